This design comes from an exercise in tuning for small area on the open sky130 flow, not from production work. Function was checked by simulation only, so behaviour that the tests miss may differ from the original. Order is by start time. A run may have started before the one above it ended, and the first run may already hold edits. Some runs may be left out. An edit can pass the tests and still lose a function that they never use. No activity file was given, so power comes from the tool's default toggle rates.

`design/flow/constraint.sdc`:
```
create_clock -name core_clock -period 5.0 [get_ports {CE}]
set_input_delay 1.0000 -clock core_clock [delete_from_list [all_inputs] [get_ports {CE}]]
set_output_delay 1.0000 -clock core_clock [all_outputs]
set_load 0.01 [all_outputs]
```
`design/flow/config.mk`:
```
export PLATFORM = sky130hd
export DESIGN_NAME = sram_2rw_param
export DESIGN_NICKNAME = sram_2rw_param
export VERILOG_FILES = /design/flow/design.v
export SDC_FILE = /design/flow/constraint.sdc
export NUM_CORES = 4
export LEC_CHECK = 0
export CAP_MARGIN = 20
export CORE_MARGIN = 2
export CORE_UTILIZATION = 40
export SLEW_MARGIN = 20
```
`design/flow/run.sh`:
```
#!/bin/bash
# synth_recipe.tcl (not shown) runs the flow's synth.tcl, then flattens the netlist and writes it again
# the make line also repeats each setting of config.mk as NAME=value (left out here)
make -C /OpenROAD-flow-scripts/flow DESIGN_CONFIG=/design/flow/config.mk WORK_HOME=/design/flow/orfs CLKGATE_MAP_FILE= SYNTH_SCRIPT=/design/flow/synth_recipe.tcl finish
```
`design/flow/design.v`:
```
package sram_2rw_pkg;
  typedef enum logic {
    RW_READ_FIRST  = 1'b0,
    RW_WRITE_FIRST = 1'b1
  } rw_mode_e;
  localparam int MAX_WIDTH = 256;
  function automatic logic [MAX_WIDTH-1:0] merge_mask(
    input logic [MAX_WIDTH-1:0] old_word,
    input logic [MAX_WIDTH-1:0] data_word,
    input logic [MAX_WIDTH-1:0] mask_word
  );
    merge_mask = (old_word & ~mask_word) | (data_word & mask_word);
  endfunction
endpackage
module sram_2rw_rdpipe #(
  parameter int WIDTH   = 33,
  parameter int OUT_REG = 0
) (
  input  logic             clk,
  input  logic             rst,
  input  logic             rd_vld,
  input  logic [WIDTH-1:0] rd_dat,
  output logic [WIDTH-1:0] o,
  output logic             ov
);
  logic [WIDTH-1:0] s1_dat;
  logic             s1_vld;
  always_ff @(posedge clk or posedge rst) begin
    if (rst) begin
      s1_dat <= '0;
      s1_vld <= 1'b0;
    end else begin
      s1_vld <= rd_vld;
      if (rd_vld) begin
        s1_dat <= rd_dat;
      end
    end
  end
  if (OUT_REG != 0) begin : g_out_reg
    logic [WIDTH-1:0] s2_dat;
    logic             s2_vld;
    always_ff @(posedge clk or posedge rst) begin
      if (rst) begin
        s2_dat <= '0;
        s2_vld <= 1'b0;
      end else begin
        s2_vld <= s1_vld;
        if (s1_vld) begin
          s2_dat <= s1_dat;
        end
      end
    end
    assign o  = s2_dat;
    assign ov = s2_vld;
  end else begin : g_no_out_reg
    assign o  = s1_dat;
    assign ov = s1_vld;
  end
endmodule
module sram_2rw_param #(
  parameter int       WIDTH   = 33,
  parameter int       DEPTH   = 32,
  parameter int       ADDR_W  = $clog2(DEPTH),
  parameter int       OUT_REG = 0,
  parameter logic     RW_MODE = sram_2rw_pkg::RW_READ_FIRST
) (
  input  logic              CE,
  input  logic              RST,
  input  logic              CSB1,
  input  logic              WEB1,
  input  logic              OEB1,
  input  logic [ADDR_W-1:0] A1,
  input  logic [WIDTH-1:0]  I1,
  input  logic [WIDTH-1:0]  WM1,
  output logic [WIDTH-1:0]  O1,
  output logic              OV1,
  input  logic              CSB2,
  input  logic              WEB2,
  input  logic              OEB2,
  input  logic [ADDR_W-1:0] A2,
  input  logic [WIDTH-1:0]  I2,
  input  logic [WIDTH-1:0]  WM2,
  output logic [WIDTH-1:0]  O2,
  output logic              OV2,
  output logic              COLL,
  output logic              OOR
);
  function automatic logic [WIDTH-1:0] merge_w(
    input logic [WIDTH-1:0] old_word,
    input logic [WIDTH-1:0] data_word,
    input logic [WIDTH-1:0] mask_word
  );
    merge_w = WIDTH'(sram_2rw_pkg::merge_mask(sram_2rw_pkg::MAX_WIDTH'(old_word),
                                             sram_2rw_pkg::MAX_WIDTH'(data_word),
                                             sram_2rw_pkg::MAX_WIDTH'(mask_word)));
  endfunction
  logic [WIDTH-1:0] mem [DEPTH];
  logic in_rng1, in_rng2;
  if (DEPTH == (1 << ADDR_W)) begin : g_pow2
    assign in_rng1 = 1'b1;
    assign in_rng2 = 1'b1;
  end else begin : g_npow2
    localparam logic [ADDR_W:0] DEPTH_X = (ADDR_W + 1)'(DEPTH);
    assign in_rng1 = ({1'b0, A1} < DEPTH_X);
    assign in_rng2 = ({1'b0, A2} < DEPTH_X);
  end
  logic             re1, re2, we1, we2, acc1, acc2;
  logic             same_addr, both_wr;
  logic [WIDTH-1:0] old1, old2, wdat1, wdat2, wboth;
  logic [WIDTH-1:0] rd1, rd2;
  assign re1  = ~CSB1 & ~OEB1;
  assign re2  = ~CSB2 & ~OEB2;
  assign we1  = ~CSB1 & ~WEB1 & in_rng1;
  assign we2  = ~CSB2 & ~WEB2 & in_rng2;
  assign acc1 = ~CSB1 & (~WEB1 | ~OEB1);
  assign acc2 = ~CSB2 & (~WEB2 | ~OEB2);
  assign old1 = in_rng1 ? mem[A1] : '0;
  assign old2 = in_rng2 ? mem[A2] : '0;
  assign wdat1 = merge_w(old1, I1, WM1);
  assign wdat2 = merge_w(old2, I2, WM2);
  assign same_addr = (A1 == A2);
  assign both_wr   = we1 & we2 & same_addr;
  assign wboth     = merge_w(wdat2, I1, WM1);
  always_comb begin
    rd1 = old1;
    rd2 = old2;
    if (RW_MODE == sram_2rw_pkg::RW_WRITE_FIRST) begin
      if (we1) rd1 = both_wr ? wboth : wdat1;
      if (we2) rd2 = both_wr ? wboth : wdat2;
    end
  end
  always_ff @(posedge CE) begin
    if (!RST) begin
      if (both_wr) begin
        mem[A1] <= wboth;
      end else begin
        if (we1) mem[A1] <= wdat1;
        if (we2) mem[A2] <= wdat2;
      end
    end
  end
  always_ff @(posedge CE or posedge RST) begin
    if (RST) begin
      COLL <= 1'b0;
      OOR  <= 1'b0;
    end else begin
      if (both_wr && ((WM1 & WM2) != '0)) COLL <= 1'b1;
      if ((acc1 & ~in_rng1) | (acc2 & ~in_rng2)) OOR <= 1'b1;
    end
  end
  sram_2rw_rdpipe #(.WIDTH(WIDTH), .OUT_REG(OUT_REG)) u_rdpipe1 (
    .clk    (CE),
    .rst    (RST),
    .rd_vld (re1),
    .rd_dat (rd1),
    .o      (O1),
    .ov     (OV1)
  );
  sram_2rw_rdpipe #(.WIDTH(WIDTH), .OUT_REG(OUT_REG)) u_rdpipe2 (
    .clk    (CE),
    .rst    (RST),
    .rd_vld (re2),
    .rd_dat (rd2),
    .o      (O2),
    .ov     (OV2)
  );
endmodule
```
==> Flow_metrics.wiki, run 1 <==
{| class="wikitable"
! Metric !! Value
|-
| Cell leakage power || 30.6 nW
|-
| Top-level port count || 220
|-
| Final global-route overflow total || 0
|-
| Setup repair after global routing missed its margin || no
|-
| Critical path data required time || approximately 5.6 ns
|-
| Max Fanout on Critical Path || 32
|-
| Syn_area_per_cell || 10.9 um2
|-
| Total of buffers placed on input and output ports || roughly 220
|-
| Worst-Skew Late Latency || 0.81 ns
|-
| H-tree depth || 4
|-
| Timing-limited maximum frequency || roughly 230 MHz
|-
| Post-route DRC || 0
|-
| Number of cells on the worst reg-to-reg path || 7
|-
| Synthesis-to-finish area growth || 16.7%
|-
| Worst slew margin relative to its limit || 0.215
|-
| Site Rows || between 150 and 200
|-
| Area share of the largest cell type after synthesis || 0.454
|-
| Top routing layer in use || met5
|-
| Fin crit share || 0.852
|-
| Library cell contributing the largest single delay on the critical path || sky130_fd_sc_hd__nor4_1
|-
| Number of buffers added by the clock tree synthesis step || about 140
|-
| Total global-route track usage || 0.384
|-
| Worst setup timing slack at the placement stage || ~0.34 ns
|-
| Routability congestion estimate from global placement || a little under 1
|-
| DRT iter0 DRCs || 11,900
|-
| Number of nets in the final layout || 6,588
|-
| Cells after Synth || between 6,000 and 7,000
|-
| Core Area || between 0.15 and 0.2 mm2
|-
| Actual slew at the worst max-slew pin || approximately 1.2 ns
|-
| Routed wire length || approximately 360 mm
|-
| Post-CTS sizing || 0
|-
| Hold/Removal Path Class || register to register
|-
| Status || finished clean
|-
| Worst voltage drop across the vdd grid || 263 uV
|-
| Count of vias placed by the detailed router || 64,000
|-
| Worst setup skew after layout || 0.0278 ns
|-
| Synthesized flop and latch total || around 1,100
|-
| Die Wd || roughly 420 um
|-
| Antenna violations before repair || 10
|-
| Cell-by-cell trace of the critical path || clkdlybuf4s50_1, buf_4, nand4bb_4, buf_12, o22ai_1, nor4_1, buf_4, a41oi_2, buf_12, o22a_1
|-
| Critical Path AT || a little under 5 ns
|-
| Via count of the first global-routing pass || ~60,000
|-
| Root buffer cell || sky130_fd_sc_hd__clkbuf_16
|-
| Aggregate negative setup slack || 0 ns
|-
| Element type at the critical path start || input pin
|-
| First-pass detailed-route iteration total || 6
|-
| Share of final-layout standard cells stronger than drive strength 1 || 0.136
|-
| Met3 wire len || 54.0 mm
|-
| CP Class || input pin to register
|-
| Kind of end point of the critical path || register
|-
| Async set-reset flop share out of synthesis || 0.0613
|-
| Maximum number of pins on one net before global-route repair || 67
|-
| Overall die area || approximately 0.18 mm2
|-
| Share of synthesized area occupied by flip-flops and latches || 0.479
|-
| Synth Flop Type || sky130_fd_sc_hd__edfxtp_1
|-
| Summed instance area of the synthesized netlist || approximately 0.07 mm2
|-
| Number of synthesized flops with an enable pin || 1,056
|-
| Final Hold Vio Count || 0
|-
| Clock tree from TritonCTS || done
|-
| CTS sink count || 1,125
|-
| Max stage delay on crit path || approximately 0.97 ns
|-
| Clock-pin transition on the worst setup and hold timing paths || around 0.070 ns
|-
| Time the worst path needs with I/O delays and setup || between 4 and 5 ns
|-
| Synth top area cells || sky130_fd_sc_hd__edfxtp_1 45%, sky130_fd_sc_hd__mux2i_1 15%, sky130_fd_sc_hd__o22a_1 13%, sky130_fd_sc_hd__nor2_1 6.5%, sky130_fd_sc_hd__o22ai_1 4.9%
|-
| Worst reg2reg endpoint || mem[2][7]$_DFFE_PP_
|-
| Final critical-path setup slack || ~0.74 ns
|-
| Initial core utilization || 0.402
|-
| Number of library cell types mapped by synthesis || 54
|-
| Number of setup buffers added after CTS || 0
|-
| Worst setup path endpoint || mem[2][7]$_DFFE_PP_
|-
| Warning count from the yosys run || 2
|-
| Total power density per cell area || 310 mW/mm2
|-
| Reg-to-reg slack, setup || ~2.2 ns
|-
| Beginning of the critical path || A1[3]
|-
| Global-route wire length before repair || between 400 and 500 mm
|-
| Final-report max-slew violation count || 0
|-
| Final HPWL DP || 209 mm
|-
| Count of max-cap constraint violations || 0
|-
| Setup violations, final || 0
|-
| Mean number of vias per cell || about 7
|-
| Vertical extent of the die || around 420 um
|-
| Cts hold-fix bufs || 0
|-
| Antenna Violating Nets Remaining || 0
|-
| Cell type contributing the most total cell area after synthesis || sky130_fd_sc_hd__edfxtp_1
|-
| Origin of the critical flop-to-flop path || mem[7][7]$_DFFE_PP_
|-
| Number of nets produced by synthesis || roughly 6,600
|-
| Detailed route wirelength on metal2 || 145 mm
|-
| Detailed-route wire length on metal 1 || around 120 mm
|-
| DR WL/cell || around 40 um
|-
| Maximum number of buffers from clock root to sink || 3
|}
## per-stage QoR
stage	cells	area [um2]	power (mW)	hold WS [ns]	util
6_report	8881	81500	25.3	0.534	0.469
5_1_grt	8874	81500	25.8	0.547	0.469
4_1_cts	8872	81400	25.1	0.540	0.469
3_5_place_dp	8624	77200	15.5	0.514	0.445
3_3_place_gp	8624	77200	15.4	0.519	0.445
2_1_floorplan	6410	69800	13.9	0.512	-
## flip-flops by register name (all words and copies together) (netlist names)
register	count
u_rdpipe1.s1_vld	1
u_rdpipe2.s1_vld	1
u_rdpipe1.s1_dat	33
COLL	1
mem	1056
u_rdpipe2.s1_dat	33
## layer usage
layer  vias up  track usage
met1     31300        0.480
met4         8        0.304
met3      1605        0.124
met2      6036        0.545
li1      25000            -
met5         -            0
## worst min-delay path by stage
| stage | from | slack, ns | cells after the start | end |
|---|---|---|---|---|
| 2_1_floorplan | COLL$_DFFE_PP0P_ | 0.51 | 1 | COLL$_DFFE_PP0P_ |
| 3_3_place_gp | COLL$_DFFE_PP0P_ | 0.52 | 1 | COLL$_DFFE_PP0P_ |
| 3_5_place_dp | COLL$_DFFE_PP0P_ | 0.51 | 1 | COLL$_DFFE_PP0P_ |
| 4_1_cts | COLL$_DFFE_PP0P_ | 0.54 | 1 | COLL$_DFFE_PP0P_ |
| 5_1_grt | COLL$_DFFE_PP0P_ | 0.55 | 1 | COLL$_DFFE_PP0P_ |
| 6_report | COLL$_DFFE_PP0P_ | 0.53 | 1 | COLL$_DFFE_PP0P_ |
## power by group
part,switching [mW],internal [mW],leakage (nW)
Combinational,2.68,1.99,18.3
Clock,4.39,5.45,2.06
Sequential,0.112,10.7,10.3
## cells in the final DEF, fill, tap and decap left out, types with 5 or more instances in the layout
| master | count |
|---|---|
| sky130_fd_sc_hd__nor2_1 | 1193 |
| sky130_fd_sc_hd__mux2i_1 | 1056 |
| sky130_fd_sc_hd__o22a_1 | 1056 |
| sky130_fd_sc_hd__edfxtp_1 | 1056 |
| sky130_fd_sc_hd__o22ai_1 | 528 |
| sky130_fd_sc_hd__buf_4 | 365 |
| sky130_fd_sc_hd__clkdlybuf4s50_1 | 215 |
| sky130_fd_sc_hd__clkbuf_16 | 138 |
| sky130_fd_sc_hd__nor4_1 | 133 |
| sky130_fd_sc_hd__buf_12 | 119 |
| sky130_fd_sc_hd__nand2_1 | 72 |
| sky130_fd_sc_hd__dfrtp_1 | 69 |
| sky130_fd_sc_hd__inv_1 | 67 |
| sky130_fd_sc_hd__a31oi_1 | 66 |
| sky130_fd_sc_hd__clkbuf_1 | 45 |
| sky130_fd_sc_hd__nand3_1 | 36 |
| sky130_fd_sc_hd__o21ai_2 | 33 |
| sky130_fd_sc_hd__a31oi_2 | 33 |
| sky130_fd_sc_hd__a41oi_2 | 33 |
| sky130_fd_sc_hd__a2111oi_4 | 32 |
| sky130_fd_sc_hd__o22ai_4 | 24 |
| sky130_fd_sc_hd__clkinv_1 | 20 |
| sky130_fd_sc_hd__clkinv_2 | 17 |
| sky130_fd_sc_hd__nor2_4 | 13 |
| sky130_fd_sc_hd__nand4bb_4 | 12 |
| sky130_fd_sc_hd__diode_2 | 8 |
| sky130_fd_sc_hd__or4b_4 | 8 |
| sky130_fd_sc_hd__o21bai_4 | 8 |
| sky130_fd_sc_hd__nand4b_1 | 7 |
| sky130_fd_sc_hd__clkbuf_8 | 7 |
| sky130_fd_sc_hd__nand3b_1 | 6 |
| sky130_fd_sc_hd__a22o_1 | 6 |
| sky130_fd_sc_hd__nand4_1 | 5 |
| sky130_fd_sc_hd__a221oi_1 | 5 |
| sky130_fd_sc_hd__inv_6 | 5 |
| sky130_fd_sc_hd__clkinv_8 | 5 |
## area by class of cell
cell class                      instances  area [um2]
Tap cell                             2325        2910
Antenna cell                            8        20.0
Inverter                               68         259
Timing Repair Buffer                  701        7300
Clock inverter                         58         529
Multi-Input combinational cell       4406       33300
Clock buffer                          190        3720
Sequential cell                      1125       33400
Fill cell                           15900       92100
## critical path, delay by kind of cell
| kind | cells | cell delay, ns |
|---|---|---|
| buffers and inverters | 5 | 1.95 |
| and+or+nand+nor | 2 | 1.25 |
| AOI/OAI and AO/OA | 3 | 0.52 |
## cells by family after synthesis
logic type / count (synthesis) / share of synthesized area
compound gates: 1835 / 0.218
mux: 1056 / 0.151
simple gates: 1509 / 0.0915
other cells: 1 / 0.0000537
buf+inv: 879 / 0.0593
flops: 1125 / 0.479
xor+xnor: 5 / 0.000627
## synthesized netlist by cell type (33+ instances only)
master	instances
sky130_fd_sc_hd__buf_4	39
sky130_fd_sc_hd__dfrtp_1	69
sky130_fd_sc_hd__a31oi_1	66
sky130_fd_sc_hd__o22ai_1	552
sky130_fd_sc_hd__buf_2	462
sky130_fd_sc_hd__nor4_1	133
sky130_fd_sc_hd__nor2_1	1205
sky130_fd_sc_hd__nand2_1	72
sky130_fd_sc_hd__a31oi_2	33
sky130_fd_sc_hd__mux2i_1	1056
sky130_fd_sc_hd__inv_1	68
sky130_fd_sc_hd__o21ai_1	33
sky130_fd_sc_hd__nand3_1	36
sky130_fd_sc_hd__clkbuf_1	273
sky130_fd_sc_hd__edfxtp_1	1056
sky130_fd_sc_hd__o22a_1	1056
==> inputs of run 2 (changes only) <==
--- a/design/flow/design.v
+++ b/design/flow/design.v
@@ -20,5 +20,6 @@
   input  logic             rst,
   input  logic             rd_vld,
-  input  logic [WIDTH-1:0] rd_dat,
+  input  logic [WIDTH-1:0] rd_nxt,
+  output logic [WIDTH-1:0] o_s1,
   output logic [WIDTH-1:0] o,
   output logic             ov
@@ -32,9 +33,8 @@
     end else begin
       s1_vld <= rd_vld;
-      if (rd_vld) begin
-        s1_dat <= rd_dat;
-      end
-    end
-  end
+      s1_dat <= rd_nxt;
+    end
+  end
+  assign o_s1 = s1_dat;
   if (OUT_REG != 0) begin : g_out_reg
     logic [WIDTH-1:0] s2_dat;
@@ -86,14 +86,4 @@
   output logic              OOR
 );
-  function automatic logic [WIDTH-1:0] merge_w(
-    input logic [WIDTH-1:0] old_word,
-    input logic [WIDTH-1:0] data_word,
-    input logic [WIDTH-1:0] mask_word
-  );
-    merge_w = WIDTH'(sram_2rw_pkg::merge_mask(sram_2rw_pkg::MAX_WIDTH'(old_word),
-                                             sram_2rw_pkg::MAX_WIDTH'(data_word),
-                                             sram_2rw_pkg::MAX_WIDTH'(mask_word)));
-  endfunction
-  logic [WIDTH-1:0] mem [DEPTH];
   logic in_rng1, in_rng2;
   if (DEPTH == (1 << ADDR_W)) begin : g_pow2
@@ -105,37 +95,69 @@
     assign in_rng2 = ({1'b0, A2} < DEPTH_X);
   end
-  logic             re1, re2, we1, we2, acc1, acc2;
-  logic             same_addr, both_wr;
-  logic [WIDTH-1:0] old1, old2, wdat1, wdat2, wboth;
-  logic [WIDTH-1:0] rd1, rd2;
+  logic re1, re2, we1, we2, acc1, acc2, both_wr;
   assign re1  = ~CSB1 & ~OEB1;
   assign re2  = ~CSB2 & ~OEB2;
-  assign we1  = ~CSB1 & ~WEB1 & in_rng1;
-  assign we2  = ~CSB2 & ~WEB2 & in_rng2;
+  assign we1  = ~RST & ~CSB1 & ~WEB1 & in_rng1;
+  assign we2  = ~RST & ~CSB2 & ~WEB2 & in_rng2;
   assign acc1 = ~CSB1 & (~WEB1 | ~OEB1);
   assign acc2 = ~CSB2 & (~WEB2 | ~OEB2);
-  assign old1 = in_rng1 ? mem[A1] : '0;
-  assign old2 = in_rng2 ? mem[A2] : '0;
-  assign wdat1 = merge_w(old1, I1, WM1);
-  assign wdat2 = merge_w(old2, I2, WM2);
-  assign same_addr = (A1 == A2);
-  assign both_wr   = we1 & we2 & same_addr;
-  assign wboth     = merge_w(wdat2, I1, WM1);
-  always_comb begin
-    rd1 = old1;
-    rd2 = old2;
-    if (RW_MODE == sram_2rw_pkg::RW_WRITE_FIRST) begin
-      if (we1) rd1 = both_wr ? wboth : wdat1;
-      if (we2) rd2 = both_wr ? wboth : wdat2;
-    end
-  end
-  always_ff @(posedge CE) begin
-    if (!RST) begin
-      if (both_wr) begin
-        mem[A1] <= wboth;
-      end else begin
-        if (we1) mem[A1] <= wdat1;
-        if (we2) mem[A2] <= wdat2;
+  assign both_wr = we1 & we2 & (A1 == A2);
+  logic [WIDTH-1:0] ex, sx, ey, sy;
+  assign ex = {WIDTH{we1}} & (WM1 | ({WIDTH{both_wr}} & WM2));
+  assign sx = {WIDTH{we1}} & ((WM1 & I1) | ({WIDTH{both_wr}} & ~WM1 & WM2 & I2));
+  assign ey = {WIDTH{we2 & ~both_wr}} & WM2;
+  assign sy = ey & I2;
+  logic [DEPTH-1:0] r1, r2, r1n, r2n;
+  for (genvar r = 0; r < DEPTH; r++) begin : g_dec
+    assign r1[r]  = (A1 == ADDR_W'(r));
+    assign r2[r]  = (A2 == ADDR_W'(r));
+    assign r1n[r] = (A1 != ADDR_W'(r));
+    assign r2n[r] = (A2 != ADDR_W'(r));
+  end
+  logic [WIDTH-1:0] mem [DEPTH];
+  for (genvar r = 0; r < DEPTH; r++) begin : g_row
+    for (genvar b = 0; b < WIDTH; b++) begin : g_bit
+      sram_2rw_bit u_bit (
+        .clk (CE),
+        .r1  (r1[r]),
+        .r2  (r2[r]),
+        .r1n (r1n[r]),
+        .r2n (r2n[r]),
+        .ex  (ex[b]),
+        .ey  (ey[b]),
+        .sxn (~sx[b]),
+        .syn (~sy[b]),
+        .q   (mem[r][b])
+      );
+    end
+  end
+  logic [DEPTH-1:0] rr1, rr2;
+  for (genvar r = 0; r < DEPTH; r++) begin : g_rdec
+    assign rr1[r] = re1 & (A1 == ADDR_W'(r));
+    assign rr2[r] = re2 & (A2 == ADDR_W'(r));
+  end
+  logic [WIDTH-1:0] q1, q2, nxt1, nxt2;
+  if (RW_MODE == sram_2rw_pkg::RW_WRITE_FIRST) begin : g_wf
+    logic [WIDTH-1:0] old1, old2, w2o, w1o;
+    for (genvar b = 0; b < WIDTH; b++) begin : g_rcol
+      logic [DEPTH-1:0] c;
+      for (genvar r = 0; r < DEPTH; r++) begin : g_c
+        assign c[r] = mem[r][b];
       end
+      sram_2rw_rdbit #(.N(DEPTH)) u_rd1 (.sel(rr1), .d(c), .o(old1[b]));
+      sram_2rw_rdbit #(.N(DEPTH)) u_rd2 (.sel(rr2), .d(c), .o(old2[b]));
+    end
+    assign w2o  = both_wr ? ((old1 & ~WM2) | (I2 & WM2)) : old1;
+    assign w1o  = (w2o & ~WM1) | (I1 & WM1);
+    assign nxt1 = re1 ? (we1 ? w1o : old1) : q1;
+    assign nxt2 = re2 ? (both_wr ? w1o : (we2 ? ((old2 & ~WM2) | (I2 & WM2)) : old2)) : q2;
+  end else begin : g_rf
+    for (genvar b = 0; b < WIDTH; b++) begin : g_rcol
+      logic [DEPTH-1:0] c;
+      for (genvar r = 0; r < DEPTH; r++) begin : g_c
+        assign c[r] = mem[r][b];
+      end
+      sram_2rw_rdbit #(.N(DEPTH + 1)) u_rd1 (.sel({~re1, rr1}), .d({q1[b], c}), .o(nxt1[b]));
+      sram_2rw_rdbit #(.N(DEPTH + 1)) u_rd2 (.sel({~re2, rr2}), .d({q2[b], c}), .o(nxt2[b]));
     end
   end
@@ -153,5 +175,6 @@
     .rst    (RST),
     .rd_vld (re1),
-    .rd_dat (rd1),
+    .rd_nxt (nxt1),
+    .o_s1   (q1),
     .o      (O1),
     .ov     (OV1)
@@ -161,7 +184,60 @@
     .rst    (RST),
     .rd_vld (re2),
-    .rd_dat (rd2),
+    .rd_nxt (nxt2),
+    .o_s1   (q2),
     .o      (O2),
     .ov     (OV2)
   );
 endmodule
+module sram_2rw_bit (
+  input  logic clk,
+  input  logic r1,
+  input  logic r2,
+  input  logic r1n,
+  input  logic r2n,
+  input  logic ex,
+  input  logic ey,
+  input  logic sxn,
+  input  logic syn,
+  output logic q
+);
+  logic keep, s;
+  assign keep = ~((r1 & ex) | (r2 & ey));
+  assign s    = ~((r1n | sxn) & (r2n | syn));
+  always_ff @(posedge clk) begin
+    q <= (q & keep) | s;
+  end
+endmodule
+module sram_2rw_rdbit #(
+  parameter int N = 32
+) (
+  input  logic [N-1:0] sel,
+  input  logic [N-1:0] d,
+  output logic         o
+);
+  localparam int G = (N + 2) / 3;
+  logic [3*G-1:0] s, v;
+  logic [G-1:0]   y;
+  assign s = (3*G)'(sel);
+  assign v = (3*G)'(d);
+  for (genvar g = 0; g < G; g++) begin : g_grp
+    sram_2rw_aoi222 u_aoi (
+      .a0 (s[3*g]),   .b0 (v[3*g]),
+      .a1 (s[3*g+1]), .b1 (v[3*g+1]),
+      .a2 (s[3*g+2]), .b2 (v[3*g+2]),
+      .y  (y[g])
+    );
+  end
+  assign o = ~&y;
+endmodule
+module sram_2rw_aoi222 (
+  input  logic a0,
+  input  logic b0,
+  input  logic a1,
+  input  logic b1,
+  input  logic a2,
+  input  logic b2,
+  output logic y
+);
+  assign y = ~((a0 & b0) | (a1 & b1) | (a2 & b2));
+endmodule
--- a/design/flow/config.mk
+++ b/design/flow/config.mk
@@ -10,2 +10,3 @@
 export CORE_UTILIZATION = 40
 export SLEW_MARGIN = 20
+export SYNTH_HIERARCHICAL = 1
==> run 2 against run 1 <==
Net effect:
- combinational power down 49%
- utilization up 2.3 points
- first-iteration DRC count rose by 56%
- non-clock buffer count fell by 76
- critical path type unchanged
- largest cell class is now multi-input combinational cells
- largest power group unchanged
==> Flow_metrics.wiki, run 2 <==
{| class="wikitable"
! Metric !! Value
|-
| Status || finished clean
|-
| Number of cells on the worst reg-to-reg path || 3 (-4)
|-
| Number of nets in the final layout || 6,754 (+2.5%)
|-
| Clock-pin transition on the worst setup and hold timing paths || 0.07 ns (about the same)
|-
| Count of max-cap constraint violations || 0 (unchanged)
|-
| Number of setup buffers added after CTS || 0 (unchanged)
|-
| Cts hold-fix bufs || 0 (unchanged)
|-
| Kind of end point of the critical path || register
|-
| Aggregate negative setup slack || 0 ns (unchanged)
|-
| Maximum number of buffers from clock root to sink || 3 (unchanged)
|-
| Final HPWL DP || 227 mm (+8.8%)
|-
| Clock tree from TritonCTS || done
|-
| DR WL/cell || 43.7 um (+9.1%)
|-
| Cell type contributing the most total cell area after synthesis || sky130_fd_sc_hd__dfxtp_1
|-
| Worst voltage drop across the vdd grid || 230 uV (-13%)
|-
| Routability congestion estimate from global placement || 1.08 (+12%)
|-
| Die Wd || 384 um (-9.0%)
|-
| Critical path data required time || 5.75 ns (+0.19 ns)
|-
| Synthesis-to-finish area growth || 22.4%
|-
| Share of synthesized area occupied by flip-flops and latches || 0.396 (-0.0827)
|-
| Global-route wire length before repair || 522 mm (+8.4%)
|-
| Max Fanout on Critical Path || 20 (-38%)
|-
| Antenna violations before repair || 34 (+24)
|-
| Worst setup timing slack at the placement stage || 0.361 ns (+0.0246 ns)
|-
| Top-level port count || 220 (unchanged)
|-
| Count leader, synth || sky130_fd_sc_hd__a22oi_1
|-
| CTS sink count || 1,125 (unchanged)
|-
| Largest registers || g_row.g_bit.u_bit.q x1056, u_rdpipe1.s1_dat x33, u_rdpipe2.s1_dat x33
|-
| Time the worst path needs with I/O delays and setup || 4.25 ns (-0.0143 ns)
|-
| Via count of the first global-routing pass || 69,500 (+15%)
|-
| Routed wire length || 377 mm (+6.1%)
|-
| Launch instance of the worst min-delay path || g_row[7].g_bit[6].u_bit.q$_DFF_P_
|-
| Fin crit share || 0.849 (-0.00286)
|-
| Synth Flop Type || sky130_fd_sc_hd__dfxtp_1
|-
| DRT iter0 DRCs || 18,500 (+56%)
|-
| Initial core utilization || 0.402 (about the same)
|-
| Actual slew at the worst max-slew pin || 1.26 ns (+0.0845 ns)
|-
| Hold-critical path depth || 1 (unchanged)
|-
| Count of vias placed by the detailed router || 75,300 (+18%)
|-
| Final Hold Vio Count || 0 (unchanged)
|-
| Post-layout utilization of the core || 0.492 (+0.0230)
|-
| Most frequent cells after synthesis || 1,060 x sky130_fd_sc_hd__a22oi_1, 1,056 x sky130_fd_sc_hd__a21o_1, 1,056 x sky130_fd_sc_hd__dfxtp_1, 1,056 x sky130_fd_sc_hd__o22ai_1, 726 x sky130_fd_sc_hd__a222oi_1
|-
| Layout filler cell count || 13,500 (-15%)
|-
| Syn_area_per_cell || 9.68 um2 (-11%)
|-
| Origin of the critical flop-to-flop path || g_row[15].g_bit[2].u_bit.q$_DFF_P_
|-
| Mean number of vias per cell || 8.72 (+21%)
|-
| Number of buffers added by the clock tree synthesis step || 136 (unchanged)
|-
| Final global-route overflow total || 0 (unchanged)
|-
| Warning count from the yosys run || 10 (+8)
|-
| Antenna Violating Nets Remaining || 0 (unchanged)
|-
| Top library cells by usage in the layout, fill and taps aside || 1,060 x sky130_fd_sc_hd__a22oi_1, 1,056 x sky130_fd_sc_hd__o22ai_1, 1,056 x sky130_fd_sc_hd__a21o_1, 1,056 x sky130_fd_sc_hd__dfxtp_1, 726 x sky130_fd_sc_hd__a222oi_1
|-
| Reg-to-reg slack, setup || 2.72 ns (+0.54 ns)
|-
| Number of flip-flops under the largest register name || 1,056 (unchanged)
|-
| Timing-limited maximum frequency || 235 MHz (+0.34%)
|-
| Final-report max-slew violation count || 0 (unchanged)
|-
| Worst slew margin relative to its limit || 0.157 (-0.0575)
|-
| Synthesized flop and latch total || 1,125 (unchanged)
|-
| Cells after Synth || 5,958 (-7.1%)
|-
| Critical Path AT || 4.99 ns (+0.17 ns)
|-
| Post-route DRC || 0 (unchanged)
|-
| Number of synthesized flops with an enable pin || 0 (-100%)
|-
| Endpoint with the worst hold slack || g_row[7].g_bit[6].u_bit.q$_DFF_P_
|-
| Vertical extent of the die || 384 um (-9.0%)
|-
| Most common cell after layout, fill and taps aside || sky130_fd_sc_hd__a22oi_1
|-
| Share of final-layout standard cells stronger than drive strength 1 || 0.127 (-0.00940)
|-
| Total of buffers placed on input and output ports || 218 (unchanged)
|-
| Number of library cell types mapped by synthesis || 38 (-30%)
|-
| Core Area || 0.143 mm2 (-17%)
|-
| Setup violations, final || 0 (unchanged)
|-
| Site Rows || 139 (-9.2%)
|-
| First-pass detailed-route iteration total || 17 (+11)
|-
| Async set-reset flop share out of synthesis || 0.0613 (unchanged)
|-
| Setup repair after global routing missed its margin || no
|-
| Hold/Removal Path Class || register to register
|-
| Final critical-path setup slack || 0.753 ns (+0.0143 ns)
|-
| Worst setup skew after layout || 0.0290 ns (+0.00120 ns)
|-
| H-tree depth || 4 (unchanged)
|-
| Post-CTS sizing || 0 (unchanged)
|-
| Post-route worst hold slack || 0.475 ns (-0.0582 ns)
|-
| Number of nets produced by synthesis || 6,108 (-6.9%)
|-
| Maximum number of pins on one net before global-route repair || 100 (+49%)
|-
| Root buffer cell || sky130_fd_sc_hd__clkbuf_16
|-
| Beginning of the critical path || A2[2]
|-
| Worst reg2reg endpoint || u_rdpipe2.s1_dat[2]$_DFF_PP0_
|-
| Cell leakage power || 30.0 nW (-2.2%)
|-
| Largest register by flop count || g_row.g_bit.u_bit.q
|-
| Element type at the critical path start || input pin
|-
| Total global-route track usage || 0.484 (+0.0998)
|-
| Area share of the largest cell type after synthesis || 0.366 (-0.0879)
|-
| Worst-Skew Late Latency || 0.82 ns (about the same)
|-
| Summed instance area of the synthesized netlist || 0.0577 mm2 (-17%)
|-
| Overall die area || 0.147 mm2 (-17%)
|-
| CP Class || input pin to register
|-
| Total power density per cell area || 333 mW/mm2 (+7.5%)
|-
| Synth top area cells || sky130_fd_sc_hd__dfxtp_1 37%, sky130_fd_sc_hd__a22oi_1 14%, sky130_fd_sc_hd__a21o_1 14%, sky130_fd_sc_hd__a222oi_1 13%, sky130_fd_sc_hd__o22ai_1 11%
|}
==> run 2: cell count changes in the layout (fill, tap and decap cells not counted), sizes merged, moves of 99 or more <==
cell,delta
o22a,-1056
mux2i,-1056
edfxtp,-1056
o22ai,+504
a31oi,-99
a222oi,+725
dfxtp,+1056
a21o,+1056
a22oi,+1058
nor4,-100
nor2,-1138
nand4,+130
==> run 2: Yosys stat by module, one instance, submodules excluded, excerpt <==
| module | flops+latches | cells | times used | area [um2] |
|---|---|---|---|---|
| sram_2rw_bit | 1 | 4 | 1056 | 41.3 |
| sram_2rw_aoi222 | 0 | 1 | 726 | 10.0 |
| sram_2rw_param | 1 | 608 | 1 | 3060 |
==> run 2: through the flow <==
stage	instances	area, um2	total power [mW]
6_report	8636	70600	23.5
5_1_grt	8620	70600	23.9
4_1_cts	8611	70500	23.2
3_5_place_dp	8367	66000	13.1
3_3_place_gp	8364	65900	13.0
2_1_floorplan	5958	57700	11.8
==> run 2: area by class of cell <==
cell class                 count  area, um2  share of cell area
multi-input combinational   4647      34700               0.492
timing repair buffer         625       5780              0.0818
antenna                       23       57.6            0.000815
sequential                  1125      22900               0.324
inverter                      69        263             0.00372
tap                         1903       2380              0.0337
clock inverter                30        345             0.00489
clock buffer                 214       4210              0.0595
==> run 2: routing by layer <==
metal	part of all wire	track usage	vias up	routed length, um
met2	0.37	0.636	8533	141000
met5	0.0018	0.0198	-	673
met1	0.34	0.591	36200	128000
met4	0.099	0.378	42	37400
met3	0.19	0.240	2253	70700
li1	-	-	28300	-
==> run 2: worst max-delay path by stage <==
stage               cells after the start  slack, ns                             end
floorplan                               7       1.10   u_rdpipe2.s1_dat[0]$_DFF_PP0_
global placement                        8       0.36   u_rdpipe2.s1_dat[3]$_DFF_PP0_
detailed placement                      8       0.36   u_rdpipe2.s1_dat[3]$_DFF_PP0_
CTS                                     8       1.19   u_rdpipe2.s1_dat[3]$_DFF_PP0_
global route                            8       0.84  u_rdpipe2.s1_dat[11]$_DFF_PP0_
finish                                  8       0.75  u_rdpipe2.s1_dat[11]$_DFF_PP0_
==> run 2: kinds of logic (layout without fill, tap and decap cells) <==
logic type                count (synthesis)  in the layout  synth area share
xor gates and xnor gates                  5              5          0.000759
and+or+nand+nor                         662            662            0.0621
AOI/OAI and AO/OA                      3979           3979             0.524
other                                     1             24         0.0000650
buffers and inverters                   186            938            0.0170
DFF                                    1125           1125             0.396
==> run 2: worst max-delay path, stage by stage <==
cell and delay [ns]:
sky130_fd_sc_hd__clkdlybuf4s50_1 0.84, sky130_fd_sc_hd__nor2b_1 0.84, sky130_fd_sc_hd__nand2_2 0.24, sky130_fd_sc_hd__nor2_4 0.83, sky130_fd_sc_hd__buf_4 0.42, sky130_fd_sc_hd__a222oi_1 0.17, sky130_fd_sc_hd__nand4_1 0.42, sky130_fd_sc_hd__or3_1 0.19
==> run 2: report_power, final <==
group	switching, mW	leakage (nW)	total, mW	internal [mW]
logic	1.39	18.1	2.40	1.00
registers	0.875	9.57	10.7	9.87
clock network	4.33	2.25	10.4	6.07
==> inputs of run 3 (changes only) <==
==> design/flow/flow/run.sh (new file) <==
#!/bin/bash
# Standard ORFS layout with three changes: plain buf_2 port buffers, clock tree built
# without dummy loads and from small clock buffers. Each tool's output goes to
# orfs/logs (ORFS's own per-step logs) and the make output to standard.log.
set -euo pipefail
cat >> config.mk <<'EOC'
export BUFFER_PORTS_ARGS = -buffer_cell sky130_fd_sc_hd__buf_2
export CTS_ARGS = -sink_clustering_enable -repair_clock_nets -dont_use_dummy_load -buf_list "sky130_fd_sc_hd__clkbuf_4 sky130_fd_sc_hd__clkbuf_8"
EOC
bash standard.sh > standard.log 2>&1
==> design/flow/standard.sh (new file) <==
#!/bin/bash
# synth_recipe.tcl (not shown) runs the flow's synth.tcl, then flattens the netlist and writes it again
# the make line also repeats each setting of config.mk as NAME=value (left out here)
make -C /OpenROAD-flow-scripts/flow DESIGN_CONFIG=/design/flow/config.mk WORK_HOME=/design/flow/orfs CLKGATE_MAP_FILE= SYNTH_SCRIPT=/design/flow/synth_recipe.tcl "${@:-finish}"
--- a/design/flow/config.mk
+++ b/design/flow/config.mk
@@ -11,2 +11,4 @@
 export SLEW_MARGIN = 20
 export SYNTH_HIERARCHICAL = 1
+export BUFFER_PORTS_ARGS = -buffer_cell sky130_fd_sc_hd__buf_2
+export CTS_ARGS = -sink_clustering_enable -repair_clock_nets -dont_use_dummy_load -buf_list "sky130_fd_sc_hd__clkbuf_4 sky130_fd_sc_hd__clkbuf_8"
removed: design/flow/run.sh
==> run 3 against run 2 <==
Net effect:
- flip-flop and latch count unchanged
- largest cell class unchanged
- maximum frequency up 6.0%
- clock power down about 30%
- utilization down 2.5 points
- clock skew up 0.051 ns
- critical path type unchanged
- register-to-register slack better by 0.08 ns
- still clean on timing, DRC and antenna
- power down 14%
- global-route usage down 0.66 points
- worst setup slack better by 0.24 ns
- design area down 5.1%
- area after synthesis unchanged
==> Flow_metrics.wiki, run 3 <==
{| class="wikitable"
! Metric !! Value
|-
| Status || finished clean
|-
| Worst setup skew after layout || 0.0804 ns (+0.0513 ns)
|-
| Fin crit share || 0.801 (-0.0484)
|-
| Time the worst path needs with I/O delays and setup || 4.01 ns (-0.242 ns)
|-
| Total power density per cell area || 302 mW/mm2 (-9.3%)
|-
| Timing-limited maximum frequency || 250 MHz (+6.0%)
|-
| Warning count from the yosys run || 10 (unchanged)
|-
| Routed wire length || 371 mm (-1.5%)
|-
| Number of library cell types mapped by synthesis || 38 (unchanged)
|-
| Final-report max-slew violation count || 0 (unchanged)
|-
| Area share of the largest cell type after synthesis || 0.366 (unchanged)
|-
| Layout filler cell count || 13,700 (+2.0%)
|-
| Largest register by flop count || g_row.g_bit.u_bit.q
|-
| Via count of the first global-routing pass || 68,800 (-0.94%)
|-
| Number of setup buffers added after CTS || 0 (unchanged)
|-
| Clock-pin transition on the worst setup and hold timing paths || 0.05 ns (-0.02 ns)
|-
| Cell Count, Final, Fillers Out || 8,509 (-1.5%)
|-
| Most common cell after layout, fill and taps aside || sky130_fd_sc_hd__a22oi_1
|-
| Largest registers || g_row.g_bit.u_bit.q x1056, u_rdpipe1.s1_dat x33, u_rdpipe2.s1_dat x33
|-
| Post-layout utilization of the core || 0.467 (-0.0251)
|-
| Hold-critical path depth || 4 (+3)
|-
| Overall die area || 0.147 mm2 (unchanged)
|-
| Summed instance area of the synthesized netlist || 0.0577 mm2 (unchanged)
|-
| Worst setup timing slack at the placement stage || 0.716 ns (+0.355 ns)
|-
| CTS sink count || 1,125 (unchanged)
|-
| Post-route worst hold slack || 0.466 ns (-0.00904 ns)
|-
| Number of flip-flops under the largest register name || 1,056 (unchanged)
|-
| Synth Flop Type || sky130_fd_sc_hd__dfxtp_1
|-
| Hold/Removal Path Class || input pin to register
|-
| Setup violations, final || 0 (unchanged)
|-
| DRT iter0 DRCs || 18,900 (+2.5%)
|-
| Origin of the critical flop-to-flop path || g_row[12].g_bit[31].u_bit.q$_DFF_P_
|-
| Launch instance of the worst min-delay path || WM1[28]
|-
| Share of final-layout standard cells stronger than drive strength 1 || 0.151 (+0.0239)
|-
| First-pass detailed-route iteration total || 13 (-4)
|-
| Syn_area_per_cell || 9.68 um2 (unchanged)
|-
| Total of buffers placed on input and output ports || 218 (unchanged)
|-
| Routability congestion estimate from global placement || 1.04 (-3.9%)
|-
| Cell area after layout || 0.0670 mm2 (-5.1%)
|-
| Endpoint with the worst hold slack || COLL$_DFFE_PP0P_
|-
| Cell type contributing the most total cell area after synthesis || sky130_fd_sc_hd__dfxtp_1
|-
| GR Util met1 || 0.579 (-0.0119)
|-
| Aggregate negative setup slack || 0 ns (unchanged)
|-
| Met3 Track Usage GR || 0.233 (-0.00660)
|-
| Number of nets produced by synthesis || 6,108 (unchanged)
|-
| Maximum number of buffers from clock root to sink || 3 (unchanged)
|-
| Die Wd || 384 um (unchanged)
|-
| Async set-reset flop share out of synthesis || 0.0613 (unchanged)
|-
| Synth top area cells || sky130_fd_sc_hd__dfxtp_1 37%, sky130_fd_sc_hd__a22oi_1 14%, sky130_fd_sc_hd__a21o_1 14%, sky130_fd_sc_hd__a222oi_1 13%, sky130_fd_sc_hd__o22ai_1 11%
|-
| Number of buffers added by the clock tree synthesis step || 196 (+44%)
|-
| Post-route DRC || 0 (unchanged)
|-
| Critical Path AT || 4.84 ns (-0.15 ns)
|-
| CP Class || input pin to register
|-
| Number of nets in the final layout || 6,741 (-0.19%)
|-
| Synthesis-to-finish area growth || 16.2%
|-
| Final HPWL DP || 221 mm (-2.9%)
|-
| Root buffer cell || sky130_fd_sc_hd__clkbuf_8
|-
| Element type at the critical path start || input pin
|-
| Core Area || 0.143 mm2 (unchanged)
|-
| Most frequent cells after synthesis || 1,060 x sky130_fd_sc_hd__a22oi_1, 1,056 x sky130_fd_sc_hd__a21o_1, 1,056 x sky130_fd_sc_hd__dfxtp_1, 1,056 x sky130_fd_sc_hd__o22ai_1, 726 x sky130_fd_sc_hd__a222oi_1
|-
| Cell leakage power || 28.9 nW (-3.7%)
|-
| Final global-route overflow total || 0 (unchanged)
|-
| Share of synthesized area occupied by flip-flops and latches || 0.396 (unchanged)
|-
| Site Rows || 139 (unchanged)
|-
| Actual slew at the worst max-slew pin || 1.27 ns (+0.00634 ns)
|-
| Routing usage on met2 || 0.638 (+0.00207)
|-
| Antenna violations before repair || 39 (+15%)
|-
| Antenna Violating Nets Remaining || 0 (unchanged)
|-
| DR WL/cell || 43.6 um (about the same)
|-
| Max Fanout on Critical Path || 33 (+65%)
|-
| Setup repair after global routing missed its margin || no
|-
| Top-level port count || 220 (unchanged)
|-
| Worst slew margin relative to its limit || 0.152 (-0.00501)
|-
| Clock tree from TritonCTS || done
|-
| Worst-Skew Late Latency || 0.99 ns (+0.17 ns)
|-
| H-tree depth || 4 (unchanged)
|-
| Final Hold Vio Count || 0 (unchanged)
|-
| Worst reg2reg endpoint || u_rdpipe1.s1_dat[31]$_DFF_PP0_
|-
| Synthesized flop and latch total || 1,125 (unchanged)
|-
| Count of max-cap constraint violations || 0 (unchanged)
|-
| Post-CTS sizing || 0 (unchanged)
|-
| Placed Cells incl. Taps || 8,291 (-0.91%)
|-
| Busiest grt layer || met2
|-
| Final critical-path setup slack || 0.994 ns (+0.242 ns)
|-
| Kind of end point of the critical path || register
|-
| Number of cells on the worst reg-to-reg path || 3 (unchanged)
|-
| Worst voltage drop across the vdd grid || 216 uV (-5.7%)
|-
| Cts hold-fix bufs || 1 (+1)
|-
| Reg-to-reg slack, setup || 2.80 ns (+0.08 ns)
|-
| Top library cells by usage in the layout, fill and taps aside || 1,060 x sky130_fd_sc_hd__a22oi_1, 1,056 x sky130_fd_sc_hd__o22ai_1, 1,056 x sky130_fd_sc_hd__a21o_1, 1,056 x sky130_fd_sc_hd__dfxtp_1, 726 x sky130_fd_sc_hd__a222oi_1
|-
| Number of synthesized flops with an enable pin || 0 (unchanged)
|-
| Cells after Synth || 5,958 (unchanged)
|-
| Mean number of vias per cell || 8.74 (+0.19%)
|-
| Placed cell areas || 0.0642 mm2 (-2.7%)
|-
| Total global-route track usage || 0.477 (-0.00658)
|-
| Initial core utilization || 0.402 (unchanged)
|-
| Global-route wire length before repair || 515 mm (-1.2%)
|-
| Maximum number of pins on one net before global-route repair || 56 (-44%)
|-
| Count of vias placed by the detailed router || 74,300 (-1.3%)
|-
| Count leader, synth || sky130_fd_sc_hd__a22oi_1
|-
| Vertical extent of the die || 384 um (unchanged)
|-
| Critical path data required time || 5.84 ns (+0.09 ns)
|-
| Total chip power || 20.3 mW (-14%)
|}
==> run 3: worst max-delay path by stage <==
stage	start	endpoint	slack [ns]
2_1_floorplan	A2[1]	u_rdpipe2.s1_dat[0]$_DFF_PP0_	1.10
6_report	RST	g_row[27].g_bit[11].u_bit.q$_DFF_P_	0.99
4_1_cts	RST	g_row[27].g_bit[11].u_bit.q$_DFF_P_	1.24
3_5_place_dp	CSB1	u_rdpipe1.s1_dat[5]$_DFF_PP0_	0.72
5_1_grt	RST	g_row[17].g_bit[23].u_bit.q$_DFF_P_	1.0
3_3_place_gp	CSB1	u_rdpipe1.s1_dat[5]$_DFF_PP0_	0.72
==> run 3: cell families (layout without fill, tap and decap cells) <==
family	Yosys count	count (layout)	share of synthesized area
and+or+nand+nor	662	662	0.0621
xor gates and xnor gates	5	5	0.000759
other	1	18	0.0000650
DFF	1125	1125	0.396
buffers and inverters	186	817	0.0170
AOI/OAI and AO/OA	3979	3979	0.524
==> run 3: final cells by class <==
type	count	area [um2]	share of cell area
Multi-Input combinational cell	4647	34700	0.518
Sequential cell	1125	22900	0.341
Timing Repair Buffer	552	4030	0.0601
Clock buffer	196	2700	0.0402
Tap cell	1903	2380	0.0355
Inverter	69	264	0.00394
Antenna cell	17	42.5	0.000635
==> run 3: metal layers <==
metal | up-vias | share of wire
li1 | 28100 | -
met5 | - | 0.00079
met2 | 8148 | 0.38
met3 | 2252 | 0.18
met1 | 35800 | 0.34
met4 | 36 | 0.099
==> run 3: modules after synthesis, one instance, submodules excluded, a selection <==
module           cells  times used  cell area [um2]
sram_2rw_bit         4        1056             41.3
sram_2rw_aoi222      1         726             10.0
sram_2rw_param     608           1             3060
==> run 3: where the power goes <==
group	internal, mW	switching [mW]
Combinational	0.857	1.37
Clock	3.42	3.89
Sequential	9.88	0.845
Total	14.2	6.10
==> run 3: critical path, cell delays in order <==
cell	delay (ns)
sky130_fd_sc_hd__dlygate4sd3_1	0.53
sky130_fd_sc_hd__buf_2	0.19
sky130_fd_sc_hd__nor3_4	0.48
sky130_fd_sc_hd__nand2_2	0.49
sky130_fd_sc_hd__or3_4	0.84
sky130_fd_sc_hd__o21ai_2	0.26
sky130_fd_sc_hd__buf_4	0.52
sky130_fd_sc_hd__a22oi_1	0.21
sky130_fd_sc_hd__a21o_1	0.22
==> inputs of run 4 (changes only) <==
--- a/design/flow/design.v
+++ b/design/flow/design.v
@@ -103,9 +103,11 @@
   assign acc2 = ~CSB2 & (~WEB2 | ~OEB2);
   assign both_wr = we1 & we2 & (A1 == A2);
+  logic             we2o;
   logic [WIDTH-1:0] ex, sx, ey, sy;
-  assign ex = {WIDTH{we1}} & (WM1 | ({WIDTH{both_wr}} & WM2));
-  assign sx = {WIDTH{we1}} & ((WM1 & I1) | ({WIDTH{both_wr}} & ~WM1 & WM2 & I2));
-  assign ey = {WIDTH{we2 & ~both_wr}} & WM2;
-  assign sy = ey & I2;
+  assign we2o = we2 & ~both_wr;
+  assign ex = ({WIDTH{we1}} & WM1) | ({WIDTH{both_wr}} & WM2);
+  assign sx = ({WIDTH{we1}} & WM1 & I1) | ({WIDTH{both_wr}} & ~WM1 & WM2 & I2);
+  assign ey = {WIDTH{we2o}} & WM2;
+  assign sy = {WIDTH{we2o}} & WM2 & I2;
   logic [DEPTH-1:0] r1, r2, r1n, r2n;
   for (genvar r = 0; r < DEPTH; r++) begin : g_dec
==> design/flow/flow/run.sh (replaced) <==
#!/bin/bash
# Standard ORFS layout with two changes: plain buf_1 port buffers, and a clock tree
# built without dummy loads from clkbuf_4 leaf clusters of at most 8 sinks within 40 um.
# ORFS writes each step's full tool output to orfs/logs; the make output goes to standard.log.
set -euo pipefail
cat >> config.mk <<'EOC'
export BUFFER_PORTS_ARGS = -buffer_cell sky130_fd_sc_hd__buf_1
export CTS_ARGS = -sink_clustering_enable -repair_clock_nets -dont_use_dummy_load -buf_list sky130_fd_sc_hd__clkbuf_4 -sink_clustering_size 8 -sink_clustering_max_diameter 40
EOC
bash standard.sh > standard.log 2>&1
==> design/flow/config.mk (replaced) <==
export PLATFORM = sky130hd
export DESIGN_NAME = sram_2rw_param
export DESIGN_NICKNAME = sram_2rw_param
export VERILOG_FILES = /design/flow/design.v
export SDC_FILE = /design/flow/constraint.sdc
export NUM_CORES = 4
export LEC_CHECK = 0
export CAP_MARGIN = 20
export CELL_PAD_IN_SITES_DETAIL_PLACEMENT = 1
export CELL_PAD_IN_SITES_GLOBAL_PLACEMENT = 1
export CORE_MARGIN = 2
export CORE_UTILIZATION = 40
export SLEW_MARGIN = 20
export SYNTH_HIERARCHICAL = 1
export BUFFER_PORTS_ARGS = -buffer_cell sky130_fd_sc_hd__buf_1
export CTS_ARGS = -sink_clustering_enable -repair_clock_nets -dont_use_dummy_load -buf_list sky130_fd_sc_hd__clkbuf_4 -sink_clustering_size 8 -sink_clustering_max_diameter 40
==> run 4 against run 3 <==
Net effect:
- highest routed layer unchanged
- critical endpoint is now u_rdpipe1.s1_dat[20]$_DFF_PP0_
- area after synthesis fell by 0.62%
- flip-flop and latch count did not move
- sequential power barely moved
==> Flow_metrics.wiki, run 4 <==
{| class="wikitable"
! Metric !! Value
|-
| H-tree depth || 4 (unchanged)
|-
| Mean number of vias per cell || 8.62 (-1.3%)
|-
| Comb power frac || 0.115 (+0.005)
|-
| Number of library cell types mapped by synthesis || 37 (-2.6%)
|-
| Total power density per cell area || 281 mW/mm2 (-6.9%)
|-
| Cell type contributing the most total cell area after synthesis || sky130_fd_sc_hd__dfxtp_1
|-
| Synth Flop Type || sky130_fd_sc_hd__dfxtp_1
|-
| Synthesized flop and latch total || 1,125 (unchanged)
|-
| Final-report max-slew violation count || 0 (unchanged)
|-
| Switching share of power || 0.319 (+0.0177)
|-
| Number of nets produced by synthesis || 6,000 (-1.8%)
|-
| Sw power || 5.88 mW (-3.6%)
|-
| Total chip power || 18.4 mW (-8.9%)
|-
| Clock-pin transition on the worst setup and hold timing paths || 0.05 ns (about the same)
|-
| Simple-gate portion of the synthesized area || 0.0517 (-0.0104)
|-
| Area share of the largest cell type after synthesis || 0.369 (+0.00229)
|-
| Worst setup skew after layout || 0.121 ns (+0.0405 ns)
|-
| Synth top area cells || sky130_fd_sc_hd__dfxtp_1 37%, sky130_fd_sc_hd__a22oi_1 14%, sky130_fd_sc_hd__a21o_1 14%, sky130_fd_sc_hd__a222oi_1 13%, sky130_fd_sc_hd__o22ai_1 12%
|-
| DR WL/cell || 44.8 um (+2.7%)
|-
| Number of buffers added by the clock tree synthesis step || 209 (+6.6%)
|-
| Warning count from the yosys run || 10 (unchanged)
|-
| Setup repair after global routing missed its margin || no
|-
| Final Hold Vio Count || 0 (unchanged)
|-
| Initial core utilization || 0.404 (+0.00187)
|-
| Root buffer cell || sky130_fd_sc_hd__clkbuf_4
|-
| Routed wire length || 379 mm (+2.0%)
|-
| Portion of netlist area occupied by mux cells || 0 (unchanged)
|-
| Library cell contributing the largest single delay on the critical path || sky130_fd_sc_hd__a222oi_1
|-
| Share of final-layout standard cells stronger than drive strength 1 || 0.115 (-0.0353)
|-
| Worst slew margin relative to its limit || 0.143 (-0.00885)
|-
| Aggregate negative setup slack || 0 ns (unchanged)
|-
| Count leader, synth || sky130_fd_sc_hd__a22oi_1
|-
| Max Fanout on Critical Path || 33 (unchanged)
|-
| Launch instance of the worst min-delay path || WM1[15]
|-
| Busiest grt layer || met2
|-
| Max stage delay on crit path || 1.07 ns (+0.23 ns)
|-
| Number of flip-flops under the largest register name || 1,056 (unchanged)
|-
| Beginning of the critical path || CSB1
|-
| Antenna Violating Nets Remaining || 0 (unchanged)
|-
| Hold/Removal Path Class || input pin to register
|-
| Summed instance area of the synthesized netlist || 0.0573 mm2 (-0.62%)
|-
| Worst voltage drop across the vdd grid || 176 uV (-19%)
|-
| Actual slew at the worst max-slew pin || 1.29 ns (+0.0163 ns)
|-
| Clock network power share || 0.300 (-0.061)
|-
| Total of buffers placed on input and output ports || 218 (unchanged)
|-
| DRT iter0 DRCs || 15,300 (-19%)
|-
| Synthesis-to-finish area growth || 14.3%
|-
| First-pass detailed-route iteration total || 14 (+1)
|-
| Largest registers || g_row.g_bit.u_bit.q x1056, u_rdpipe1.s1_dat x33, u_rdpipe2.s1_dat x33
|-
| Kind of end point of the critical path || register
|-
| Origin of the critical flop-to-flop path || g_row[21].g_bit[14].u_bit.q$_DFF_P_
|-
| Count of max-cap constraint violations || 0 (unchanged)
|-
| Number of synthesized flops with an enable pin || 0 (unchanged)
|-
| Die Wd || 383 um (-0.31%)
|-
| GR Util met1 || 0.617 (+0.0379)
|-
| Vertical extent of the die || 383 um (-0.31%)
|-
| Most common cell after layout, fill and taps aside || sky130_fd_sc_hd__a22oi_1
|-
| Cell leakage power || 27.9 nW (-3.3%)
|-
| Compound-gate portion of the synthesized area || 0.531 (+0.00761)
|-
| Post-CTS sizing || 0 (unchanged)
|-
| Post-route DRC || 0 (unchanged)
|-
| Global-route wire length before repair || 530 mm (+3.0%)
|-
| Most frequent cells after synthesis || 1,060 x sky130_fd_sc_hd__a22oi_1, 1,056 x sky130_fd_sc_hd__a21o_1, 1,056 x sky130_fd_sc_hd__dfxtp_1, 1,056 x sky130_fd_sc_hd__o22ai_1, 726 x sky130_fd_sc_hd__a222oi_1
|-
| Final global-route overflow total || 0 (unchanged)
|-
| Final HPWL DP || 232 mm (+4.9%)
|-
| Top-level port count || 220 (unchanged)
|-
| Total global-route track usage || 0.493 (+0.0151)
|-
| Routability congestion estimate from global placement || 1.01 (-2.9%)
|-
| CP Class || input pin to register
|-
| Maximum number of buffers from clock root to sink || 3 (unchanged)
|-
| Status || finished clean
|-
| Via count of the first global-routing pass || 71,000 (+3.2%)
|-
| Antenna violations before repair || 11 (-72%)
|-
| Largest register by flop count || g_row.g_bit.u_bit.q
|-
| Critical path data required time || 6.14 ns (+0.30 ns)
|-
| Maximum number of pins on one net before global-route repair || 67 (+20%)
|-
| Routing usage on met2 || 0.714 (+0.0768)
|-
| Clock tree from TritonCTS || done
|-
| Area share of fa/ha/maj cells after synthesis || 0 (unchanged)
|-
| Element type at the critical path start || input pin
|-
| Xor and xnor area share after synthesis || 0.000764 (+0.00000474)
|-
| Core Area || 0.142 mm2 (-1.1%)
|-
| Timing-limited maximum frequency || 293 MHz (+17%)
|-
| Overall die area || 0.146 mm2 (-0.61%)
|-
| Number of nets in the final layout || 6,702 (-0.58%)
|-
| Async set-reset flop share out of synthesis || 0.0613 (unchanged)
|-
| Fin crit share || 0.683 (-0.118)
|-
| Cells after Synth || 5,850 (-1.8%)
|-
| Share of synthesized area occupied by flip-flops and latches || 0.399 (+0.00247)
|-
| Site Rows || 138 (-0.72%)
|-
| Worst-Skew Late Latency || 1.32 ns (+0.33 ns)
|-
| Setup violations, final || 0 (unchanged)
|-
| Top library cells by usage in the layout, fill and taps aside || 1,060 x sky130_fd_sc_hd__a22oi_1, 1,056 x sky130_fd_sc_hd__o22ai_1, 1,056 x sky130_fd_sc_hd__a21o_1, 1,056 x sky130_fd_sc_hd__dfxtp_1, 726 x sky130_fd_sc_hd__a222oi_1
|-
| Largest family of logic cells by synthesized area || compound AO/OA/AOI/OAI gates
|-
| Portion of total power attributed to sequential cells || 0.585 (+0.056)
|-
| Time the worst path needs with I/O delays and setup || 3.41 ns (-0.592 ns)
|-
| Count of vias placed by the detailed router || 72,900 (-2.0%)
|-
| Post-layout utilization of the core || 0.462 (-0.00540)
|-
| CTS sink count || 1,125 (unchanged)
|-
| Met3 Track Usage GR || 0.140 (-0.0933)
|-
| Internal power component || 12.6 mW (-11%)
|-
| Critical Path AT || 4.55 ns (-0.29 ns)
|-
| Syn_area_per_cell || 9.80 um2 (+1.2%)
|-
| Cell-by-cell trace of the critical path || buf_1, or2_4, nor2_4, a222oi_1, nand4_1, or3_1
|}
run 4: worst max-delay path: cells and delay by family:
kind,cells,cell delay [ns]
AO/OA/AOI/OAI,1,1.07
buffers and inverters,1,0.42
AND/OR/NAND/NOR,4,2.01
run 4: power by group through the flow:
stage,combinational (mW),clock [mW],sequential [mW]
after global placement,1.97,0,10.9
after CTS,2.03,5.52,10.7
final,2.12,5.54,10.8
after floorplan,1.25,0,10.6
after detailed placement,2.03,0,10.9
after global routing,2.19,5.89,10.8
run 4: area by class of cell:
cell class	instances	area, um2
inverters	69	259
repair buffers	599	4300
clock buffers	209	1570
multi-input cells	4548	34200
diodes	11	27.5
fillers	16200	76400
flip-flops and latches	1125	22900
well taps	1890	2360
run 4: kinds of logic (layout without fill, tap and decap cells):
| kind of cell | count (synthesis) | after routing |
|---|---|---|
| and+or+nand+nor | 563 | 563 |
| xor gates and xnor gates | 5 | 5 |
| buffers and inverters | 177 | 877 |
| other | 1 | 12 |
| AOI/OAI and AO/OA | 3979 | 3979 |
| DFF | 1125 | 1125 |
run 4: layer usage:
layer	wire length, um	part of all wire
met5	77	0.00020
met4	33300	0.088
met3	51000	0.13
met2	156000	0.41
met1	138000	0.36
run 4: through the flow:
step	cells	hold slack, ns	area, um2	setup WS, ns
floorplan	5850	0.447	57300	1.16
global placement	8222	0.455	63700	0.778
detailed placement	8225	0.465	63800	0.717
CTS	8435	0.310	65400	1.89
global route	8447	0.414	65500	1.76
finish	8451	0.368	65500	1.59
run 4: worst paths after layout:
path	end	slack, ns	depth (start not counted)
setup / recovery	u_rdpipe1.s1_dat[20]$_DFF_PP0_	1.59	6
setup reg to reg	u_rdpipe2.s1_dat[14]$_DFF_PP0_	2.44	3
min in group asynchronous	COLL$_DFFE_PP0P_	0.47	3
hold / removal	COLL$_DFFE_PP0P_	0.37	4
max in group asynchronous	u_rdpipe1.s1_dat[0]$_DFF_PP0_	3.44	3
hold reg to reg	g_row[13].g_bit[29].u_bit.q$_DFF_P_	0.48	1
run 4: per-module statistics from Yosys, one instance, submodules excluded, excerpt:
| module | copies in the design | cells inside | area [um2] | flops+latches |
|---|---|---|---|---|
| sram_2rw_param | 1 | 500 | 2700 | 1 |
| sram_2rw_bit | 1056 | 4 | 41.3 | 1 |
| sram_2rw_aoi222 | 726 | 1 | 10.0 | 0 |
run 4: repair_timing:
action	4_1_cts	5_1_grt
hold endpoints to repair	1	0
setup buffers	0	0
hold buffers	1	0
==> inputs of run 5 (changes only) <==
--- a/design/flow/design.v
+++ b/design/flow/design.v
@@ -147,6 +147,6 @@
         assign c[r] = mem[r][b];
       end
-      sram_2rw_rdbit #(.N(DEPTH)) u_rd1 (.sel(rr1), .d(c), .o(old1[b]));
-      sram_2rw_rdbit #(.N(DEPTH)) u_rd2 (.sel(rr2), .d(c), .o(old2[b]));
+      sram_2rw_rdbit #(.N(DEPTH)) u_rd1 (.sel(r1), .d(c), .o(old1[b]));
+      sram_2rw_rdbit #(.N(DEPTH)) u_rd2 (.sel(r2), .d(c), .o(old2[b]));
     end
     assign w2o  = both_wr ? ((old1 & ~WM2) | (I2 & WM2)) : old1;
==> design/flow/flow/run.sh (replaced) <==
#!/bin/bash
# Standard ORFS layout with these changes: plain buf_1 port buffers; a clock tree built
# without dummy loads from clkbuf_4 leaf clusters of at most 8 sinks within 40 um; and a
# PRE_RESIZE hook (flow/presize.tcl) that sizes the high-fanout array select drivers before
# repair_design. ORFS writes each step's full tool output to orfs/logs; the make output
# goes to standard.log.
set -euo pipefail
cat >> config.mk <<EOC
export BUFFER_PORTS_ARGS = -buffer_cell sky130_fd_sc_hd__buf_1
export CTS_ARGS = -sink_clustering_enable -repair_clock_nets -dont_use_dummy_load -buf_list sky130_fd_sc_hd__clkbuf_4 -sink_clustering_size 8 -sink_clustering_max_diameter 40
export PRE_RESIZE_TCL = $PWD/flow/presize.tcl
EOC
bash standard.sh > standard.log 2>&1
==> design/flow/flow/presize.tcl (new file) <==
# PRE_RESIZE hook: before ORFS's repair_design, drop the buffers synthesis and placement left,
# buffer every port again, and give every driver of a net with 30 or more loads (the row and
# column select lines of the array) its x2 drive strength, so that repair_design starts from
# drivers sized for those loads instead of buffering each line.
# Repair may not use the largest buffers (buf_12, buf_16); it uses more smaller ones instead.
# remove_buffers takes the port buffers out as well, so the ports are buffered again after it.
set_dont_use {sky130_fd_sc_hd__buf_12 sky130_fd_sc_hd__buf_16}
remove_buffers
buffer_ports -buffer_cell sky130_fd_sc_hd__buf_1

set n 0
foreach net [get_nets *] {
  set fo [llength [get_pins -quiet -of_objects $net -filter "direction==input"]]
  if {$fo < 30} continue
  set drv [get_pins -quiet -of_objects $net -filter "direction==output"]
  if {[llength $drv] != 1} continue
  set inst [get_cells -of_objects $drv]
  set ref [get_property $inst ref_name]
  if {![regexp {^(sky130_fd_sc_hd__\w+)_1$} $ref -> base]} continue
  if {[regexp {__(df|edf|sdf|dl)} $base]} continue
  set new [get_lib_cells -quiet */${base}_2]
  if {[llength $new] == 0} continue
  replace_cell $inst $new
  incr n
}
puts "presize: upsized $n high-fanout drivers"
--- a/design/flow/config.mk
+++ b/design/flow/config.mk
@@ -15,2 +15,3 @@
 export BUFFER_PORTS_ARGS = -buffer_cell sky130_fd_sc_hd__buf_1
 export CTS_ARGS = -sink_clustering_enable -repair_clock_nets -dont_use_dummy_load -buf_list sky130_fd_sc_hd__clkbuf_4 -sink_clustering_size 8 -sink_clustering_max_diameter 40
+export PRE_RESIZE_TCL = /design/flow/flow/presize.tcl
==> run 5 against run 4 <==
Net effect:
- still clean
- critical path depth grew 2
- sequential share of layout area increased by 0.90 points
- clock power is 1% higher
- non-clock buffer count down 310
- clock-buffer cell count increased by 5
- combinational power fell by 2%
- power up 0.18%
- design area down 2.5%
- sequential power is essentially flat
- global-route usage fell by 0.46 points
- via count shrank 2.1%
- flip-flop and latch count unchanged
- critical path type unchanged
==> Flow_metrics.wiki, run 5 <==
{| class="wikitable"
! Metric !! Value
|-
| Via count of the first global-routing pass || 69,600 (-1.9%)
|-
| Critical Path AT || 5.44 ns (+0.89 ns)
|-
| Number of synthesized flops with an enable pin || 0 (unchanged)
|-
| Synthesized flop and latch total || 1,125 (unchanged)
|-
| Worst setup skew after layout || 0.0955 ns (-0.0253 ns)
|-
| Count of vias placed by the detailed router || 71,400 (-2.1%)
|-
| Core Area || 0.142 mm2 (unchanged)
|-
| Synth Flop Type || sky130_fd_sc_hd__dfxtp_1
|-
| Root buffer cell || sky130_fd_sc_hd__clkbuf_4
|-
| Synth top area cells || sky130_fd_sc_hd__dfxtp_1 37%, sky130_fd_sc_hd__a22oi_1 14%, sky130_fd_sc_hd__a21o_1 14%, sky130_fd_sc_hd__a222oi_1 13%, sky130_fd_sc_hd__o22ai_1 12%
|-
| Largest family of logic cells by synthesized area || compound AO/OA/AOI/OAI gates
|-
| Number of nets in the final layout || 6,397 (-4.6%)
|-
| Routed wire length || 374 mm (-1.2%)
|-
| Status || finished clean
|-
| Final global-route overflow total || 0 (unchanged)
|-
| Global-route wire length before repair || 525 mm (-0.96%)
|-
| CP Class || input pin to register
|-
| Number of library cell types mapped by synthesis || 37 (unchanged)
|-
| Maximum number of pins on one net before global-route repair || 36 (-46%)
|-
| Cell Count, Final, Fillers Out || 8,153 (-3.5%)
|-
| Number of cells on the worst reg-to-reg path || 3 (unchanged)
|-
| Setup violations, final || 0 (unchanged)
|-
| Syn_area_per_cell || 9.80 um2 (unchanged)
|-
| H-tree depth || 4 (unchanged)
|-
| Count of max-cap constraint violations || 0 (unchanged)
|-
| DR WL/cell || 45.9 um (+2.4%)
|-
| Number of flip-flops under the largest register name || 1,056 (unchanged)
|-
| Top library cells by usage in the layout, fill and taps aside || 1,060 x sky130_fd_sc_hd__a22oi_1, 1,056 x sky130_fd_sc_hd__o22ai_1, 1,056 x sky130_fd_sc_hd__a21o_1, 1,056 x sky130_fd_sc_hd__dfxtp_1, 726 x sky130_fd_sc_hd__a222oi_1
|-
| Origin of the critical flop-to-flop path || g_row[6].g_bit[23].u_bit.q$_DFF_P_
|-
| Portion of netlist area occupied by mux cells || 0 (unchanged)
|-
| Mean number of vias per cell || 8.76 (+1.5%)
|-
| Max Fanout on Critical Path || 35 (+6.1%)
|-
| CTS sink count || 1,125 (unchanged)
|-
| Most frequent cells after synthesis || 1,060 x sky130_fd_sc_hd__a22oi_1, 1,056 x sky130_fd_sc_hd__a21o_1, 1,056 x sky130_fd_sc_hd__dfxtp_1, 1,056 x sky130_fd_sc_hd__o22ai_1, 726 x sky130_fd_sc_hd__a222oi_1
|-
| Time the worst path needs with I/O delays and setup || 4.19 ns (+0.780 ns)
|-
| Area share of the largest cell type after synthesis || 0.369 (unchanged)
|-
| Setup repair after global routing missed its margin || no
|-
| Clock-pin transition on the worst setup and hold timing paths || 0.07 ns (+0.02 ns)
|-
| Hold/Removal Path Class || input pin to register
|-
| Register area || 0.0229 mm2 (unchanged)
|-
| DRT iter0 DRCs || 14,100 (-7.7%)
|-
| Simple-gate portion of the synthesized area || 0.0517 (unchanged)
|-
| Antenna violations before repair || 10 (-1)
|-
| Layout filler cell count || 16,100 (-0.88%)
|-
| Worst slew margin relative to its limit || 0.140 (-0.00364)
|-
| Count leader, synth || sky130_fd_sc_hd__a22oi_1
|-
| Largest register by flop count || g_row.g_bit.u_bit.q
|-
| Top-level port count || 220 (unchanged)
|-
| Footprint of the multi-input gates || 0.0348 mm2 (+1.9%)
|-
| Initial core utilization || 0.404 (unchanged)
|-
| Area share of fa/ha/maj cells after synthesis || 0 (unchanged)
|-
| Total power density per cell area || 289 mW/mm2 (+2.8%)
|-
| Critical path data required time || 6.24 ns (+0.10 ns)
|-
| Die Wd || 383 um (unchanged)
|-
| Placed Cells incl. Taps || 7,912 (-3.8%)
|-
| Reg-to-reg slack, setup || 2.85 ns (+0.41 ns)
|-
| Final-report max-slew violation count || 0 (unchanged)
|-
| Cell type contributing the most total cell area after synthesis || sky130_fd_sc_hd__dfxtp_1
|-
| Worst setup path endpoint || u_rdpipe1.s1_dat[10]$_DFF_PP0_
|-
| Summed instance area of the synthesized netlist || 0.0573 mm2 (unchanged)
|-
| Fin crit share || 0.839 (+0.156)
|-
| Actual slew at the worst max-slew pin || 1.29 ns (+0.00240 ns)
|-
| Worst reg2reg endpoint || u_rdpipe2.s1_dat[23]$_DFF_PP0_
|-
| Final Hold Vio Count || 0 (unchanged)
|-
| Largest registers || g_row.g_bit.u_bit.q x1056, u_rdpipe1.s1_dat x33, u_rdpipe2.s1_dat x33
|-
| Antenna Violating Nets Remaining || 0 (unchanged)
|-
| Maximum number of buffers from clock root to sink || 3 (unchanged)
|-
| Cells after Synth || 5,850 (unchanged)
|-
| Clock tree from TritonCTS || done
|-
| Share of final-layout standard cells stronger than drive strength 1 || 0.101 (-0.0142)
|-
| Number of buffers added by the clock tree synthesis step || 214 (+2.4%)
|-
| Warning count from the yosys run || 10 (unchanged)
|-
| Timing-limited maximum frequency || 238 MHz (-19%)
|-
| Routability congestion estimate from global placement || 1.01 (unchanged)
|-
| Number of nets produced by synthesis || 6,000 (unchanged)
|-
| Share of synthesized area occupied by flip-flops and latches || 0.399 (unchanged)
|-
| Aggregate negative setup slack || 0 ns (unchanged)
|-
| Worst voltage drop across the vdd grid || 200 uV (+13%)
|-
| Worst-Skew Late Latency || 1.30 ns (-0.02 ns)
|-
| Element type at the critical path start || input pin
|-
| Xor and xnor area share after synthesis || 0.000764 (unchanged)
|-
| Total global-route track usage || 0.488 (-0.00460)
|-
| Async set-reset flop share out of synthesis || 0.0613 (unchanged)
|-
| Total of buffers placed on input and output ports || 218 (unchanged)
|-
| Overall die area || 0.146 mm2 (unchanged)
|-
| Kind of end point of the critical path || register
|-
| Most common cell after layout, fill and taps aside || sky130_fd_sc_hd__a22oi_1
|-
| Post-route DRC || 0 (unchanged)
|-
| Beginning of the critical path || A1[1]
|-
| Site Rows || 138 (unchanged)
|-
| Final HPWL DP || 225 mm (-2.8%)
|-
| Post-layout utilization of the core || 0.450 (-0.0116)
|-
| Vertical extent of the die || 383 um (unchanged)
|-
| Cell leakage power || 27.0 nW (-3.1%)
|-
| First-pass detailed-route iteration total || 11 (-3)
|-
| Compound-gate portion of the synthesized area || 0.531 (unchanged)
|-
| Synthesis-to-finish area growth || 11.4%
|}
-- run 5: critical path, stage by stage --
cell                       delay [ns]
sky130_fd_sc_hd__buf_1           0.52
sky130_fd_sc_hd__nand2_1         0.12
sky130_fd_sc_hd__nor2_1          0.87
sky130_fd_sc_hd__nand2_2         0.89
sky130_fd_sc_hd__nor2_4          1.11
sky130_fd_sc_hd__a222oi_1        0.36
sky130_fd_sc_hd__nand4_1         0.37
sky130_fd_sc_hd__or3_1           0.17
-- run 5: final cells by class --
type | instances | area share
multi-input cells | 4548 | 0.544
flip-flops and latches | 1125 | 0.358
clock buffers | 214 | 0.0251
repair buffers | 289 | 0.0302
diodes | 18 | 0.000705
inverters | 69 | 0.00456
well taps | 1890 | 0.0370
-- run 5: Yosys stat by module (local to each module, per instance), a selection --
module / cells inside / cell area, um2 / flip-flops and latches
sram_2rw_bit: 4 / 41.3 / 1
sram_2rw_aoi222: 1 / 10.0 / 0
sram_2rw_param: 500 / 2700 / 1
-- run 5: per-layer routing --
layer / track usage / part of all wire / wire length [um] / vias to the layer above
li1: - / - / - / 27400
met1: 0.605 / 0.36 / 136000 / 36100
met2: 0.711 / 0.42 / 156000 / 6154
met3: 0.147 / 0.13 / 49600 / 1686
met4: 0.364 / 0.086 / 32200 / 12
met5: 0.00231 / 0.00029 / 107 / -
-- run 5: worst min path at each step --
stage	startpoint	endpoint	slack, ns	depth (start not counted)
2_1_floorplan	g_row[0].g_bit[0].u_bit.q$_DFF_P_	g_row[0].g_bit[0].u_bit.q$_DFF_P_	0.45	1
3_3_place_gp	g_row[15].g_bit[13].u_bit.q$_DFF_P_	g_row[15].g_bit[13].u_bit.q$_DFF_P_	0.45	1
3_5_place_dp	g_row[4].g_bit[7].u_bit.q$_DFF_P_	g_row[4].g_bit[7].u_bit.q$_DFF_P_	0.46	1
4_1_cts	WM1[15]	COLL$_DFFE_PP0P_	0.30	4
5_1_grt	WM1[15]	COLL$_DFFE_PP0P_	0.34	4
6_report	WM1[15]	COLL$_DFFE_PP0P_	0.37	4
-- run 5: where the power goes --
group	total, mW	internal, mW	leakage, nW	switching [mW]
sequential	10.8	9.86	9.57	0.935
combinational	2.08	0.773	16.5	1.30
clock	5.61	1.93	0.985	3.68
total	18.5	12.6	27.0	5.92
-- run 5: logic make-up (layout without fill, tap and decap cells) --
| logic type | Yosys count | count (layout) |
|---|---|---|
| AND/OR/NAND/NOR | 563 | 563 |
| buffers and inverters | 177 | 572 |
| other | 1 | 19 |
| flip-flops | 1125 | 1125 |
| AO/OA/AOI/OAI | 3979 | 3979 |
| XOR/XNOR | 5 | 5 |
-- run 5: per-stage QoR --
stage               power, mW  cell area (um2)  hold WS [ns]  setup WS [ns]
floorplan                11.8            57300         0.447           1.16
global placement         12.9            63700         0.455          0.778
detailed placement       12.9            62000         0.465         -0.135
CTS                      18.3            63600         0.298           1.05
global route             19.0            63900         0.339          0.840
finish                   18.5            63900         0.367          0.806
-- run 5: what timing repair did --
action / CTS / global route
endpoints found under the setup margin: 0 / 0
setup buffers: 0 / 0
resized for setup: 0 / 0
hold buffers: 1 / 0
hold endpoints to repair: 1 / 0
==> inputs of run 6 (changes only) <==
--- a/design/flow/config.mk
+++ b/design/flow/config.mk
@@ -11,4 +11,5 @@
 export CORE_MARGIN = 2
 export CORE_UTILIZATION = 40
+export PLACE_DENSITY = 0.65
 export SLEW_MARGIN = 20
 export SYNTH_HIERARCHICAL = 1
==> run 6 against run 5 <==
Net effect:
- critical endpoint is now u_rdpipe1.s1_dat[11]$_DFF_PP0_
- still clean on timing, DRC and antenna
- synthesized cell count unchanged
- maximum frequency fell by 0.47%
- sequential power hardly changed
- area after synthesis stayed put
- clock power shrank 1%
- combinational power shrank 3%
- worst hold slack got worse by 0.077 ns
- flip-flop and latch count stayed put
- via count is 1.3% lower
==> Flow_metrics.wiki, run 6 <==
{| class="wikitable"
! Metric !! Value
|-
| Status || finished clean
|-
| Via count of the first global-routing pass || 69,200 (-0.57%)
|-
| CP Buf/Inv Count || 1 (unchanged)
|-
| H-tree depth || 4 (unchanged)
|-
| Setup violations, final || 0 (unchanged)
|-
| Syn_area_per_cell || 9.80 um2 (unchanged)
|-
| Max stage delay on crit path || 1.17 ns (+0.06 ns)
|-
| Cell leakage power || 26.8 nW (-0.91%)
|-
| Area share of the largest cell type after synthesis || 0.369 (unchanged)
|-
| Final-report max-slew violation count || 0 (unchanged)
|-
| Routability congestion estimate from global placement || 1.04 (+2.8%)
|-
| Maximum number of buffers from clock root to sink || 3 (unchanged)
|-
| Number of setup buffers added after CTS || 0 (unchanged)
|-
| Xor and xnor area share after synthesis || 0.000764 (unchanged)
|-
| Cell-by-cell trace of the critical path || buf_1, nor3b_1, nand2_2, nor2_4, a222oi_1, nand4_1, or3_1
|-
| Number of library cell types mapped by synthesis || 37 (unchanged)
|-
| CTS sink count || 1,125 (unchanged)
|-
| Setup repair after global routing missed its margin || no
|-
| Dominant delay contributor by cell family on the critical path || simple AND/OR/NAND/NOR gates
|-
| Post-route DRC || 0 (unchanged)
|-
| Number of nets produced by synthesis || 6,000 (unchanged)
|-
| Most common cell after layout, fill and taps aside || sky130_fd_sc_hd__a22oi_1
|-
| Simple-gate portion of the synthesized area || 0.0517 (unchanged)
|-
| Total power density per cell area || 289 mW/mm2 (-0.18%)
|-
| Site Rows || 138 (unchanged)
|-
| Fin crit share || 0.843 (+0.00394)
|-
| Number of nets in the final layout || 6,380 (-0.27%)
|-
| Summed instance area of the synthesized netlist || 0.0573 mm2 (unchanged)
|-
| Count of vias placed by the detailed router || 70,400 (-1.3%)
|-
| Library cell contributing the largest single delay on the critical path || sky130_fd_sc_hd__nor2_4
|-
| Antenna violations before repair || 16 (+6)
|-
| Critical path data required time || 6.27 ns (+0.03 ns)
|-
| Synth Flop Type || sky130_fd_sc_hd__dfxtp_1
|-
| Critical Path AT || 5.48 ns (+0.04 ns)
|-
| Footprint of the multi-input gates || 0.0347 mm2 (-0.36%)
|-
| Synthesis-to-finish area growth || 10.8%
|-
| Synthesized flop and latch total || 1,125 (unchanged)
|-
| Total of buffers placed on input and output ports || 218 (unchanged)
|-
| Actual slew at the worst max-slew pin || 1.33 ns (+0.0417 ns)
|-
| Number of flip-flops under the largest register name || 1,056 (unchanged)
|-
| Largest registers || g_row.g_bit.u_bit.q x1056, u_rdpipe1.s1_dat x33, u_rdpipe2.s1_dat x33
|-
| Area share of fa/ha/maj cells after synthesis || 0 (unchanged)
|-
| Hold/Removal Path Class || input pin to register
|-
| Overall die area || 0.146 mm2 (unchanged)
|-
| Compound-gate portion of the synthesized area || 0.531 (unchanged)
|-
| Global-route wire length before repair || 500 mm (-4.9%)
|-
| Total global-route track usage || 0.458 (-0.0298)
|-
| Antenna Violating Nets Remaining || 0 (unchanged)
|-
| Count of max-cap constraint violations || 0 (unchanged)
|-
| Timing-limited maximum frequency || 237 MHz (-0.47%)
|-
| Post-CTS sizing || 0 (unchanged)
|-
| Share of synthesized area occupied by flip-flops and latches || 0.399 (unchanged)
|-
| Root buffer cell || sky130_fd_sc_hd__clkbuf_4
|-
| First-pass detailed-route iteration total || 13 (+2)
|-
| Top library cells by usage in the layout, fill and taps aside || 1,060 x sky130_fd_sc_hd__a22oi_1, 1,056 x sky130_fd_sc_hd__o22ai_1, 1,056 x sky130_fd_sc_hd__a21o_1, 1,056 x sky130_fd_sc_hd__dfxtp_1, 726 x sky130_fd_sc_hd__a222oi_1
|-
| Post-layout utilization of the core || 0.448 (-0.00240)
|-
| Die Wd || 383 um (unchanged)
|-
| Clock tree from TritonCTS || done
|-
| Largest family of logic cells by synthesized area || compound AO/OA/AOI/OAI gates
|-
| Final Hold Vio Count || 0 (unchanged)
|-
| Clock-pin transition on the worst setup and hold timing paths || 0.08 ns (about the same)
|-
| Number of synthesized flops with an enable pin || 0 (unchanged)
|-
| Vertical extent of the die || 383 um (unchanged)
|-
| Count leader, synth || sky130_fd_sc_hd__a22oi_1
|-
| Share of final-layout standard cells stronger than drive strength 1 || 0.0983 (-0.00277)
|-
| Post-route worst hold slack || 0.290 ns (-0.0771 ns)
|-
| Most frequent cells after synthesis || 1,060 x sky130_fd_sc_hd__a22oi_1, 1,056 x sky130_fd_sc_hd__a21o_1, 1,056 x sky130_fd_sc_hd__dfxtp_1, 1,056 x sky130_fd_sc_hd__o22ai_1, 726 x sky130_fd_sc_hd__a222oi_1
|-
| Worst slew margin relative to its limit || 0.113 (-0.0270)
|-
| Time the worst path needs with I/O delays and setup || 4.21 ns (+0.0197 ns)
|-
| Routed wire length || 352 mm (-5.8%)
|-
| Max Fanout on Critical Path || 35 (unchanged)
|-
| Synth top area cells || sky130_fd_sc_hd__dfxtp_1 37%, sky130_fd_sc_hd__a22oi_1 14%, sky130_fd_sc_hd__a21o_1 14%, sky130_fd_sc_hd__a222oi_1 13%, sky130_fd_sc_hd__o22ai_1 12%
|-
| Warning count from the yosys run || 10 (unchanged)
|-
| Final global-route overflow total || 0 (unchanged)
|-
| Worst setup skew after layout || 0.104 ns (+0.00852 ns)
|-
| Number of buffers added by the clock tree synthesis step || 213 (-0.47%)
|-
| Largest register by flop count || g_row.g_bit.u_bit.q
|-
| CP Class || input pin to register
|-
| Final HPWL DP || 222 mm (-1.7%)
|-
| Aggregate negative setup slack || 0 ns (unchanged)
|-
| DRT iter0 DRCs || 13,400 (-5.2%)
|-
| Worst-Skew Late Latency || 1.36 ns (+0.06 ns)
|-
| Async set-reset flop share out of synthesis || 0.0613 (unchanged)
|-
| Layout filler cell count || 16,100 (+0.17%)
|-
| DR WL/cell || 43.3 um (-5.6%)
|-
| Core Area || 0.142 mm2 (unchanged)
|-
| Initial core utilization || 0.404 (unchanged)
|-
| Cell type contributing the most total cell area after synthesis || sky130_fd_sc_hd__dfxtp_1
|-
| Total chip power || 18.4 mW (-0.71%)
|-
| Cells after Synth || 5,850 (unchanged)
|-
| Maximum number of pins on one net before global-route repair || 37 (+2.8%)
|-
| Element type at the critical path start || input pin
|-
| Kind of end point of the critical path || register
|-
| Top-level port count || 220 (unchanged)
|-
| Worst voltage drop across the vdd grid || 183 uV (-8.3%)
|-
| Portion of netlist area occupied by mux cells || 0 (unchanged)
|-
| Mean number of vias per cell || 8.66 (-1.1%)
|-
| Worst setup timing slack at the placement stage || -0.112 ns (+0.0223 ns)
|-
| Register area || 0.0229 mm2 (unchanged)
|-
| Final critical-path setup slack || 0.786 ns (-0.0197 ns)
|}
run 6: cell counts after synthesis:
Identical to the previous run, type by type.
run 6: cell type report:
| class | count | area share |
|---|---|---|
| tap | 1890 | 0.0372 |
| sequential | 1125 | 0.360 |
| inverter | 69 | 0.00453 |
| timing repair buffer | 273 | 0.0272 |
| antenna | 16 | 0.000630 |
| clock buffer | 213 | 0.0252 |
| multi-input combinational | 4548 | 0.545 |
run 6: through the flow:
stage	instances	instance area [um2]
floorplan	5850	57300
global placement	8202	63400
detailed placement	7891	61500
CTS	8105	63100
global route	8124	63500
finish	8134	63600
run 6: routing by layer:
layer / track usage / vias to the layer above / wire length [um] / part of all wire
met5: 0 / - / 128 / 0.00036
met1: 0.577 / 35700 / 130000 / 0.37
met2: 0.673 / 5985 / 149000 / 0.42
met4: 0.332 / 12 / 28700 / 0.081
li1: - / 27300 / - / -
met3: 0.122 / 1478 / 44600 / 0.13
run 6: where the power goes:
group / internal (mW) / total (mW) / switching (mW)
logic: 0.771 / 2.02 / 1.25
clock network: 1.92 / 5.54 / 3.62
registers: 9.86 / 10.8 / 0.929
total: 12.6 / 18.4 / 5.80
run 6: path summary, 6_finish.rpt:
path	start	slack [ns]	end	depth (start not counted)
max reg2reg	g_row[3].g_bit[26].u_bit.q$_DFF_P_	2.84	u_rdpipe1.s1_dat[26]$_DFF_PP0_	3
max	A1[1]	0.79	u_rdpipe1.s1_dat[11]$_DFF_PP0_	7
min	WM1[26]	0.29	COLL$_DFFE_PP0P_	4
min in group asynchronous	RST	0.55	COLL$_DFFE_PP0P_	3
min reg2reg	g_row[28].g_bit[12].u_bit.q$_DFF_P_	0.48	g_row[28].g_bit[12].u_bit.q$_DFF_P_	1
max in group asynchronous	RST	3.34	u_rdpipe1.s1_dat[27]$_DFF_PP0_	3
run 6: logic make-up after synthesis:
| logic type | Yosys count |
|---|---|
| AOI/OAI and AO/OA | 3979 |
| xor gates and xnor gates | 5 |
| buffers and inverters | 177 |
| DFF | 1125 |
| other | 1 |
| and+or+nand+nor | 563 |
run 6: repair_timing:
action                     CTS  global route
setup endpoints to repair    0             0
hold buffers                 1             0
hold endpoints to repair     1             0
run 6: Yosys stat by module, one instance, submodules excluded, a selection:
module,cells inside,flip-flops and latches,times used
sram_2rw_param,500,1,1
sram_2rw_bit,4,1,1056
sram_2rw_aoi222,1,0,726
run 6: worst register-to-register path: stages, from the launching register on:
cell	delay, ns
sky130_fd_sc_hd__dfxtp_1	0.35
sky130_fd_sc_hd__a222oi_1	0.73
sky130_fd_sc_hd__nand4_1	0.48
sky130_fd_sc_hd__or3_1	0.49
==> inputs of run 7 (changes only) <==
--- a/design/flow/config.mk
+++ b/design/flow/config.mk
@@ -11,5 +11,5 @@
 export CORE_MARGIN = 2
 export CORE_UTILIZATION = 40
-export PLACE_DENSITY = 0.65
+export PLACE_DENSITY = 0.7
 export SLEW_MARGIN = 20
 export SYNTH_HIERARCHICAL = 1
==> run 7 against run 6 <==
Net effect:
- routed wire length fell by 0.48%
- critical path depth up 4
- critical path type unchanged
- largest cell class unchanged
- design area decreased by 0.27%
- flip-flop and latch count unchanged
- maximum frequency down 5.9%
- via count rose by 1.0%
- cell count fell by 0.14%
==> Flow_metrics.wiki, run 7 <==
{| class="wikitable"
! Metric !! Value
|-
| Total of buffers placed on input and output ports || 218 (unchanged)
|-
| Comb power frac || 0.111 (about the same)
|-
| Worst slew margin relative to its limit || 0.148 (+0.0356)
|-
| Status || finished clean
|-
| GR Util met1 || 0.566 (-0.0117)
|-
| Actual slew at the worst max-slew pin || 1.28 ns (-0.0534 ns)
|-
| Aggregate negative setup slack || 0 ns (unchanged)
|-
| Switching share of power || 0.318 (+0.00196)
|-
| Most frequent cells after synthesis || 1,060 x sky130_fd_sc_hd__a22oi_1, 1,056 x sky130_fd_sc_hd__a21o_1, 1,056 x sky130_fd_sc_hd__dfxtp_1, 1,056 x sky130_fd_sc_hd__o22ai_1, 726 x sky130_fd_sc_hd__a222oi_1
|-
| Antenna violations before repair || 14 (-2)
|-
| DRT iter0 DRCs || 15,000 (+12%)
|-
| Routed wire length || 351 mm (-0.48%)
|-
| Final-report max-slew violation count || 0 (unchanged)
|-
| Count of max-cap constraint violations || 0 (unchanged)
|-
| Synthesis-to-finish area growth || 10.5%
|-
| Sw power || 5.83 mW (+0.56%)
|-
| Post-route DRC || 0 (unchanged)
|-
| Via count of the first global-routing pass || 69,900 (+1.0%)
|-
| Clock tree from TritonCTS || done
|-
| Warning count from the yosys run || 10 (unchanged)
|-
| Setup violations, final || 0 (unchanged)
|-
| Area share of the largest cell type after synthesis || 0.369 (unchanged)
|-
| Cell leakage power || 26.7 nW (-0.37%)
|-
| DR WL/cell || 43.2 um (-0.35%)
|-
| Number of synthesized flops with an enable pin || 0 (unchanged)
|-
| Endpoint with the worst hold slack || u_rdpipe1.s1_vld$_DFF_PP0_
|-
| Async set-reset flop share out of synthesis || 0.0613 (unchanged)
|-
| First-pass detailed-route iteration total || 12 (-1)
|-
| Dominant delay contributor by cell family on the critical path || buffers and inverters
|-
| Library cell contributing the largest single delay on the critical path || sky130_fd_sc_hd__a22o_2
|-
| Time the worst path needs with I/O delays and setup || 4.48 ns (+0.264 ns)
|-
| Number of cells on the worst reg-to-reg path || 3 (unchanged)
|-
| Count of vias placed by the detailed router || 71,200 (+1.0%)
|-
| Synth Flop Type || sky130_fd_sc_hd__dfxtp_1
|-
| CTS sink count || 1,125 (unchanged)
|-
| Global-route wire length before repair || 499 mm (-0.16%)
|-
| Reg-to-reg slack, setup || 2.79 ns (-0.05 ns)
|-
| Final Hold Vio Count || 0 (unchanged)
|-
| Critical Path AT || 5.62 ns (+0.14 ns)
|-
| Number of library cell types mapped by synthesis || 37 (unchanged)
|-
| Internal power component || 12.5 mW (-0.35%)
|-
| Total power density per cell area || 289 mW/mm2 (+0.20%)
|-
| Hold-critical path depth || 3 (-1)
|-
| Layout filler cell count || 16,100 (-0.068%)
|-
| Top library cells by usage in the layout, fill and taps aside || 1,060 x sky130_fd_sc_hd__a22oi_1, 1,056 x sky130_fd_sc_hd__o22ai_1, 1,056 x sky130_fd_sc_hd__a21o_1, 1,056 x sky130_fd_sc_hd__dfxtp_1, 726 x sky130_fd_sc_hd__a222oi_1
|-
| Final HPWL DP || 222 mm (+0.23%)
|-
| Root buffer cell || sky130_fd_sc_hd__clkbuf_4
|-
| Maximum number of buffers from clock root to sink || 3 (unchanged)
|-
| Setup repair after global routing missed its margin || no
|-
| Die Wd || 383 um (unchanged)
|-
| Syn_area_per_cell || 9.80 um2 (unchanged)
|-
| Worst voltage drop across the vdd grid || 213 uV (+16%)
|-
| Synthesized flop and latch total || 1,125 (unchanged)
|-
| Maximum number of pins on one net before global-route repair || 36 (-2.7%)
|-
| Met3 Track Usage GR || 0.123 (+0.000265)
|-
| Site Rows || 138 (unchanged)
|-
| Count leader, synth || sky130_fd_sc_hd__a22oi_1
|-
| Most common cell after layout, fill and taps aside || sky130_fd_sc_hd__a22oi_1
|-
| Share of synthesized area occupied by flip-flops and latches || 0.399 (unchanged)
|-
| Initial core utilization || 0.404 (unchanged)
|-
| Element type at the critical path start || input pin
|-
| Share of final-layout standard cells stronger than drive strength 1 || 0.0964 (-0.00189)
|-
| CP Buf/Inv Count || 5 (+4)
|-
| Cells after Synth || 5,850 (unchanged)
|-
| Synth top area cells || sky130_fd_sc_hd__dfxtp_1 37%, sky130_fd_sc_hd__a22oi_1 14%, sky130_fd_sc_hd__a21o_1 14%, sky130_fd_sc_hd__a222oi_1 13%, sky130_fd_sc_hd__o22ai_1 12%
|-
| Busiest grt layer || met2
|-
| Cell-by-cell trace of the critical path || dlygate4sd3_1, buf_1, nor3_4, buf_6, buf_8, buf_6, and4_4, and3_2, a22o_2, a22oi_1, a21o_1
|-
| Largest registers || g_row.g_bit.u_bit.q x1056, u_rdpipe1.s1_dat x33, u_rdpipe2.s1_dat x33
|-
| Worst path most repeated cell || sky130_fd_sc_hd__buf_6
|-
| Worst reg2reg endpoint || u_rdpipe1.s1_dat[26]$_DFF_PP0_
|-
| Origin of the critical flop-to-flop path || g_row[0].g_bit[26].u_bit.q$_DFF_P_
|-
| Antenna Violating Nets Remaining || 0 (unchanged)
|-
| Number of nets produced by synthesis || 6,000 (unchanged)
|-
| Timing-limited maximum frequency || 223 MHz (-5.9%)
|-
| Number of nets in the final layout || 6,367 (-0.20%)
|-
| Critical path data required time || 6.14 ns (-0.13 ns)
|-
| Mean number of vias per cell || 8.76 (+1.2%)
|-
| Total global-route track usage || 0.455 (-0.00361)
|-
| Number of buffers added by the clock tree synthesis step || 208 (-2.3%)
|-
| Fin crit share || 0.896 (+0.0529)
|-
| Cell type contributing the most total cell area after synthesis || sky130_fd_sc_hd__dfxtp_1
|-
| Largest register by flop count || g_row.g_bit.u_bit.q
|-
| Top-level port count || 220 (unchanged)
|-
| Vertical extent of the die || 383 um (unchanged)
|-
| Max stage delay on crit path || 1.03 ns (-0.14 ns)
|-
| Max Fanout on Critical Path || 34 (-2.9%)
|-
| Overall die area || 0.146 mm2 (unchanged)
|-
| Portion of total power attributed to sequential cells || 0.590 (+0.002)
|-
| Worst-Skew Late Latency || 1.32 ns (-0.04 ns)
|-
| Core Area || 0.142 mm2 (unchanged)
|-
| Clock network power share || 0.298 (-0.004)
|-
| Post-route worst hold slack || 0.0959 ns (-0.194 ns)
|-
| CP Class || input pin to register
|-
| Summed instance area of the synthesized netlist || 0.0573 mm2 (unchanged)
|-
| Final global-route overflow total || 0 (unchanged)
|-
| H-tree depth || 4 (unchanged)
|-
| Kind of end point of the critical path || register
|-
| Hold/Removal Path Class || input pin to register
|-
| Worst setup skew after layout || 0.0939 ns (-0.0101 ns)
|-
| Routing usage on met2 || 0.667 (-0.00566)
|-
| Routability congestion estimate from global placement || 1.02 (-1.2%)
|-
| Clock-pin transition on the worst setup and hold timing paths || 0.08 ns (about the same)
|-
| Launch instance of the worst min-delay path || OEB1
|-
| Number of flip-flops under the largest register name || 1,056 (unchanged)
|}
[run 7: cell types whose count changed in the layout (fill, tap and decap cells not counted), sizes merged]
cell	before	now
inv	48	50
diode	16	18
clkbuf	213	208
clkinv	21	19
buf	272	264
[run 7: cell type report]
class / instances / area (um2) / area share
Antenna cell: 18 / 45.0 / 0.000711
Multi-Input combinational cell: 4548 / 34700 / 0.548
Timing Repair Buffer: 265 / 1550 / 0.0245
Clock buffer: 208 / 1560 / 0.0246
Inverter: 69 / 288 / 0.00454
Tap cell: 1890 / 2360 / 0.0373
Sequential cell: 1125 / 22900 / 0.361
[run 7: power groups by stage]
stage	sequential (mW)	combinational, mW	clock (mW)
floorplan	10.6	1.25	0
global placement	10.9	1.92	0
detailed placement	11.0	1.95	0
CTS	10.8	1.95	5.46
global route	10.9	2.12	5.84
finish	10.8	2.04	5.47
[run 7: cell families (layout without fill, tap and decap cells)]
| group | count (synthesis) | in the layout | share of synthesized area |
|---|---|---|---|
| xor+xnor | 5 | 5 | 0.000764 |
| compound gates | 3979 | 3979 | 0.531 |
| other cells | 1 | 19 | 0.0000654 |
| buf+inv | 177 | 542 | 0.0173 |
| simple gates | 563 | 563 | 0.0517 |
| flops | 1125 | 1125 | 0.399 |
[run 7: Yosys stat by module, one instance, submodules excluded, a selection]
module / area [um2] / cells inside / copies in the design
sram_2rw_aoi222: 10.0 / 1 / 726
sram_2rw_bit: 41.3 / 4 / 1056
sram_2rw_param: 2700 / 500 / 1
[run 7: layer usage]
layer  part of all wire  vias to the layer above
li1                   -                    27300
met1               0.36                    35900
met2               0.42                     6330
met3               0.13                     1654
met4              0.086                        7
met5            0.00031                        -
[run 7: repair_timing]
| action | CTS | global route |
|---|---|---|
| gates resized for setup | 0 | 0 |
| endpoints found under the hold margin | 1 | 0 |
| endpoints found under the setup margin | 0 | 0 |
| setup buffers | 0 | 0 |
| hold buffers | 1 | 0 |
[run 7: worst max-delay path by stage]
stage,from,to,depth (start not counted),slack [ns]
2_1_floorplan,CSB2,u_rdpipe2.s1_dat[0]$_DFF_PP0_,7,1.16
3_3_place_gp,A1[3],u_rdpipe1.s1_dat[10]$_DFF_PP0_,7,0.54
3_5_place_dp,RST,g_row[19].g_bit[25].u_bit.q$_DFF_P_,10,0.006
4_1_cts,RST,g_row[30].g_bit[25].u_bit.q$_DFF_P_,11,0.77
5_1_grt,RST,g_row[30].g_bit[25].u_bit.q$_DFF_P_,11,0.54
6_report,RST,g_row[12].g_bit[25].u_bit.q$_DFF_P_,11,0.52
[run 7: worst min-delay path, cell delays in order]
cell and delay, ns:
sky130_fd_sc_hd__buf_1 0.07, sky130_fd_sc_hd__or2_4 0.19, sky130_fd_sc_hd__inv_1 0.05
[run 7: stage by stage]
stage	util	setup slack (ns)	power, mW	std cells	cell area (um2)
3_5_place_dp	0.434	0.00631	12.9	7889	61500
5_1_grt	0.446	0.542	18.8	8113	63400
2_1_floorplan	-	1.16	11.8	5850	57300
4_1_cts	0.445	0.766	18.2	8098	63100
6_report	0.447	0.522	18.3	8123	63400
3_3_place_gp	0.446	0.537	12.9	8190	63200

## separate check: timing with driven ports
How much do the figures lean on ideal ports? The routed layouts below were timed once more, with nothing changed but the port constraints. Step 1 (the two cells are an assumption about what drives the block):
set clk [get_ports {CE}]
set_driving_cell -lib_cell sky130_fd_sc_hd__clkbuf_16 $clk
set_driving_cell -lib_cell sky130_fd_sc_hd__buf_2 [delete_from_list [all_inputs] $clk]
Step 2, shift: input delay + t, output delay - t, t = (earliest + latest rising clock arrival at the registers) / 2. This alone moves slack from input paths to output paths. a / b / c = no drivers / after step 1 / after step 2; a / b = the first two.
| run | t, ns | slack for setup (ns) | worst setup path after step 2 |
|---|---|---|---|
| run 1 | 0.891 | 0.738 / 0.804 / -0.087 | input to register |
| run 2 | 0.890 | 0.753 / 0.807 / -0.083 | input to register |
| run 3 | 1.036 | 0.994 / 1.058 / 0.022 | input to register |
| run 4 | 1.339 | 1.586 / 1.639 / 0.300 | input to register |
| run 5 | 1.343 | 0.806 / 0.860 / -0.483 | input to register |
| run 6 | 1.375 | 0.786 / 0.842 / -0.533 | input to register |
| run 7 | 1.361 | 0.522 / 0.591 / -0.770 | input to register |
Met with ideal ports but missed after step 2: setup timing in 5 of these runs. For run 6, which loses most, drivers alone change the setup slack by +0.056 ns; drivers and shift together by -1.319 ns.
